Source: an optimization exercise on an open RTL-to-GDS flow (aim: small area, a short achievable clock period and few clock cycles). Production flows keep margins and buffers that such runs may drop.
RTL that was checked went through simulation tests only; none was proved equivalent to the original.
The runs stand in the order in which they began. Some may have run side by side, so a run need not build on the results above it, and the first need not be the original design.
Not every run is shown, and edits may drop behaviour that the tests do not exercise.
For runs 1 to 3, only the layout was checked, not whether the RTL still works.
No activity file was given, so power comes from the tool's default toggle rates.

--- flow/design.v ---
module aes_sbox (
    input  logic [7:0] x,
    output logic [7:0] s
);
    localparam logic [2047:0] SBOX_TBL = {
        128'h637c777bf26b6fc53001672bfed7ab76,
        128'hca82c97dfa5947f0add4a2af9ca472c0,
        128'hb7fd9326363ff7cc34a5e5f171d83115,
        128'h04c723c31896059a071280e2eb27b275,
        128'h09832c1a1b6e5aa0523bd6b329e32f84,
        128'h53d100ed20fcb15b6acbbe394a4c58cf,
        128'hd0efaafb434d338545f9027f503c9fa8,
        128'h51a3408f929d38f5bcb6da2110fff3d2,
        128'hcd0c13ec5f974417c4a77e3d645d1973,
        128'h60814fdc222a908846eeb814de5e0bdb,
        128'he0323a0a4906245cc2d3ac629195e479,
        128'he7c8376d8dd54ea96c56f4ea657aae08,
        128'hba78252e1ca6b4c6e8dd741f4bbd8b8a,
        128'h703eb5664803f60e613557b986c11d9e,
        128'he1f8981169d98e949b1e87e9ce5528df,
        128'h8ca1890dbfe6426841992d0fb054bb16
    };
    assign s = SBOX_TBL[{~x, 3'b000} +: 8];
endmodule
module aes_round_stream #(
    parameter int unsigned TAG_W = 4
) (
    input  logic             clk,
    input  logic             rst_n,
    input  logic             sys_en,
    input  logic             in_valid,
    output logic             in_ready,
    input  logic [127:0]     in_state,
    input  logic [127:0]     in_key,
    input  logic             in_last,
    input  logic [TAG_W-1:0] in_tag,
    output logic             out_valid,
    input  logic             out_ready,
    output logic [127:0]     out_state,
    output logic [TAG_W-1:0] out_tag,
    output logic             out_last
);
    function automatic logic [7:0] xtime(input logic [7:0] b);
        xtime = {b[6:0], 1'b0} ^ (b[7] ? 8'h1b : 8'h00);
    endfunction
    logic v1_q, v2_q, v3_q;
    logic en1, en2, en3;
    assign en3 = sys_en & (~v3_q | out_ready);
    assign en2 = sys_en & (~v2_q | ~v3_q | out_ready);
    assign en1 = sys_en & (~v1_q | ~v2_q | ~v3_q | out_ready);
    assign in_ready = ~v1_q | ~v2_q | ~v3_q | out_ready;
    always_ff @(posedge clk) begin
        if (!rst_n) begin
            v1_q <= 1'b0;
            v2_q <= 1'b0;
            v3_q <= 1'b0;
        end else begin
            if (en1) v1_q <= in_valid;
            if (en2) v2_q <= v1_q;
            if (en3) v3_q <= v2_q;
        end
    end
    logic [127:0]     s1_state_q, s1_key_q;
    logic             s1_last_q;
    logic [TAG_W-1:0] s1_tag_q;
    always_ff @(posedge clk) begin
        if (en1) begin
            s1_state_q <= in_state;
            s1_key_q   <= in_key;
            s1_last_q  <= in_last;
            s1_tag_q   <= in_tag;
        end
    end
    logic [7:0]   sb [16];
    logic [127:0] sr_w;
    for (genvar n = 0; n < 16; n++) begin : g_sb
        aes_sbox u_sbox (.x(s1_state_q[127 - 8*n -: 8]), .s(sb[n]));
    end
    for (genvar c = 0; c < 4; c++) begin : g_sr_col
        for (genvar r = 0; r < 4; r++) begin : g_sr_row
            assign sr_w[127 - 8*(4*c + r) -: 8] = sb[4*((c + r) % 4) + r];
        end
    end
    logic [127:0]     s2_sr_q, s2_key_q;
    logic             s2_last_q;
    logic [TAG_W-1:0] s2_tag_q;
    always_ff @(posedge clk) begin
        if (en2) begin
            s2_sr_q   <= sr_w;
            s2_key_q  <= s1_key_q;
            s2_last_q <= s1_last_q;
            s2_tag_q  <= s1_tag_q;
        end
    end
    logic [127:0] ark_w;
    for (genvar c = 0; c < 4; c++) begin : g_mc_col
        logic [7:0] a [4];
        logic [7:0] t;
        for (genvar r = 0; r < 4; r++) begin : g_in
            assign a[r] = s2_sr_q[127 - 8*(4*c + r) -: 8];
        end
        assign t = a[0] ^ a[1] ^ a[2] ^ a[3];
        for (genvar r = 0; r < 4; r++) begin : g_out
            assign ark_w[127 - 8*(4*c + r) -: 8] =
                a[r] ^ s2_key_q[127 - 8*(4*c + r) -: 8] ^
                ({8{~s2_last_q}} & (t ^ xtime(a[r] ^ a[(r + 1) % 4])));
        end
    end
    logic [127:0]     s3_state_q;
    logic             s3_last_q;
    logic [TAG_W-1:0] s3_tag_q;
    always_ff @(posedge clk) begin
        if (en3) begin
            s3_state_q <= ark_w;
            s3_last_q  <= s2_last_q;
            s3_tag_q   <= s2_tag_q;
        end
    end
    assign out_valid = v3_q;
    assign out_state = s3_state_q;
    assign out_tag   = s3_tag_q;
    assign out_last  = s3_last_q;
endmodule
--- flow/run.sh ---
#!/bin/bash
# synth_recipe.tcl (not shown) runs the flow's synth.tcl, then flattens the netlist and writes it again
# the make line also repeats each setting of config.mk as NAME=value (left out here)
make -C /OpenROAD-flow-scripts/flow DESIGN_CONFIG=/design/flow/config.mk WORK_HOME=/design/flow/orfs CLKGATE_MAP_FILE= SYNTH_SCRIPT=/design/flow/synth_recipe.tcl finish
--- flow/config.mk ---
export PLATFORM = sky130hd
export DESIGN_NAME = aes_round_stream
export DESIGN_NICKNAME = aes_round_stream
export VERILOG_FILES = /design/flow/design.v
export SDC_FILE = /design/flow/constraint.sdc
export NUM_CORES = 4
export LEC_CHECK = 0
export ABC_AREA = 1
export CAP_MARGIN = 20
export CORE_MARGIN = 2
export CORE_UTILIZATION = 45
export PLACE_DENSITY = 0.6
export SLEW_MARGIN = 20
--- flow/constraint.sdc ---
create_clock -name core_clock -period 5.0 [get_ports {clk}]
set_input_delay 1.0000 -clock core_clock [delete_from_list [all_inputs] [get_ports {clk}]]
set_output_delay 1.0000 -clock core_clock [all_outputs]
set_load 0.01 [all_outputs]
==> flow_summary_export.csv, run 1 <==
group,metric,value,unit
synthesis,synth.distinct_cells,37,
synthesis,netlist_area,71700,um^2
cells_and_area,fin_util,50.4,%
grt,grt_remaining_overflow,0,
clock_network,cts_tree,"built",
run_status,status,"no timing/DRC/antenna violations",
floorplan,die_h,403,um
synthesis,synth_nets,12100,
clock_network,numClockSinks,658,
clock_network,h-tree-depth,3,
grt,grt_max_degree,111,
timing,min_period,3.46,ns
route,totalWireLength,355,mm
power,ir_worst_vdd,338,uV
grt,grt_pass1_wl,523,mm
route,via_count,89400,
synthesis,ys_ff_latch,658,
cells_and_area,multi_input_area,46200,um^2
floorplan,die_x,403,um
timing,fin_crit_sh,69.1,%
route,wire_per_inst,26.0,um
timing,finalSetupTns,0,ns
run,cap_viol_max_count,0,
worst_setup_path,cp-end-kind,"flop",
cells_and_area,nets,12000,
synthesis,avgSynthCellArea,6.21,um^2
power,power_leakage,36.6,nW
clock_network,ctsHoldBuffers,0,
timing,fin_skew,0.0486,ns
worst_setup_path,start_kind,"flop",
route,drtAntennaViolNets,0,
worst_setup_path,crit_path_frequent_cell,"nand2_1",
clock_network,clock_latency,0.78,ns
worst_setup_path,critPathMaxFanout,15,
timing,setup_viol,0,
timing,tightest_slew,1.17,ns
cells_and_area,area_growth,11.2,%
cells_and_area,ff_latch_area,19700,um^2
synthesis,yosysSeqAreaShare,27.5,%
grt,grt_pass1_vias,81300,
grt,antenna_found_initial,9,
worst_setup_path,cp_cell_sequence,"buf_4 > inv_1 > ha_1 > inv_1 > nand2_1 > nand2_1 > inv_1 > nand2_1 > nand3_1 > nand2_1 > nand2_1 > nand3_1 > nand3_1 > nand2_1",
clock_network,clk_pin_slew,0.06,ns
route,viasPerCell,6.54,
floorplan,die_area,162000,um^2
clock_network,cts_resized,0,
worst_setup_path,cp_slowest_cell,"ha_1",
worst_setup_path,cp_slowest_stage_delay,0.56,ns
route,drc,0,
floorplan,rows,146,
route,drtIter0Drc,18100,
clock_network,cts-root-buf,"clkbuf_16",
floorplan,ios,401,
floorplan,core_area,158000,um^2
worst_setup_path,reg2regPathDepth,14,
timing,slew-limit-headroom,21.6,%
cells_and_area,layout-drive-gt1-share,3.36,%
clock_network,cts.path.max_buffers,3,
placement,dp_hpwl,254,mm
timing,maxClockFrequency,0.289,GHz
worst_setup_path,cp.arrival,3.97,ns
hold_path,min_path_cells,0,
power,power.density,329,nW/um^2
worst_setup_path,worstPathRequired,5.51,ns
worst_setup_path,crit_type,"flop to flop",
clock_network,cts_setup_buffers,0,
placement,portBuffers,400,
timing,rsz0062_at_grt,"false",
timing,final_hold_viol_count,0,
synthesis,syn_inst,11500,
hold_path,worstHoldPathType,"flop to flop",
floorplan,start_util,45.3,%
cells_and_area,nFillCells,16000,
grt,grt_use_total,41.6,%
synthesis,yosysWarnings,10,
timing,slew_viol_final,0,
route,drt_first_pass_iters,13,
clock_network,cts_buffers,79,
placement,gp_congestion,1.13,
[layer usage]
metal	routed length, um	GRT usage, %	vias to the layer above
met4	26200	23.3	12
met3	51200	11.8	1796
met5	98	0.208	-
li1	-	-	38800
met2	147000	61.5	8186
met1	131000	54.4	40600
[layout by cell type, fill, tap and decap left out, types with 3 or more instances in the layout]
cell / n
xor2_2: 8
nand3b_1: 21
edfxtp_1: 655
clkbuf_16: 79
o21a_1: 5
or2_2: 33
o31ai_1: 8
nor3_1: 11
xnor2_2: 4
o21ai_0: 518
buf_4: 162
diode_2: 4
or2_1: 4
bufinv_16: 12
inv_6: 9
dfxtp_1: 3
inv_2: 26
nand4_1: 110
nand2b_1: 8
o22ai_1: 8
inv_1: 711
buf_12: 14
xnor2_1: 300
a21oi_1: 351
nand2_1: 3791
nor2_1: 695
xor2_1: 140
o211ai_1: 222
clkinv_8: 3
a31oi_1: 22
nand3_1: 2934
inv_8: 3
clkinv_1: 22
clkbuf_1: 9
clkinv_2: 10
clkdlybuf4s50_1: 400
clkinv_4: 7
ha_1: 240
nand2_2: 7
[cell families (layout without fill, tap and decap cells)]
family | count (synthesis) | after routing | synth area share, %
compound gates | 1140 | 1140 | 8.85
buf+inv | 1439 | 1475 | 8.04
simple gates | 7618 | 7618 | 45.7
flops | 658 | 658 | 27.5
xor+xnor | 452 | 452 | 5.65
other cells | 0 | 4 | 0
fa+ha+maj | 240 | 240 | 4.19
[final timing paths]
kind                   from           end  slack [ns]
max          s1_state_q[57]   s2_sr_q[57]        1.54
min            s1_key_q[53]  s2_key_q[53]        0.40
max reg2reg  s1_state_q[57]   s2_sr_q[57]        1.54
min reg2reg    s1_key_q[53]  s2_key_q[53]        0.40
[sequential cells by signal, summed over array words and instances, names as in the netlist]
| name | count |
|---|---|
| s1_key_q | 128 |
| s1_state_q | 128 |
| s2_key_q | 128 |
| s2_sr_q | 128 |
| s3_state_q | 128 |
| s1_tag_q | 4 |
| s2_tag_q | 4 |
| s3_tag_q | 4 |
| s1_last_q | 1 |
| s2_last_q | 1 |
| s3_last_q | 1 |
| v1_q | 1 |
| v2_q | 1 |
| v3_q | 1 |
[area by class of cell]
cell class / instances / area share, %
sequential: 658 / 24.8
clock inverter: 55 / 0.942
inverter: 756 / 3.58
timing repair buffer: 576 / 6.91
clock buffer: 88 / 2.52
tap: 2072 / 3.25
antenna: 4 / 0.0126
multi-input combinational: 9450 / 58.0
[power breakdown]
group          internal [mW]  switching (mW)  total, mW
clock network           3.59            2.76       6.35
registers               7.02           0.889       7.91
logic                   3.80            8.16       12.0
[per-stage QoR]
stage               hold WS (ns)  setup WS, ns  total power [mW]  area, um^2  instances
finish                     0.403          1.54              26.2       79700      13700
global route               0.413          1.47              27.4       79700      13700
CTS                        0.399          1.60              25.7       79600      13700
detailed placement         0.405          1.58              19.3       76900      13500
global placement           0.400          1.62              19.4       76900      13500
floorplan                  0.400        -0.833              15.1       71700      11500
[worst max-delay path, delay by kind of cell, from the launching register on]
kind                     cells  cell delay (ns)
adder cells (fa/ha/maj)      1             0.56
buffers and inverters        4             0.95
flip-flops                   1             0.32
AND/OR/NAND/NOR              9             1.36
[synthesized netlist by cell type (all sizes together)]
library cell / count / share of area, %
a21boi: 1 / 0.010
a21oi: 353 / 2.5
a31oi: 22 / 0.19
and2: 2 / 0.017
buf: 427 / 2.7
clkbuf: 256 / 1.3
clkinv: 16 / 0.084
dfxtp: 3 / 0.084
edfxtp: 655 / 27
ha: 240 / 4.2
inv: 740 / 3.9
nand2: 3798 / 20
nand2b: 8 / 0.070
nand3: 2935 / 21
nand3b: 21 / 0.22
nand4: 110 / 0.96
nor2: 696 / 3.6
nor3: 11 / 0.077
o2111ai: 1 / 0.012
o211ai: 222 / 2.3
o21a: 5 / 0.052
o21ai: 519 / 3.6
o21bai: 1 / 0.010
o22ai: 8 / 0.070
o31ai: 8 / 0.084
or2: 37 / 0.32
xnor2: 304 / 3.8
xor2: 148 / 1.9
==> inputs of run 2 (changes only) <==
--- a/flow/design.v
+++ b/flow/design.v
@@ -43,21 +43,24 @@
     function automatic logic [7:0] xtime(input logic [7:0] b);
         xtime = {b[6:0], 1'b0} ^ (b[7] ? 8'h1b : 8'h00);
     endfunction
-    logic v1_q, v2_q, v3_q;
-    logic en1, en2, en3;
+    logic v1_q, v2_q, v3_q, vk_q;
+    logic en1, en2, en3, enk;
+    assign in_ready = ~(v1_q & v2_q & vk_q);
     assign en3 = sys_en & (~v3_q | out_ready);
-    assign en2 = sys_en & (~v2_q | ~v3_q | out_ready);
-    assign en1 = sys_en & (~v1_q | ~v2_q | ~v3_q | out_ready);
-    assign in_ready = ~v1_q | ~v2_q | ~v3_q | out_ready;
+    assign enk = sys_en & (~vk_q | out_ready);
+    assign en2 = sys_en & (~v2_q | ~vk_q | out_ready);
+    assign en1 = sys_en & (~v1_q | ~v2_q | ~vk_q | out_ready);
     always_ff @(posedge clk) begin
         if (!rst_n) begin
             v1_q <= 1'b0;
             v2_q <= 1'b0;
             v3_q <= 1'b0;
+            vk_q <= 1'b0;
         end else begin
-            if (en1) v1_q <= in_valid;
+            if (en1) v1_q <= in_valid & in_ready;
             if (en2) v2_q <= v1_q;
-            if (en3) v3_q <= v2_q;
+            if (en3) v3_q <= vk_q | v2_q;
+            if (enk) vk_q <= v2_q & (vk_q | (v3_q & ~out_ready));
         end
     end
     logic [127:0]     s1_state_q, s1_key_q;
@@ -106,14 +109,27 @@
                 ({8{~s2_last_q}} & (t ^ xtime(a[r] ^ a[(r + 1) % 4])));
         end
     end
-    logic [127:0]     s3_state_q;
-    logic             s3_last_q;
-    logic [TAG_W-1:0] s3_tag_q;
+    logic [127:0]     s3_state_q, sk_state_q;
+    logic             s3_last_q,  sk_last_q;
+    logic [TAG_W-1:0] s3_tag_q,   sk_tag_q;
     always_ff @(posedge clk) begin
         if (en3) begin
-            s3_state_q <= ark_w;
-            s3_last_q  <= s2_last_q;
-            s3_tag_q   <= s2_tag_q;
+            if (vk_q) begin
+                s3_state_q <= sk_state_q;
+                s3_last_q  <= sk_last_q;
+                s3_tag_q   <= sk_tag_q;
+            end else begin
+                s3_state_q <= ark_w;
+                s3_last_q  <= s2_last_q;
+                s3_tag_q   <= s2_tag_q;
+            end
+        end
+    end
+    always_ff @(posedge clk) begin
+        if (enk) begin
+            sk_state_q <= ark_w;
+            sk_last_q  <= s2_last_q;
+            sk_tag_q   <= s2_tag_q;
         end
     end
     assign out_valid = v3_q;
--- a/flow/config.mk
+++ b/flow/config.mk
@@ -10,4 +10,5 @@
 export CORE_MARGIN = 2
 export CORE_UTILIZATION = 45
 export PLACE_DENSITY = 0.6
+export SETUP_SLACK_MARGIN = 2.8
 export SLEW_MARGIN = 20
==> run 2 against run 1 <==
Effect of this change: via count rose by 14%; flip-flop and latch count rose by 134; sequential share of layout area fell by 1.9 points; worst hold slack improved by 0.016 ns; critical path type is now flop to primary output.
==> flow_summary_export.csv, run 2 <==
group,metric,value,unit
run_status,status,"no timing/DRC/antenna violations",
synthesis,synth_fa_ha_area_share,3.78,%
clock_network,cts_tree,"built",
floorplan,core_area,176000,um^2
synthesis,yosys-top-cells-count,"4193 x nand2_1, 3057 x nand3_1, 788 x edfxtp_1",
cells_and_area,nets,13600,
synthesis,synthTopCellsByArea,"edfxtp_1 30%, nand2_1 20%, nand3_1 19%",
grt,grt_pass1_wl,577,mm
worst_setup_path,critPathMaxFanout,1,
timing,min_period,2.58,ns
synthesis,synthXorXnorAreaFrac,3.58,%
synthesis,syn_inst,12500,
timing,fin_crit_sh,51.6,%
worst_setup_path,reg2regPathDepth,13,
timing,slew-limit-headroom,25.8,%
synthesis,synth_compound_area_share,8.30,%
route,totalWireLength,406,mm
clock_network,clock_latency,0.77,ns
timing,final_hold_viol_count,0,
power,power_leakage,45.9,nW
synthesis,synth_nets,13000,
synthesis,synth_comb_area_leader,"simple AND/OR/NAND/NOR gates",
timing,slew_viol_final,0,
clock_network,clk_pin_slew,0.06,ns
floorplan,start_util,45.2,%
timing,hold_slack,0.419,ns
worst_setup_path,crit_family,"flip-flops",
grt,grt_max_degree,84,
floorplan,die_x,424,um
synthesis,synth.distinct_cells,39,
worst_setup_path,cp.arrival,1.58,ns
hold_path,worstHoldPathType,"flop to flop",
timing,fin_skew,0.0488,ns
clock_network,h-tree-depth,3,
worst_setup_path,crit_type,"flop to primary output",
cells_and_area,fin_cells,15500,
synthesis,yosysSeqAreaShare,29.9,%
worst_setup_path,cp-end-kind,"primary output",
synthesis,synth.area.mux_share,0,%
cells_and_area,final_common_cell,"nand2_1",
synthesis,yosys.area.top_type,"edfxtp_1",
floorplan,die_h,424,um
placement,dp_hpwl,271,mm
worst_setup_path,reg2reg_from,"s1_state_q[17]",
worst_setup_path,start_kind,"flop",
timing,tightest_slew,1.11,ns
synthesis,ys.flop_type,"edfxtp_1",
placement,portBuffers,400,
route,drtIter0Drc,18700,
power,ir_worst_vdd,289,uV
run,cap_viol_max_count,0,
floorplan,rows,154,
synthesis,async_reset_ff_share,0,%
synthesis,synth_edf_count,788,
clock_network,cts.path.max_buffers,3,
cells_and_area,most-common-layout-cells,"3565 x nand2_1, 2604 x nand3_1, 788 x edfxtp_1",
route,wire_per_inst,26.2,um
synthesis,synth_top_area_share,29.8,%
worst_setup_path,cp_cell_sequence,"buf_2",
worst_setup_path,worstPathRequired,4.00,ns
timing,rsz0062_at_grt,"true",
cells_and_area,fin_util,59.2,%
route,viasPerCell,6.56,
synthesis,ys_ff_latch,792,
worst_setup_path,rr_endpoint,"s2_sr_q[49]",
floorplan,ios,401,
hold_path,min_path_cells,0,
route,via_count,102000,
route,drtAntennaViolNets,0,
hold_path,hold_end,"s2_key_q[79]",
clock_network,cts-root-buf,"clkbuf_16",
timing,setup_viol,0,
synthesis,synth_most_common_cell,"nand2_1",
placement,placed_area,84300,um^2
worst_setup_path,cp_slowest_stage_delay,0.60,ns
floorplan,die_area,180000,um^2
timing,fin_ws,2.42,ns
route,drc,0,
placement,dp_cells,14700,
clock_network,numClockSinks,792,
synthesis,synthSimpleGateAreaFrac,46.1,%
worst_setup_path,setup.reg_to_reg.worst_slack,2.57,ns
clock_network,cts_buffers,95,
clock_network,ctsHoldBuffers,0,
placement,gp_congestion,1.10,
hold_path,hold_start,"s1_key_q[79]",
grt,grt_pass1_vias,90400,
grt,grt_remaining_overflow,0,
worst_setup_path,cp_slowest_cell,"edfxtp_1",
power,power.density,290,nW/um^2
worst_setup_path,crit_buf_inv,1,
grt,antenna_found_initial,16,
placement,place_ws,1.22,ns
synthesis,netlist_area,79400,um^2
cells_and_area,layout-drive-gt1-share,23.4,%
synthesis,yosysWarnings,10,
grt,grt_use_total,41.6,%
cells_and_area,final_cell_area,104000,um^2
timing,maxClockFrequency,0.388,GHz
route,drt_first_pass_iters,20,
cells_and_area,area_growth,31.0,%
synthesis,avgSynthCellArea,6.33,um^2
run 2: changes by cell type after synthesis, sizes merged, moves of 42 or more:
cell	change
nand3	+122
edfxtp	+133
inv	+52
nand4	+110
buf	+71
xor2	+49
xnor2	-177
nand2	+406
and2	+127
nor2	+42
run 2: what timing repair did:
action | CTS | global route
gates resized for setup | 1926 | 1927
setup buffers | 268 | 308
pin swaps | 145 | 643
gates cloned | 11 | 29
endpoints found under the setup margin | 1153 | 530
run 2: final cells by class:
class	instances	area, um^2
diodes	13	32.5
clock buffers	108	2450
clock inverters	67	721
fillers	16000	71800
inverters	812	3780
multi-input cells	10200	58500
flip-flops and latches	792	23800
well taps	2340	2930
repair buffers	1186	11800
repair inverters	8	52.6
run 2: per-stage QoR:
step / TNS (ns) / power (mW)
global placement: 0 / 20.1
global route: 0 / 31.4
CTS: 0 / 28.1
floorplan: -410.44 / 16.2
detailed placement: 0 / 20.1
finish: 0 / 30.2
run 2: cell families after synthesis:
logic type,after synthesis
AOI/OAI and AO/OA,1166
buffers and inverters,1596
and+or+nand+nor,8421
DFF,792
xor gates and xnor gates,324
adders and majority gates,240
run 2: how the worst max path moves through the flow:
stage                                from              to  slack [ns]  cells past startpoint
after floorplan                    sys_en     s1_key_q[0]       -0.70                      2
after global placement             sys_en    s2_key_q[13]        1.29                      5
after detailed placement           sys_en      s2_sr_q[5]        1.22                      5
after CTS                 s3_state_q[105]  out_state[105]        2.37                      1
after global routing      s3_state_q[105]  out_state[105]        2.40                      1
final                     s3_state_q[105]  out_state[105]        2.42                      1
run 2: power by group:
part | total, mW | internal, mW | switching (mW)
clock | 7.20 | 4.05 | 3.15
sequential | 9.23 | 8.43 | 0.804
combinational | 13.8 | 4.67 | 9.10
run 2: layer usage:
layer	vias to the layer above	track usage (%)	routed length [um]
met4	6	30.0	39600
met3	2544	9.62	52700
met5	-	0	38
met2	9098	63.7	174000
li1	43400	-	-
met1	46500	51.4	139000
==> inputs of run 3 (changes only) <==
--- a/flow/design.v
+++ b/flow/design.v
@@ -43,41 +43,27 @@
     function automatic logic [7:0] xtime(input logic [7:0] b);
         xtime = {b[6:0], 1'b0} ^ (b[7] ? 8'h1b : 8'h00);
     endfunction
-    logic v1_q, v2_q, v3_q, vk_q;
-    logic en1, en2, en3, enk;
-    assign in_ready = ~(v1_q & v2_q & vk_q);
+    logic v2_q, v3_q, vk_q;
+    logic en2, en3, enk;
+    assign in_ready = ~(v2_q & vk_q);
     assign en3 = sys_en & (~v3_q | out_ready);
     assign enk = sys_en & (~vk_q | out_ready);
     assign en2 = sys_en & (~v2_q | ~vk_q | out_ready);
-    assign en1 = sys_en & (~v1_q | ~v2_q | ~vk_q | out_ready);
     always_ff @(posedge clk) begin
         if (!rst_n) begin
-            v1_q <= 1'b0;
             v2_q <= 1'b0;
             v3_q <= 1'b0;
             vk_q <= 1'b0;
         end else begin
-            if (en1) v1_q <= in_valid & in_ready;
-            if (en2) v2_q <= v1_q;
+            if (en2) v2_q <= in_valid & in_ready;
             if (en3) v3_q <= vk_q | v2_q;
             if (enk) vk_q <= v2_q & (vk_q | (v3_q & ~out_ready));
-        end
-    end
-    logic [127:0]     s1_state_q, s1_key_q;
-    logic             s1_last_q;
-    logic [TAG_W-1:0] s1_tag_q;
-    always_ff @(posedge clk) begin
-        if (en1) begin
-            s1_state_q <= in_state;
-            s1_key_q   <= in_key;
-            s1_last_q  <= in_last;
-            s1_tag_q   <= in_tag;
         end
     end
     logic [7:0]   sb [16];
     logic [127:0] sr_w;
     for (genvar n = 0; n < 16; n++) begin : g_sb
-        aes_sbox u_sbox (.x(s1_state_q[127 - 8*n -: 8]), .s(sb[n]));
+        aes_sbox u_sbox (.x(in_state[127 - 8*n -: 8]), .s(sb[n]));
     end
     for (genvar c = 0; c < 4; c++) begin : g_sr_col
         for (genvar r = 0; r < 4; r++) begin : g_sr_row
@@ -90,9 +76,9 @@
     always_ff @(posedge clk) begin
         if (en2) begin
             s2_sr_q   <= sr_w;
-            s2_key_q  <= s1_key_q;
-            s2_last_q <= s1_last_q;
-            s2_tag_q  <= s1_tag_q;
+            s2_key_q  <= in_key;
+            s2_last_q <= in_last;
+            s2_tag_q  <= in_tag;
         end
     end
     logic [127:0] ark_w;
==> flow/flow/run.sh (new file) <==
#!/bin/bash
# Layout flow: the standard ORFS flow (standard.sh, unchanged synthesis),
# with the ports buffered by plain buf_2 cells instead of the delay-buffer
# cell ORFS picks by default. Each step's full log stays in orfs/logs/; the
# make output goes to make_finish.log.
set -euo pipefail
export BUFFER_PORTS_ARGS="-buffer_cell sky130_fd_sc_hd__buf_2"
bash standard.sh finish > make_finish.log 2>&1
==> flow/standard.sh (new file) <==
#!/bin/bash
# synth_recipe.tcl (not shown) runs the flow's synth.tcl, then flattens the netlist and writes it again
# the make line also repeats each setting of config.mk as NAME=value (left out here)
make -C /OpenROAD-flow-scripts/flow DESIGN_CONFIG=/design/flow/config.mk WORK_HOME=/design/flow/orfs CLKGATE_MAP_FILE= SYNTH_SCRIPT=/design/flow/synth_recipe.tcl "${@:-finish}"
--- a/flow/config.mk
+++ b/flow/config.mk
@@ -8,7 +8,7 @@
 export ABC_AREA = 1
 export CAP_MARGIN = 20
 export CORE_MARGIN = 2
-export CORE_UTILIZATION = 45
-export PLACE_DENSITY = 0.6
+export CORE_UTILIZATION = 40
+export PLACE_DENSITY = 0.55
 export SETUP_SLACK_MARGIN = 2.8
 export SLEW_MARGIN = 20
removed: flow/run.sh
==> run 3 against run 2 <==
Effect of this change: sequential share of layout area decreased by 4.5 points; cell count is 2.9% lower; via count down 5.1%; clock power shrank 21%; worst setup slack gained 0.084 ns; flip-flop and latch count shrank 262; synthesized cell count is 1.3% lower; register-to-register slack improved by 0.29 ns; sequential power fell by 29%; cell area decreased by 17%; combinational power shrank 19%; critical path depth is the same; highest routed layer unchanged.
==> flow_summary_export.csv, run 3 <==
group,metric,value,unit
run_status,status,"no timing/DRC/antenna violations",
cells_and_area,area_growth,20.6,%
grt,grt_remaining_overflow,0,
power,seq_power_share,27.8,%
cells_and_area,ff_latch_area,15900,um^2
timing,final_hold_viol_count,0,
worst_setup_path,critPathMaxFanout,1,
grt,grt_pass1_wl,569,mm
floorplan,die_area,183000,um^2
grt,grt_util_met2,61.3,%
worst_setup_path,reg2regPathDepth,8,
power,p_sw,10.6,mW
route,totalWireLength,395,mm
worst_setup_path,crit_end,"out_state[44]",
synthesis,yosysWarnings,10,
worst_setup_path,crit_path_start,"s3_state_q[44]",
synthesis,synth_nets,12900,
cells_and_area,fin_cells,15000,
worst_setup_path,rr_endpoint,"s3_state_q[75]",
worst_setup_path,crit_type,"flop to primary output",
route,via_count,96300,
worst_setup_path,cp_slowest_cell,"edfxtp_1",
synthesis,synth_top_area_share,22.3,%
synthesis,synth_fa_ha_area_share,4.19,%
cells_and_area,final_common_cell,"nand2_1",
floorplan,ios,401,
grt,busiest_layer,"met2",
grt,met3_usage,9.92,%
timing,setup_viol,0,
synthesis,synth_comb_area_leader,"simple AND/OR/NAND/NOR gates",
timing,fin_ws,2.50,ns
clock_network,cts-root-buf,"clkbuf_16",
worst_setup_path,cp.depth,1,
clock_network,clock_latency,0.73,ns
worst_setup_path,reg2reg_from,"s2_sr_q[75]",
synthesis,synth_most_common_cell,"nand2_1",
hold_path,hold_start,"s2_tag_q[0]",
worst_setup_path,worstPathRequired,4.00,ns
worst_setup_path,cp_slowest_stage_delay,0.56,ns
placement,gp_congestion,1.10,
cells_and_area,nets,13100,
floorplan,die_h,428,um
power,power_leakage,40.7,nW
route,drc,0,
placement,dp_hpwl,281,mm
floorplan,die_x,428,um
grt,grt_pass1_vias,86700,
synthesis,yosys.area.top_type,"nand2_1",
clock_network,cts_tree,"built",
synthesis,yosysSeqAreaShare,22.1,%
power,power.density,271,nW/um^2
hold_path,worstHoldPathType,"flop to flop",
timing,fin_skew,0.0493,ns
synthesis,synth_edf_count,527,
timing,slew_viol_final,0,
timing,maxClockFrequency,0.401,GHz
floorplan,rows,155,
power,ir_worst_vdd,219,uV
worst_setup_path,cp-end-kind,"primary output",
synthesis,yosys-top-cells-count,"4262 x nand2_1, 2935 x nand3_1, 781 x inv_1",
synthesis,netlist_area,71700,um^2
synthesis,syn_inst,12400,
synthesis,synthXorXnorAreaFrac,3.94,%
synthesis,async_reset_ff_share,0,%
synthesis,synthSimpleGateAreaFrac,50.8,%
synthesis,synth.distinct_cells,40,
timing,rsz0062_at_grt,"true",
grt,grt_max_degree,82,
placement,dp_cells,14500,
power,p_comb_share,47.8,%
grt,met1_usage,51.7,%
clock_network,h-tree-depth,3,
synthesis,synthTopCellsByArea,"nand2_1 22%, edfxtp_1 22%, nand3_1 20%",
worst_setup_path,start_kind,"flop",
synthesis,avgSynthCellArea,5.80,um^2
power,intPower,12.8,mW
grt,grt_use_total,40.7,%
route,wire_per_inst,26.3,um
clock_network,numClockSinks,530,
floorplan,core_area,178000,um^2
cells_and_area,layout-drive-gt1-share,17.0,%
worst_setup_path,setup.reg_to_reg.worst_slack,2.86,ns
worst_setup_path,cp_cell_sequence,"buf_2",
run,cap_viol_max_count,0,
cells_and_area,most-common-layout-cells,"3908 x nand2_1, 2808 x nand3_1, 653 x inv_1",
worst_setup_path,crit_family,"flip-flops",
floorplan,start_util,40.2,%
placement,place_ws,1.32,ns
timing,tightest_slew,1.02,ns
worst_setup_path,cp.arrival,1.50,ns
power,clkPwrFrac,24.3,%
synthesis,synth_compound_area_share,9.63,%
route,drt_first_pass_iters,11,
timing,fin_crit_sh,49.9,%
route,drtAntennaViolNets,0,
synthesis,ys.flop_type,"edfxtp_1",
power,p_sw_share,45.4,%
synthesis,ys_ff_latch,530,
clock_network,cts.path.max_buffers,3,
synthesis,synth.area.mux_share,0,%
cells_and_area,nFillCells,18800,
placement,portBuffers,400,
clock_network,cts_buffers,74,
timing,min_period,2.50,ns
clock_network,clk_pin_slew,0.07,ns
grt,antenna_found_initial,31,
timing,slew-limit-headroom,31.9,%
cells_and_area,multi_input_area,53900,um^2
route,viasPerCell,6.41,
route,drtIter0Drc,17000,
worst_setup_path,crit_buf_inv,1,
run 3: cell count changes after synthesis, sizes merged, moves of 8 or more:
cell    before   now
a21oi      334   365
a31oi       14    22
clkbuf     286   294
edfxtp     788   527
inv        792   810
nand2     4204  4270
nand3     3057  2935
nand4      220   239
nor2       738   773
o211ai     233   214
o21ai      530   593
run 3: layout make-up:
type	count	area share, %
antenna	21	0.0608
clock buffer	81	2.17
clock inverter	52	0.764
inverter	826	3.99
multi-input combinational	10200	62.3
sequential	530	18.4
tap	2355	3.41
timing repair buffer	928	8.85
timing repair inverter	7	0.0579
run 3: worst min path at each step:
stage | cells after the start | to | slack (ns)
2_1_floorplan | 0 | sk_last_q | 0.42
3_3_place_gp | 0 | sk_tag_q[0] | 0.43
3_5_place_dp | 0 | sk_tag_q[0] | 0.43
4_1_cts | 1 | s2_key_q[22] | 0.40
5_1_grt | 1 | s2_key_q[9] | 0.43
6_report | 0 | sk_tag_q[0] | 0.44
run 3: metrics by stage:
stage	util, %	hold WS [ns]	total power, mW	setup TNS (ns)	area, um^2
detailed placement	41.8	0.435	16.2	0	74600
global placement	41.8	0.434	16.2	0	74600
finish	48.5	0.436	23.5	0	86500
CTS	45.2	0.398	22.4	0	80700
global route	48.5	0.427	24.6	0	86500
floorplan	-	0.424	12.8	-390.14	71800
run 3: per-layer routing:
layer  vias up  share of wire (%)  wire length, um
met5         -              0.018               71
met4        10                8.9            35000
li1      42000                  -                -
met3      2047                 13            50300
met1     44000                 36           144000
met2      8310                 42           166000
run 3: power groups by stage:
stage	logic, mW	clock network [mW]	registers, mW
2_1_floorplan	6.39	0	6.39
3_3_place_gp	9.47	0	6.77
3_5_place_dp	9.41	0	6.77
4_1_cts	9.97	5.81	6.63
5_1_grt	12.1	5.96	6.58
6_report	11.2	5.71	6.54
run 3: cells by family (layout without fill, tap and decap cells):
| group | Yosys count | count (layout) |
|---|---|---|
| simple gates | 8418 | 8419 |
| buf+inv | 1617 | 1894 |
| compound gates | 1244 | 1244 |
| flops | 530 | 530 |
| xor+xnor | 323 | 323 |
| fa+ha+maj | 240 | 240 |
| other cells | 0 | 21 |
run 3: what timing repair did:
item,4_1_cts,5_1_grt
setup buffers,144,212
gates resized for setup,716,1061
pin swaps,24,161
cloned,6,6
hold buffers,0,0
endpoints found under the setup margin,624,449
==> inputs of run 4 (changes only) <==
--- a/flow/design.v
+++ b/flow/design.v
@@ -43,21 +43,18 @@
     function automatic logic [7:0] xtime(input logic [7:0] b);
         xtime = {b[6:0], 1'b0} ^ (b[7] ? 8'h1b : 8'h00);
     endfunction
-    logic v2_q, v3_q, vk_q;
-    logic en2, en3, enk;
-    assign in_ready = ~(v2_q & vk_q);
-    assign en3 = sys_en & (~v3_q | out_ready);
-    assign enk = sys_en & (~vk_q | out_ready);
-    assign en2 = sys_en & (~v2_q | ~vk_q | out_ready);
+    logic v2_q, v3_q;
+    logic en2, en3;
+    assign en3      = sys_en & (~v3_q | out_ready);
+    assign en2      = sys_en & (~v2_q | ~v3_q | out_ready);
+    assign in_ready = ~v2_q | ~v3_q | out_ready;
     always_ff @(posedge clk) begin
         if (!rst_n) begin
             v2_q <= 1'b0;
             v3_q <= 1'b0;
-            vk_q <= 1'b0;
         end else begin
-            if (en2) v2_q <= in_valid & in_ready;
-            if (en3) v3_q <= vk_q | v2_q;
-            if (enk) vk_q <= v2_q & (vk_q | (v3_q & ~out_ready));
+            if (en2) v2_q <= in_valid;
+            if (en3) v3_q <= v2_q;
         end
     end
     logic [7:0]   sb [16];
@@ -95,27 +92,14 @@
                 ({8{~s2_last_q}} & (t ^ xtime(a[r] ^ a[(r + 1) % 4])));
         end
     end
-    logic [127:0]     s3_state_q, sk_state_q;
-    logic             s3_last_q,  sk_last_q;
-    logic [TAG_W-1:0] s3_tag_q,   sk_tag_q;
+    logic [127:0]     s3_state_q;
+    logic             s3_last_q;
+    logic [TAG_W-1:0] s3_tag_q;
     always_ff @(posedge clk) begin
         if (en3) begin
-            if (vk_q) begin
-                s3_state_q <= sk_state_q;
-                s3_last_q  <= sk_last_q;
-                s3_tag_q   <= sk_tag_q;
-            end else begin
-                s3_state_q <= ark_w;
-                s3_last_q  <= s2_last_q;
-                s3_tag_q   <= s2_tag_q;
-            end
-        end
-    end
-    always_ff @(posedge clk) begin
-        if (enk) begin
-            sk_state_q <= ark_w;
-            sk_last_q  <= s2_last_q;
-            sk_tag_q   <= s2_tag_q;
+            s3_state_q <= ark_w;
+            s3_last_q  <= s2_last_q;
+            s3_tag_q   <= s2_tag_q;
         end
     end
     assign out_valid = v3_q;
==> run 4 against run 3 <==
Effect of this change: fmax up 6.1%; combinational power fell by 19%; synthesized cell count fell by 8.2%; cell count is 9.4% lower; global-route usage shrank 0.78 points; synthesized area shrank 11%; wire length is 12% lower; non-clock buffer count shrank 147; clock power decreased by 29%; total power decreased by 24%; largest cell class unchanged.
==> flow_summary_export.csv, run 4 <==
group,metric,value,unit
worst_setup_path,critPathMaxFanout,1,
synthesis,yosysWarnings,10,
run_status,status,"no timing/DRC/antenna violations",
worst_setup_path,cp_slowest_cell,"edfxtp_1",
clock_network,clk_pin_slew,0.06,ns
clock_network,cts_buffers,53,
timing,fin_crit_sh,47.0,%
grt,antenna_found_initial,27,
cells_and_area,most-common-layout-cells,"3501 x nand2_1, 2841 x nand3_1, 527 x inv_1",
timing,setup_viol,0,
synthesis,synth_most_common_cell,"nand2_1",
grt,met3_usage,10.5,%
worst_setup_path,cp-end-kind,"primary output",
placement,dp_hpwl,248,mm
cells_and_area,top_regs,"s2_key_q x128, s2_sr_q x128, s3_state_q x128",
timing,final_hold_viol_count,0,
route,drc,0,
route,drtIter0Drc,16200,
timing,maxClockFrequency,0.425,GHz
power,power_leakage,36.1,nW
route,wire_per_inst,25.6,um
route,viasPerCell,6.46,
synthesis,ys_ff_latch,396,
worst_setup_path,cp.arrival,1.35,ns
clock_network,h-tree-depth,2,
synthesis,yosys.area.top_type,"nand3_1",
power,total_power,17.8,mW
power,ir_worst_vdd,252,uV
synthesis,synthTopCellsByArea,"nand3_1 24%, nand2_1 23%, edfxtp_1 18%",
hold_path,worstHoldPathType,"flop to flop",
placement,dp_cells,13200,
floorplan,die_h,404,um
route,drt_first_pass_iters,14,
worst_setup_path,crit_buf_inv,1,
worst_setup_path,worstPathRequired,4.00,ns
route,drtAntennaViolNets,0,
clock_network,ctsHoldBuffers,0,
run,cap_viol_max_count,0,
synthesis,synth_nets,11900,
timing,fin_skew,0.0427,ns
timing,rsz0062_at_grt,"true",
synthesis,avgSynthCellArea,5.63,um^2
worst_setup_path,crit_type,"flop to primary output",
synthesis,synth.distinct_cells,40,
cells_and_area,final_common_cell,"nand2_1",
floorplan,ios,401,
cells_and_area,nets,12000,
worst_setup_path,setup.reg_to_reg.worst_slack,2.85,ns
route,totalWireLength,348,mm
floorplan,core_area,159000,um^2
worst_setup_path,cp_cell_sequence,"buf_2",
grt,grt_util_met2,60.6,%
clock_network,cts_tree,"built",
timing,tightest_slew,0.859,ns
placement,portBuffers,400,
timing,min_period,2.35,ns
cells_and_area,layout-drive-gt1-share,18.1,%
floorplan,die_area,163000,um^2
cells_and_area,area_growth,20.5,%
grt,grt_use_total,39.9,%
power,power.density,230,nW/um^2
worst_setup_path,crit_family,"flip-flops",
route,via_count,87900,
timing,slew_viol_final,0,
synthesis,ys.flop_type,"edfxtp_1",
synthesis,synth_edf_count,394,
synthesis,netlist_area,64000,um^2
synthesis,syn_inst,11400,
placement,gp_congestion,1.11,
clock_network,cts-root-buf,"clkbuf_16",
floorplan,die_x,404,um
clock_network,cts.path.max_buffers,3,
worst_setup_path,start_kind,"flop",
grt,grt_remaining_overflow,0,
grt,met1_usage,52.4,%
floorplan,rows,146,
grt,grt_pass1_vias,78700,
grt,busiest_layer,"met2",
grt,grt_pass1_wl,507,mm
floorplan,start_util,40.3,%
synthesis,yosysSeqAreaShare,18.6,%
clock_network,clock_latency,0.70,ns
synthesis,yosys-top-cells-count,"3868 x nand2_1, 3017 x nand3_1, 660 x nor2_1",
timing,slew-limit-headroom,42.6,%
synthesis,async_reset_ff_share,0,%
grt,grt_max_degree,100,
clock_network,numClockSinks,396,
worst_setup_path,cp_slowest_stage_delay,0.49,ns
cells_and_area,fin_cells,13600,
synthesis,synth_top_area_share,23.6,%
==> run 4: cell families (layout without fill, tap and decap cells) <==
kind of cell    after synthesis  in the layout  share of synthesized area (%)
simple gates               7814           7815                           52.8
other cells                   0              7                              0
fa+ha+maj                   240            240                           4.70
xor+xnor                    428            428                           6.10
compound gates             1019           1019                           8.72
buf+inv                    1455           1642                           9.11
flops                       396            396                           18.6
==> run 4: report_power, final <==
group	internal [mW]	switching, mW
clock network	2.26	1.77
registers	4.23	0.402
logic	2.96	6.14
==> run 4: metrics by stage <==
step	setup TNS, ns	setup slack [ns]	area, um^2	hold WS (ns)	util [%]
final	0	2.65	77100	0.419	48.6
after CTS	0	2.63	71700	0.420	45.2
after global routing	0	2.63	77000	0.420	48.6
after global placement	0	1.15	66600	0.400	42.0
after floorplan	-296.30	-0.928	64000	0.400	-
after detailed placement	0	1.29	66600	0.406	42.0
==> run 4: layer usage <==
metal	up-vias	part of all wire, %
li1	38400	-
met1	40000	37
met2	7752	42
met3	1758	14
met4	26	6.8
met5	-	0.049
==> run 4: area by class of cell <==
| cell class | count | area (um^2) |
|---|---|---|
| tap | 2072 | 2590 |
| clock buffer | 57 | 1360 |
| clock inverter | 41 | 412 |
| timing repair inverter | 7 | 46.3 |
| timing repair buffer | 781 | 6440 |
| antenna | 7 | 17.5 |
| sequential | 396 | 11900 |
| multi-input combinational | 9502 | 51000 |
| fill | 16800 | 81500 |
| inverter | 756 | 3270 |
==> run 4: final timing paths <==
path / from / endpoint / depth (start not counted)
max: s3_state_q[112] / out_state[112] / 1
min: s2_tag_q[1] / s3_tag_q[1] / 0
max reg2reg: s2_sr_q[121] / s3_state_q[97] / 7
min reg2reg: s2_tag_q[1] / s3_tag_q[1] / 0
==> run 4: what timing repair did <==
| item | 4_1_cts | 5_1_grt |
|---|---|---|
| setup buffers | 107 | 150 |
| resized for setup | 782 | 1090 |
| pin swaps | 31 | 199 |
| gates cloned | 5 | 6 |
| endpoints found under the setup margin | 274 | 268 |
Testbench counts for the RTL of run 4, summed over its fixed seeds: cycles 2,064.
==> inputs of run 5 (changes only) <==
--- a/flow/config.mk
+++ b/flow/config.mk
@@ -10,5 +10,5 @@
 export CORE_MARGIN = 2
 export CORE_UTILIZATION = 40
 export PLACE_DENSITY = 0.55
-export SETUP_SLACK_MARGIN = 2.8
+export SETUP_SLACK_MARGIN = 2.6
 export SLEW_MARGIN = 20
==> run 5 against run 4 <==
Effect of this change: first-iteration DRC count is 0.53% higher; fmax decreased by 5.0%; critical endpoint is now s2_sr_q[114]; global-route usage shrank 0.25 points; largest power group unchanged; highest routed layer unchanged; worst hold slack barely moved; non-clock buffer count is 154 lower; synthesized cell count unchanged; clock power about the same.
==> flow_summary_export.csv, run 5 <==
group,metric,value,unit
synthesis,synth_edf_count,394,
placement,gp_congestion,1.11,
placement,place_ws,1.29,ns
synthesis,netlist_area,64000,um^2
worst_setup_path,worstPathRequired,5.42,ns
floorplan,die_x,404,um
worst_setup_path,cp-end-kind,"flop",
power,total_power,17.1,mW
synthesis,yosys.area.top_type,"nand3_1",
grt,grt_remaining_overflow,0,
grt,antenna_found_initial,27,
synthesis,synthTopCellsByArea,"nand3_1 24%, nand2_1 23%, edfxtp_1 18%",
route,drtIter0Drc,16200,
worst_setup_path,cp.arrival,2.89,ns
floorplan,core_area,159000,um^2
timing,maxClockFrequency,0.404,GHz
clock_network,clock_latency,0.70,ns
clock_network,numClockSinks,396,
timing,finalSetupTns,0,ns
grt,grt_use_total,39.7,%
placement,portBuffers,400,
grt,grt_pass1_wl,504,mm
synthesis,yosys-top-cells-count,"3868 x nand2_1, 3017 x nand3_1, 660 x nor2_1",
synthesis,yosysWarnings,10,
cells_and_area,nFillCells,17200,
clock_network,cts.path.max_buffers,3,
synthesis,syn_inst,11400,
floorplan,start_util,40.3,%
power,ir_worst_vdd,251,uV
synthesis,synth.distinct_cells,40,
clock_network,cts_tree,"built",
route,drtAntennaViolNets,0,
run,cap_viol_max_count,0,
route,totalWireLength,343,mm
route,viasPerCell,6.44,
timing,slew_viol_final,0,
timing,tightest_slew,1.04,ns
clock_network,cts-root-buf,"clkbuf_16",
timing,slew-limit-headroom,30.6,%
floorplan,ios,401,
floorplan,die_h,404,um
synthesis,ys.flop_type,"edfxtp_1",
timing,final_hold_viol_count,0,
timing,fin_skew,0.0420,ns
floorplan,die_area,163000,um^2
cells_and_area,ff_latch_area,11900,um^2
cells_and_area,top_regs,"s2_key_q x128, s2_sr_q x128, s3_state_q x128",
power,power_leakage,34.3,nW
power,power.density,239,nW/um^2
clock_network,clk_pin_slew,0.07,ns
clock_network,ctsHoldBuffers,0,
cells_and_area,multi_input_area,48100,um^2
worst_setup_path,crit_type,"primary input to flop",
timing,fin_ws,2.52,ns
worst_setup_path,start_kind,"primary input",
timing,setup_viol,0,
timing,min_period,2.48,ns
timing,rsz0062_at_grt,"true",
worst_setup_path,reg2regPathDepth,5,
cells_and_area,layout-drive-gt1-share,11.9,%
hold_path,min_path_cells,0,
synthesis,avgSynthCellArea,5.63,um^2
placement,dp_hpwl,248,mm
synthesis,yosysSeqAreaShare,18.6,%
cells_and_area,most-common-layout-cells,"3703 x nand2_1, 2973 x nand3_1, 576 x inv_1",
timing,fin_crit_sh,49.5,%
synthesis,synth_most_common_cell,"nand2_1",
synthesis,synth_nets,11900,
synthesis,synth_top_area_share,23.6,%
run_status,status,"no timing/DRC/antenna violations",
worst_setup_path,critPathMaxFanout,11,
route,wire_per_inst,25.5,um
route,drc,0,
cells_and_area,final_common_cell,"nand2_1",
grt,grt_pass1_vias,78000,
route,via_count,86700,
synthesis,ys_ff_latch,396,
clock_network,h-tree-depth,2,
hold_path,worstHoldPathType,"flop to flop",
grt,grt_max_degree,100,
synthesis,async_reset_ff_share,0,%
cells_and_area,area_growth,12.2,%
cells_and_area,nets,11800,
floorplan,rows,146,
route,drt_first_pass_iters,12,
clock_network,cts_buffers,53,
[run 5: changes by cell type in the layout (fill, tap and decap cells not counted), sizes merged]
| cell | change |
|---|---|
| nand2 | -1 |
| diode | -1 |
| clkinv | -8 |
| bufinv | -1 |
| clkbuf | +1 |
| buf | -155 |
| clkinvlp | +4 |
| inv | +3 |
[run 5: cell type report]
class | instances | area share [%]
tap | 2072 | 3.61
multi-input combinational | 9501 | 67.0
sequential | 396 | 16.5
timing repair buffer | 627 | 6.00
antenna | 6 | 0.0209
clock buffer | 57 | 1.90
timing repair inverter | 5 | 0.0453
inverter | 756 | 4.33
clock inverter | 41 | 0.574
[run 5: metrics by stage]
stage / cells / cell area, um^2 / hold WS (ns) / util [%]
finish: 13500 / 71700 / 0.419 / 45.2
global route: 13500 / 71700 / 0.420 / 45.2
CTS: 13400 / 69600 / 0.420 / 43.9
detailed placement: 13200 / 66600 / 0.406 / 42.0
global placement: 13200 / 66600 / 0.400 / 42.0
floorplan: 11400 / 64000 / 0.400 / -
[run 5: final timing paths]
path | start | slack [ns] | end
setup / recovery | in_state[80] | 2.52 | s2_sr_q[114]
hold / removal | s2_tag_q[1] | 0.42 | s3_tag_q[1]
setup reg to reg | s2_sr_q[20] | 2.67 | s3_state_q[12]
hold reg to reg | s2_tag_q[1] | 0.42 | s3_tag_q[1]
[run 5: kinds of logic (layout without fill, tap and decap cells)]
kind of cell	count (synthesis)	after routing	share of synthesized area, %
DFF	396	396	18.6
and+or+nand+nor	7814	7814	52.8
adders and majority gates	240	240	4.70
buffers and inverters	1455	1486	9.11
xor gates and xnor gates	428	428	6.10
AOI/OAI and AO/OA	1019	1019	8.72
other	0	6	0
[run 5: worst max-delay path, stage by stage]
cell        delay (ns)
buf_6             0.17
clkinvlp_4        0.15
buf_4             0.16
ha_1              0.28
inv_1             0.12
nand2_1           0.20
nand2_1           0.19
nand3_1           0.08
nand3_1           0.13
nand3_1           0.08
nand3_1           0.23
nand2_1           0.09
[run 5: report_power, final]
part	switching (mW)	internal (mW)
Combinational	5.85	2.61
Clock	1.76	2.26
Sequential	0.414	4.23
[run 5: routing by layer]
metal,track usage [%],wire (um),share of wire (%),vias to the layer above
li1,-,-,-,38000
met1,52.1,128000,37,39400
met2,60.0,144000,42,7603
met3,10.5,47600,14,1639
met4,19.5,22600,6.6,28
met5,0,174,0.051,-
[run 5: what timing repair did]
item	CTS	global route
endpoints found under the hold margin	0	0
resized for setup	263	535
setup endpoints to repair	131	133
setup buffers	55	52
pin swaps	1	37
gates cloned	2	3
==> inputs of run 6 (changes only) <==
--- a/flow/config.mk
+++ b/flow/config.mk
@@ -8,7 +8,7 @@
 export ABC_AREA = 1
 export CAP_MARGIN = 20
 export CORE_MARGIN = 2
-export CORE_UTILIZATION = 40
-export PLACE_DENSITY = 0.55
-export SETUP_SLACK_MARGIN = 2.6
+export CORE_UTILIZATION = 55
+export PLACE_DENSITY = 0.68
+export SETUP_SLACK_MARGIN = 2.7
 export SLEW_MARGIN = 20
==> run 6 against run 5 <==
Effect of this change: cell count down 4.0%; non-clock buffer count up 12; synthesized area unchanged; critical path type unchanged; critical endpoint is now s2_sr_q[90]; largest power group unchanged; highest routed layer unchanged.
==> flow_summary_export.csv, run 6 <==
group,metric,value,unit
clock_network,numClockSinks,396,
route,drtAntennaViolNets,0,
timing,fin_skew,0.0349,ns
worst_setup_path,cp-end-kind,"flop",
cells_and_area,layout-drive-gt1-share,13.8,%
placement,dp_hpwl,227,mm
synthesis,synth_top_area_share,23.6,%
synthesis,syn_inst,11400,
worst_setup_path,crit_path_frequent_cell,"nand3_1",
worst_setup_path,worstPathRequired,5.42,ns
run,cap_viol_max_count,0,
synthesis,synth_most_common_cell,"nand2_1",
grt,grt_pass1_vias,80300,
synthesis,yosys.area.top_type,"nand3_1",
synthesis,synth_edf_count,394,
timing,slew-limit-headroom,28.5,%
run_status,status,"no timing/DRC/antenna violations",
grt,grt_pass1_wl,481,mm
grt,busiest_layer,"met2",
clock_network,h-tree-depth,2,
clock_network,clk_pin_slew,0.07,ns
cells_and_area,most-common-layout-cells,"3613 x nand2_1, 2950 x nand3_1, 545 x inv_1",
synthesis,synth.distinct_cells,40,
cells_and_area,top_regs,"s2_key_q x128, s2_sr_q x128, s3_state_q x128",
timing,final_hold_viol_count,0,
power,ir_worst_vdd,272,uV
route,viasPerCell,6.94,
grt,met1_usage,63.6,%
grt,met3_usage,21.9,%
placement,placed_area,65800,um^2
grt,antenna_found_initial,22,
synthesis,avgSynthCellArea,5.63,um^2
worst_setup_path,cp_slowest_cell,"nand2_1",
cells_and_area,final_cell_area,72400,um^2
cells_and_area,area_growth,13.3,%
clock_network,cts_tree,"built",
cells_and_area,final_common_cell,"nand2_1",
floorplan,core_area,116000,um^2
worst_setup_path,cp_cell_sequence,"buf_6 > nand2_1 > nand3_1 > nand3_1 > nand3_1 > nand3_2 > nand3_2 > nand2_1",
route,drt_first_pass_iters,17,
worst_setup_path,cp.arrival,2.84,ns
grt,grt_remaining_overflow,0,
synthesis,netlist_area,64000,um^2
placement,gp_congestion,1.19,
synthesis,ys_ff_latch,396,
clock_network,cts_buffers,50,
floorplan,die_area,119000,um^2
synthesis,synthTopCellsByArea,"nand3_1 24%, nand2_1 23%, edfxtp_1 18%",
timing,setup_viol,0,
placement,portBuffers,400,
timing,tightest_slew,1.07,ns
synthesis,ys.flop_type,"edfxtp_1",
grt,grt_max_degree,102,
grt,grt_util_met2,71.2,%
timing,slew_viol_final,0,
route,wire_per_inst,25.2,um
synthesis,yosysWarnings,10,
clock_network,ctsHoldBuffers,0,
synthesis,async_reset_ff_share,0,%
timing,rsz0062_at_grt,"true",
synthesis,yosysSeqAreaShare,18.6,%
synthesis,synth_nets,11900,
clock_network,clock_latency,0.67,ns
timing,maxClockFrequency,0.413,GHz
clock_network,cts.path.max_buffers,3,
timing,fin_crit_sh,48.4,%
floorplan,start_util,55.3,%
grt,grt_use_total,50.8,%
worst_setup_path,start_kind,"primary input",
power,power_leakage,34.5,nW
floorplan,die_x,345,um
cells_and_area,nets,11900,
floorplan,rows,125,
worst_setup_path,cp_slowest_stage_delay,0.35,ns
worst_setup_path,crit_type,"primary input to flop",
route,via_count,89700,
synthesis,yosys-top-cells-count,"3868 x nand2_1, 3017 x nand3_1, 660 x nor2_1",
route,totalWireLength,325,mm
cells_and_area,fin_util,62.6,%
floorplan,ios,401,
clock_network,cts-root-buf,"clkbuf_16",
power,power.density,237,nW/um^2
floorplan,die_h,345,um
route,drtIter0Drc,20400,
hold_path,worstHoldPathType,"flop to flop",
worst_setup_path,critPathMaxFanout,36,
timing,min_period,2.42,ns
route,drc,0,
[run 6: cell counts after synthesis]
Identical to the previous run, type by type.
[run 6: timing repair]
item | 4_1_cts | 5_1_grt
cloned | 5 | 2
setup buffers | 65 | 70
pin swaps | 11 | 85
setup endpoints to repair | 182 | 142
gates resized for setup | 448 | 760
[run 6: stage by stage]
step	power, mW	setup WS [ns]	std cells	TNS [ns]	hold WS, ns
after floorplan	9.81	-0.928	11400	-296.30	0.400
after global placement	12.2	1.27	12700	0	0.401
after detailed placement	12.3	1.32	12700	0	0.407
after CTS	16.2	2.63	12800	0	0.422
after global routing	17.8	2.57	12900	0	0.430
final	17.2	2.58	12900	0	0.418
[run 6: final cells by class]
cell class	count	area, um^2
multi-input combinational	9501	49000
fill	11100	43300
sequential	396	11900
timing repair buffer	639	4740
inverter	756	3210
tap	1524	1910
clock buffer	59	1310
clock inverter	34	305
timing repair inverter	6	40.0
antenna	14	35.0
[run 6: worst max-delay path: cells and delay by family]
family | cells | cell delay (ns)
and+or+nand+nor | 7 | 1.46
buffers and inverters | 1 | 0.32
[run 6: final timing paths]
kind / startpoint / endpoint / slack (ns) / cells past startpoint
worst max-delay path: in_state[90] / s2_sr_q[90] / 2.58 / 8
worst min-delay path: s2_tag_q[1] / s3_tag_q[1] / 0.42 / 0
worst min register to register: s2_tag_q[1] / s3_tag_q[1] / 0.42 / 0
worst max register to register: s2_sr_q[78] / s3_state_q[70] / 2.66 / 6
[run 6: kinds of logic after synthesis]
kind of cell,Yosys count,share of synthesized area [%]
AOI/OAI and AO/OA,1019,8.72
xor gates and xnor gates,428,6.10
adders and majority gates,240,4.70
buffers and inverters,1455,9.11
DFF,396,18.6
and+or+nand+nor,7814,52.8
[run 6: per-layer routing]
metal,vias up,wire [um]
li1,38000,-
met1,39300,110000
met2,9682,126000
met3,2712,60300
met4,18,29300
met5,-,180
[run 6: power by group]
part	switching, mW	leakage [nW]	total, mW	internal [mW]
Sequential	0.425	3.88	4.65	4.23
Combinational	6.00	29.9	8.70	2.70
Clock	1.76	0.779	3.81	2.05
Total	8.19	34.5	17.2	8.98
==> inputs of run 7 (changes only) <==
==> flow/flow/run.sh (replaced) <==
#!/bin/bash
# Layout flow: the standard ORFS flow (standard.sh) with two changes:
#  - synthesis skips Yosys's adder extraction (ADDER_MAP_FILE empty), so the
#    S-box decode logic is left to ABC instead of being cut into half-adder
#    cells; registers are untouched by this (it only affects combinational
#    mapping);
#  - the ports are buffered by plain buf_2 cells instead of the delay-buffer
#    cell ORFS picks by default.
# Each ORFS step's full log stays in orfs/logs/; make's output goes to
# make_finish.log.
set -euo pipefail
export ADDER_MAP_FILE=
export BUFFER_PORTS_ARGS="-buffer_cell sky130_fd_sc_hd__buf_2"
bash standard.sh finish > make_finish.log 2>&1
==> run 7 against run 6 <==
Effect of this change: combinational power down 9.5%; worst hold slack barely moved; highest routed layer unchanged; clock-buffer cell count grew 3; cell count down 8.8%; sequential share of layout area grew 2.0 points; flip-flop and latch count stayed put; synthesized cell count shrank 9.4%; clock skew up 0.033 ns.
==> flow_summary_export.csv, run 7 <==
group,metric,value,unit
timing,slew_viol_final,0,
clock_network,cts-root-buf,"clkbuf_16",
grt,grt_use_total,51.0,%
cells_and_area,nets,10600,
clock_network,h-tree-depth,2,
worst_setup_path,setup.reg_to_reg.worst_slack,2.70,ns
worst_setup_path,cp_cell_sequence,"buf_2",
floorplan,die_area,108000,um^2
route,drtAntennaViolNets,0,
timing,setup_viol,0,
clock_network,numClockSinks,396,
route,via_count,83300,
synthesis,yosysSeqAreaShare,20.6,%
timing,min_period,2.41,ns
worst_setup_path,worstPathRequired,4.00,ns
worst_setup_path,reg2reg_from,"s2_sr_q[15]",
cells_and_area,top_regs,"s2_key_q x128, s2_sr_q x128, s3_state_q x128",
worst_setup_path,start_kind,"flop",
synthesis,synth_most_common_cell,"nand2_1",
timing,rsz0062_at_grt,"true",
synthesis,synth_nets,10600,
clock_network,cts_tree,"built",
synthesis,async_reset_ff_share,0,%
hold_path,hold_start,"s2_tag_q[3]",
placement,dp_cells,11500,
floorplan,rows,118,
route,drc,0,
worst_setup_path,crit_type,"flop to primary output",
synthesis,synth.distinct_cells,44,
hold_path,hold_end,"s3_tag_q[3]",
route,drt_first_pass_iters,23,
synthesis,yosys-top-cells-count,"3528 x nand2_1, 2398 x nand3_1, 655 x nor2_1",
timing,final_hold_viol_count,0,
route,drtIter0Drc,24300,
synthesis,synth_edf_count,394,
timing,slew-limit-headroom,33.2,%
synthesis,netlist_area,57800,um^2
timing,tightest_slew,1.00,ns
worst_setup_path,crit_path_start,"s3_state_q[55]",
placement,placed_area,59500,um^2
cells_and_area,final_common_cell,"nand2_1",
worst_setup_path,reg2regPathDepth,8,
floorplan,core_area,104000,um^2
clock_network,ctsHoldBuffers,0,
placement,portBuffers,400,
hold_path,worstHoldPathType,"flop to flop",
grt,grt_pass1_vias,73300,
synthesis,synthTopCellsByArea,"nand2_1 23%, nand3_1 21%, edfxtp_1 20%",
clock_network,cts.path.max_buffers,3,
cells_and_area,most-common-layout-cells,"3309 x nand2_1, 2383 x nand3_1, 604 x o21ai_0",
route,totalWireLength,294,mm
run,cap_viol_max_count,0,
placement,dp_hpwl,201,mm
cells_and_area,nFillCells,10000,
hold_path,min_path_cells,0,
cells_and_area,fin_util,62.4,%
cells_and_area,layout-drive-gt1-share,12.6,%
synthesis,ys_ff_latch,396,
power,power_leakage,30.6,nW
synthesis,yosys.area.top_type,"nand2_1",
grt,grt_max_degree,154,
run_status,status,"no timing/DRC/antenna violations",
worst_setup_path,rr_endpoint,"s3_state_q[23]",
floorplan,die_h,328,um
synthesis,syn_inst,10300,
worst_setup_path,cp.arrival,1.41,ns
worst_setup_path,critPathMaxFanout,1,
clock_network,clk_pin_slew,0.07,ns
clock_network,cts_buffers,53,
synthesis,yosysWarnings,10,
floorplan,die_x,328,um
worst_setup_path,crit_family,"flip-flops",
cells_and_area,final_cell_area,64800,um^2
worst_setup_path,cp_slowest_cell,"edfxtp_1",
placement,gp_congestion,1.23,
cells_and_area,area_growth,12.1,%
timing,fin_skew,0.0675,ns
synthesis,avgSynthCellArea,5.61,um^2
grt,antenna_found_initial,23,
timing,finalSetupTns,0,ns
route,viasPerCell,7.06,
floorplan,start_util,55.7,%
cells_and_area,fin_cells,11800,
worst_setup_path,cp_slowest_stage_delay,0.52,ns
clock_network,clock_latency,0.71,ns
route,wire_per_inst,24.9,um
grt,grt_pass1_wl,436,mm
power,ir_worst_vdd,458,uV
timing,fin_crit_sh,48.1,%
synthesis,ys.flop_type,"edfxtp_1",
timing,maxClockFrequency,0.416,GHz
worst_setup_path,cp-end-kind,"primary output",
synthesis,synth_top_area_share,22.9,%
floorplan,ios,401,
grt,grt_remaining_overflow,0,
worst_setup_path,crit_buf_inv,1,
power,power.density,258,nW/um^2
==> run 7: changes by cell type after synthesis, moves of 44 or more <==
cell,delta
o211ai_1,+46
inv_2,-48
nand2_1,-340
nand2_2,+44
a21oi_1,+114
o21ai_0,+300
o21ai_1,-116
nand3_1,-619
buf_1,-50
ha_1,-240
nand4_1,-98
inv_1,-140
or2_2,+49
==> run 7: final cells by class <==
cell class              instances  area, um^2  share of cell area (%)
multi-input cells            8676       42500                    65.6
flip-flops and latches        396       11900                    18.3
repair buffers                623        4250                    6.57
inverters                     584        2450                    3.78
well taps                    1380        1730                    2.67
clock buffers                  62        1380                    2.13
clock inverters                38         459                   0.709
repair inverters               14        80.1                   0.124
diodes                         18        45.0                  0.0696
==> run 7: worst max-delay path by stage <==
stage                          to  cells past startpoint
floorplan             s2_key_q[0]                      2
global placement      s2_sr_q[65]                     13
detailed placement   s2_sr_q[122]                     11
CTS                 out_state[55]                      1
global route           s2_sr_q[5]                     13
finish              out_state[55]                      1
==> run 7: report_power, final <==
| part | leakage [nW] | internal (mW) | switching [mW] | total, mW |
|---|---|---|---|---|
| logic | 25.8 | 2.45 | 5.42 | 7.87 |
| registers | 3.87 | 4.26 | 0.406 | 4.67 |
| clock network | 0.867 | 2.41 | 1.78 | 4.18 |
==> run 7: per-stage QoR <==
stage	worst slack, ns	power [mW]	hold slack, ns
after floorplan	-0.928	9.41	0.400
after global placement	1.56	11.6	0.402
after detailed placement	1.63	11.6	0.406
after CTS	2.62	15.9	0.420
after global routing	2.60	17.3	0.433
final	2.59	16.7	0.418
==> run 7: layer usage <==
metal / GRT usage [%] / wire length (um)
met1: 63.9 / 98300
met2: 71.8 / 113000
met3: 22.3 / 54700
met4: 30.2 / 28100
met5: 0.133 / 147
==> run 7: what timing repair did <==
| action | in CTS | in global routing |
|---|---|---|
| setup endpoints to repair | 183 | 169 |
| setup buffers | 63 | 63 |
| hold endpoints to repair | 0 | 0 |
| cloned | 8 | 7 |
| resized for setup | 227 | 491 |
| pin swaps | 0 | 8 |
==> run 7: cells by family (layout without fill, tap and decap cells) <==
family | after synthesis | after routing | share of synthesized area, %
compound gates | 1430 | 1430 | 13.6
xor+xnor | 444 | 444 | 6.86
buf+inv | 1217 | 1321 | 8.61
flops | 396 | 396 | 20.6
other cells | 0 | 18 | 0
simple gates | 6802 | 6802 | 50.4
==> inputs of run 8 (changes only) <==
--- a/flow/config.mk
+++ b/flow/config.mk
@@ -8,7 +8,7 @@
 export ABC_AREA = 1
 export CAP_MARGIN = 20
 export CORE_MARGIN = 2
-export CORE_UTILIZATION = 55
-export PLACE_DENSITY = 0.68
+export CORE_UTILIZATION = 40
+export PLACE_DENSITY = 0.55
 export SETUP_SLACK_MARGIN = 2.7
 export SLEW_MARGIN = 20
==> run 8 against run 7 <==
Effect of this change: still clean on timing, DRC and antenna; clock skew down 0.032 ns; synthesized area is the same; first-iteration DRC count fell by 34%; critical path type is now primary input to flop; highest routed layer unchanged.
==> flow_summary_export.csv, run 8 <==
group,metric,value,unit
synthesis,synth_edf_count,394,
clock_network,ctsHoldBuffers,0,
route,via_count,80400,
synthesis,synth_nets,10600,
placement,dp_cells,12100,
synthesis,syn_inst,10300,
cells_and_area,nFillCells,15600,
route,drtIter0Drc,15900,
cells_and_area,most-common-layout-cells,"3280 x nand2_1, 2380 x nand3_1, 599 x o21ai_0",
timing,slew-limit-headroom,33.3,%
floorplan,die_area,147000,um^2
timing,finalSetupTns,0,ns
synthesis,async_reset_ff_share,0,%
route,drt_first_pass_iters,10,
clock_network,clk_pin_slew,0.06,ns
worst_setup_path,crit_buf_inv,2,
synthesis,ys_ff_latch,396,
grt,grt_remaining_overflow,0,
synthesis,yosys.area.top_type,"nand2_1",
cells_and_area,fin_cells,12300,
cells_and_area,final_cell_area,66000,um^2
route,drtAntennaViolNets,0,
worst_setup_path,cp_cell_sequence,"buf_4 > nand2_2 > nand2_1 > inv_1 > nand2_1 > o21ai_0 > nand2_1 > nand2_1 > nand3_1 > nand3_1 > nand2_1",
grt,antenna_found_initial,29,
route,viasPerCell,6.53,
clock_network,cts-root-buf,"clkbuf_16",
synthesis,avgSynthCellArea,5.61,um^2
timing,maxClockFrequency,0.401,GHz
grt,grt_use_total,41.5,%
floorplan,die_h,384,um
cells_and_area,nets,10600,
clock_network,clock_latency,0.70,ns
synthesis,yosysWarnings,10,
timing,tightest_slew,1.00,ns
worst_setup_path,reg2reg_from,"v3_q",
power,ir_worst_vdd,350,uV
route,drc,0,
grt,grt_pass1_vias,73200,
synthesis,ys.flop_type,"edfxtp_1",
clock_network,h-tree-depth,2,
clock_network,cts_tree,"built",
timing,fin_crit_sh,49.8,%
hold_path,hold_end,"s3_tag_q[3]",
hold_path,hold_start,"s2_tag_q[3]",
hold_path,worstHoldPathType,"flop to flop",
worst_setup_path,cp.arrival,2.92,ns
placement,portBuffers,400,
worst_setup_path,start_kind,"primary input",
clock_network,cts_buffers,56,
worst_setup_path,cp-end-kind,"flop",
cells_and_area,layout-drive-gt1-share,13.1,%
synthesis,synth_most_common_cell,"nand2_1",
synthesis,synth_top_area_share,22.9,%
synthesis,yosysSeqAreaShare,20.6,%
grt,grt_pass1_wl,475,mm
floorplan,start_util,40.3,%
cells_and_area,fin_util,46.0,%
floorplan,die_x,384,um
run,cap_viol_max_count,0,
timing,min_period,2.49,ns
worst_setup_path,setup.reg_to_reg.worst_slack,2.72,ns
synthesis,synthTopCellsByArea,"nand2_1 23%, nand3_1 21%, edfxtp_1 20%",
synthesis,yosys-top-cells-count,"3528 x nand2_1, 2398 x nand3_1, 655 x nor2_1",
clock_network,cts.path.max_buffers,3,
timing,slew_viol_final,0,
cells_and_area,final_common_cell,"nand2_1",
route,wire_per_inst,26.2,um
cells_and_area,top_regs,"s2_key_q x128, s2_sr_q x128, s3_state_q x128",
cells_and_area,area_growth,14.3,%
synthesis,netlist_area,57800,um^2
placement,placed_area,60400,um^2
hold_path,min_path_cells,0,
timing,fin_skew,0.0351,ns
route,totalWireLength,323,mm
worst_setup_path,critPathMaxFanout,13,
worst_setup_path,cp_slowest_cell,"nand2_1",
worst_setup_path,worstPathRequired,5.43,ns
timing,final_hold_viol_count,0,
synthesis,synth.distinct_cells,44,
floorplan,ios,401,
worst_setup_path,crit_family,"simple AND/OR/NAND/NOR gates",
placement,gp_congestion,1.10,
power,power_leakage,30.8,nW
timing,rsz0062_at_grt,"true",
power,power.density,257,nW/um^2
worst_setup_path,crit_path_frequent_cell,"nand2_1",
run_status,status,"no timing/DRC/antenna violations",
floorplan,core_area,143000,um^2
worst_setup_path,crit_type,"primary input to flop",
worst_setup_path,cp_slowest_stage_delay,0.29,ns
timing,setup_viol,0,
clock_network,numClockSinks,396,
timing,hold_slack,0.413,ns
grt,grt_max_degree,136,
worst_setup_path,reg2regPathDepth,3,
placement,dp_hpwl,231,mm
worst_setup_path,rr_endpoint,"s2_key_q[18]",
floorplan,rows,139,
-- run 8: cell counts after synthesis --
No cell type changed its count.
-- run 8: power breakdown --
part / switching (mW) / total [mW] / leakage, nW / internal (mW)
combinational: 5.51 / 8.01 / 26.0 / 2.51
clock: 1.83 / 4.28 / 0.921 / 2.45
sequential: 0.438 / 4.70 / 3.87 / 4.26
total: 7.77 / 17.0 / 30.8 / 9.22
-- run 8: logic make-up (layout without fill, tap and decap cells) --
group | count (synthesis) | in the layout | synth area share, %
and+or+nand+nor | 6802 | 6802 | 50.4
AOI/OAI and AO/OA | 1430 | 1430 | 13.6
buffers and inverters | 1217 | 1317 | 8.61
xor gates and xnor gates | 444 | 444 | 6.86
DFF | 396 | 396 | 20.6
other | 0 | 18 | 0
-- run 8: area by class of cell --
class	count	area, um^2	area share, %
multi-input combinational	8676	42800	64.9
sequential	396	11900	18.0
timing repair buffer	632	4560	6.91
inverter	584	2420	3.67
tap	1903	2380	3.61
clock buffer	62	1450	2.19
clock inverter	38	435	0.660
antenna	18	45.0	0.0682
timing repair inverter	1	5.00	0.00758
-- run 8: metrics by stage --
step	power [mW]	setup WS, ns
CTS	16.5	2.56
global placement	12.0	1.32
floorplan	9.41	-0.928
finish	17.0	2.51
detailed placement	11.9	1.38
global route	17.7	2.56
-- run 8: metal layers --
metal	track usage [%]	vias to the layer above	share of wire, %
met1	54.6	36100	37
met2	61.7	7584	41
li1	-	34900	-
met5	0	-	0.043
met3	10.4	1768	14
met4	22.8	24	7.4
-- run 8: worst max path at each step --
| stage | startpoint | end | depth (start not counted) |
|---|---|---|---|
| finish | in_state[10] | s2_sr_q[79] | 11 |
| global route | s3_state_q[19] | out_state[19] | 1 |
| CTS | s3_state_q[19] | out_state[19] | 1 |
| detailed placement | in_state[18] | s2_sr_q[51] | 10 |
| global placement | in_state[18] | s2_sr_q[51] | 10 |
| floorplan | sys_en | s2_key_q[0] | 2 |
-- run 8: timing repair --
item / CTS / global route
pin swaps: 1 / 9
gates resized for setup: 306 / 554
gates cloned: 1 / 1
endpoints found under the setup margin: 179 / 176
setup buffers: 51 / 55
==> inputs of run 9 (changes only) <==
--- a/flow/config.mk
+++ b/flow/config.mk
@@ -10,5 +10,5 @@
 export CORE_MARGIN = 2
 export CORE_UTILIZATION = 40
 export PLACE_DENSITY = 0.55
-export SETUP_SLACK_MARGIN = 2.7
+export SETUP_SLACK_MARGIN = 3.0
 export SLEW_MARGIN = 20
==> run 9 against run 8 <==
Effect of this change: still clean on timing, DRC and antenna; non-clock buffer count is 430 higher; critical path depth is 10 lower; worst hold slack better by 0.0044 ns; via count is 5.2% higher; utilization is 7.9 points higher; clock power hardly changed; first-iteration DRC count is 4.7% higher; global-route usage is 0.88 points higher; flip-flop and latch count stayed put; register-to-register slack better by 0.28 ns; sequential share of layout area is 2.6 points lower; largest cell class unchanged.
==> flow_summary_export.csv, run 9 <==
group,metric,value,unit
grt,grt_pass1_vias,74900,
worst_setup_path,cp.arrival,1.42,ns
worst_setup_path,cp-end-kind,"primary output",
route,totalWireLength,343,mm
clock_network,h-tree-depth,2,
synthesis,async_reset_ff_share,0,%
timing,rsz0062_at_grt,"true",
floorplan,start_util,40.3,%
worst_setup_path,crit_family,"flip-flops",
worst_setup_path,crit_type,"flop to primary output",
cells_and_area,nFillCells,14300,
clock_network,clk_pin_slew,0.06,ns
cells_and_area,nets,11100,
worst_setup_path,crit_buf_inv,1,
run_status,status,"no timing/DRC/antenna violations",
timing,slew_viol_final,0,
synthesis,syn_inst,10300,
worst_setup_path,critPathMaxFanout,1,
cells_and_area,multi_input_area,48400,um^2
timing,maxClockFrequency,0.414,GHz
route,drc,0,
grt,grt_max_degree,136,
synthesis,synth_most_common_cell,"nand2_1",
synthesis,synthTopCellsByArea,"nand2_1 23%, nand3_1 21%, edfxtp_1 20%",
floorplan,die_h,384,um
hold_path,min_path_cells,0,
synthesis,avgSynthCellArea,5.61,um^2
grt,grt_util_met2,62.9,%
cells_and_area,layout-drive-gt1-share,24.7,%
synthesis,synth.distinct_cells,44,
clock_network,cts_buffers,56,
cells_and_area,most-common-layout-cells,"2921 x nand2_1, 2238 x nand3_1, 496 x o21ai_0",
cells_and_area,final_cell_area,77400,um^2
timing,slew-limit-headroom,32.8,%
clock_network,cts-root-buf,"clkbuf_16",
synthesis,yosysWarnings,10,
grt,antenna_found_initial,33,
floorplan,die_x,384,um
power,ir_worst_vdd,364,uV
synthesis,synth_nets,10600,
timing,fin_ws,2.58,ns
timing,final_hold_viol_count,0,
worst_setup_path,cp_cell_sequence,"buf_6",
grt,grt_pass1_wl,484,mm
grt,met3_usage,11.2,%
placement,gp_congestion,1.10,
route,viasPerCell,6.63,
timing,min_period,2.42,ns
grt,busiest_layer,"met2",
cells_and_area,ff_latch_area,11900,um^2
synthesis,synth_edf_count,394,
clock_network,ctsHoldBuffers,0,
cells_and_area,final_common_cell,"nand2_1",
placement,place_ws,1.38,ns
timing,fin_skew,0.0371,ns
cells_and_area,fin_util,53.9,%
route,wire_per_inst,26.9,um
synthesis,synth_top_area_share,22.9,%
route,via_count,84500,
worst_setup_path,cp.depth,1,
route,drtAntennaViolNets,0,
clock_network,numClockSinks,396,
clock_network,clock_latency,0.70,ns
floorplan,core_area,143000,um^2
synthesis,yosys-top-cells-count,"3528 x nand2_1, 2398 x nand3_1, 655 x nor2_1",
floorplan,die_area,147000,um^2
synthesis,ys.flop_type,"edfxtp_1",
grt,grt_use_total,42.4,%
floorplan,rows,139,
cells_and_area,area_growth,33.9,%
placement,placed_area,60400,um^2
power,total_power,18.5,mW
grt,met1_usage,55.1,%
route,drt_first_pass_iters,15,
worst_setup_path,cp_slowest_stage_delay,0.53,ns
clock_network,cts_tree,"built",
synthesis,netlist_area,57800,um^2
cells_and_area,top_regs,"s2_key_q x128, s2_sr_q x128, s3_state_q x128",
synthesis,yosysSeqAreaShare,20.6,%
grt,grt_remaining_overflow,0,
worst_setup_path,worstPathRequired,4.00,ns
placement,portBuffers,400,
synthesis,yosys.area.top_type,"nand2_1",
worst_setup_path,reg2regPathDepth,7,
clock_network,cts.path.max_buffers,3,
worst_setup_path,start_kind,"flop",
floorplan,ios,401,
timing,fin_crit_sh,48.3,%
hold_path,worstHoldPathType,"flop to flop",
timing,setup_viol,0,
power,power.density,239,nW/um^2
synthesis,ys_ff_latch,396,
route,drtIter0Drc,16700,
run,cap_viol_max_count,0,
timing,tightest_slew,1.01,ns
placement,dp_hpwl,231,mm
power,power_leakage,35.3,nW
worst_setup_path,cp_slowest_cell,"edfxtp_1",
## run 9: cell counts after synthesis
No cell type changed its count.
## run 9: kinds of logic (layout without fill, tap and decap cells)
| group | Yosys count | after routing | share of synthesized area (%) |
|---|---|---|---|
| AO/OA/AOI/OAI | 1430 | 1430 | 13.6 |
| other | 0 | 12 | 0 |
| AND/OR/NAND/NOR | 6802 | 6805 | 50.4 |
| buffers and inverters | 1217 | 1753 | 8.61 |
| XOR/XNOR | 444 | 444 | 6.86 |
| flip-flops | 396 | 396 | 20.6 |
## run 9: worst paths after layout
path / start / endpoint / slack (ns)
setup / recovery: s3_state_q[19] / out_state[19] / 2.58
setup reg to reg: s2_sr_q[39] / s3_state_q[63] / 3.00
hold / removal: s2_tag_q[3] / s3_tag_q[3] / 0.42
hold reg to reg: s2_tag_q[3] / s3_tag_q[3] / 0.42
## run 9: stage by stage
stage / hold slack, ns / std cells / setup TNS [ns]
after global placement: 0.404 / 12100 / 0
after CTS: 0.417 / 12400 / 0
after detailed placement: 0.408 / 12100 / 0
after global routing: 0.440 / 12700 / 0
after floorplan: 0.400 / 10300 / -296.30
final: 0.418 / 12700 / 0
## run 9: what timing repair did
action | in CTS | in global routing
gates cloned | 6 | 43
pin swaps | 43 | 213
gates resized for setup | 1248 | 1454
setup buffers | 212 | 286
endpoints found under the setup margin | 514 | 349
## run 9: metal layers
metal,vias up,part of all wire [%]
li1,35800,-
met1,37900,36
met2,8350,41
met3,2428,15
met4,34,8.7
met5,-,0.064
## run 9: power by group
| group | switching, mW | internal, mW |
|---|---|---|
| clock | 1.84 | 2.45 |
| sequential | 0.373 | 4.26 |
| combinational | 6.26 | 3.33 |
## run 9: layout make-up
| cell class | instances | share of cell area, % |
|---|---|---|
| multi-input combinational | 8679 | 62.5 |
| sequential | 396 | 15.3 |
| timing repair buffer | 1062 | 13.0 |
| inverter | 584 | 3.54 |
| tap | 1903 | 3.08 |
| clock buffer | 62 | 1.87 |
| clock inverter | 38 | 0.563 |
| timing repair inverter | 7 | 0.0582 |
| antenna | 12 | 0.0388 |
==> inputs of run 10 (changes only) <==
--- a/flow/config.mk
+++ b/flow/config.mk
@@ -8,7 +8,7 @@
 export ABC_AREA = 1
 export CAP_MARGIN = 20
 export CORE_MARGIN = 2
-export CORE_UTILIZATION = 40
-export PLACE_DENSITY = 0.55
-export SETUP_SLACK_MARGIN = 3.0
+export CORE_UTILIZATION = 48
+export PLACE_DENSITY = 0.62
+export SETUP_SLACK_MARGIN = 2.9
 export SLEW_MARGIN = 20
==> run 10 against run 9 <==
Effect of this change: clock power shrank 2%; worst setup slack improved by 0.019 ns; combinational power decreased by 4.3%; fmax rose by 0.80%; highest routed layer unchanged.
==> flow_summary_export.csv, run 10 <==
group,metric,value,unit
run_status,status,"no timing/DRC/antenna violations",
timing,final_hold_viol_count,0,
route,totalWireLength,328,mm
placement,portBuffers,400,
power,ir_worst_vdd,353,uV
synthesis,synth_top_area_share,22.9,%
power,clkPwrFrac,23.3,%
timing,slew_viol_final,0,
synthesis,syn_inst,10300,
synthesis,ys_ff_latch,396,
clock_network,cts.path.max_buffers,3,
synthesis,async_reset_ff_share,0,%
route,drtAntennaViolNets,0,
timing,fin_skew,0.0309,ns
grt,grt_use_total,48.9,%
worst_setup_path,worstPathRequired,4.00,ns
grt,grt_pass1_wl,470,mm
synthesis,yosys-top-cells-count,"3528 x nand2_1, 2398 x nand3_1, 655 x nor2_1",
power,power_leakage,33.6,nW
worst_setup_path,cp_slowest_stage_delay,0.54,ns
route,drt_first_pass_iters,22,
clock_network,clk_pin_slew,0.06,ns
cells_and_area,nFillCells,11400,
grt,grt_remaining_overflow,0,
cells_and_area,layout-drive-gt1-share,20.3,%
clock_network,cts-root-buf,"clkbuf_16",
clock_network,ctsHoldBuffers,0,
timing,maxClockFrequency,0.417,GHz
power,p_sw_share,46.3,%
worst_setup_path,cp_cell_sequence,"buf_6",
worst_setup_path,crit_family,"flip-flops",
power,intPower,9.67,mW
cells_and_area,most-common-layout-cells,"3069 x nand2_1, 2320 x nand3_1, 543 x o21ai_0",
synthesis,synth.distinct_cells,44,
run,cap_viol_max_count,0,
cells_and_area,area_growth,24.9,%
floorplan,start_util,48.3,%
clock_network,cts_tree,"built",
synthesis,netlist_area,57800,um^2
power,p_comb_share,51.0,%
grt,antenna_found_initial,21,
cells_and_area,final_common_cell,"nand2_1",
timing,min_period,2.40,ns
floorplan,die_area,123000,um^2
synthesis,synth_nets,10600,
clock_network,clock_latency,0.69,ns
worst_setup_path,cp_slowest_cell,"edfxtp_1",
worst_setup_path,cp.arrival,1.40,ns
grt,grt_max_degree,85,
placement,dp_hpwl,223,mm
hold_path,worstHoldPathType,"flop to flop",
power,total_power,18.0,mW
synthesis,synthTopCellsByArea,"nand2_1 23%, nand3_1 21%, edfxtp_1 20%",
synthesis,yosysWarnings,10,
grt,grt_pass1_vias,75700,
power,seq_power_share,25.7,%
cells_and_area,final_cell_area,72100,um^2
synthesis,yosys.area.top_type,"nand2_1",
cells_and_area,nets,10900,
timing,rsz0062_at_grt,"true",
synthesis,synth_most_common_cell,"nand2_1",
route,drc,0,
synthesis,avgSynthCellArea,5.61,um^2
worst_setup_path,cp-end-kind,"primary output",
floorplan,rows,127,
synthesis,yosysSeqAreaShare,20.6,%
route,wire_per_inst,26.7,um
worst_setup_path,critPathMaxFanout,1,
worst_setup_path,crit_type,"flop to primary output",
floorplan,die_h,351,um
timing,fin_ws,2.60,ns
clock_network,cts_buffers,51,
timing,setup_viol,0,
floorplan,core_area,120000,um^2
power,power.density,250,nW/um^2
timing,slew-limit-headroom,43.1,%
worst_setup_path,start_kind,"flop",
worst_setup_path,crit_buf_inv,1,
route,via_count,85500,
placement,place_ws,1.53,ns
power,p_sw,8.33,mW
placement,placed_area,60100,um^2
route,viasPerCell,6.95,
clock_network,h-tree-depth,2,
route,drtIter0Drc,20400,
timing,fin_crit_sh,47.9,%
floorplan,ios,401,
timing,tightest_slew,0.853,ns
placement,gp_congestion,1.18,
floorplan,die_x,351,um
synthesis,ys.flop_type,"edfxtp_1",
clock_network,numClockSinks,396,
cells_and_area,top_regs,"s2_key_q x128, s2_sr_q x128, s3_state_q x128",
synthesis,synth_edf_count,394,
==> run 10: cell counts after synthesis <==
Identical to the previous run, type by type.
==> run 10: worst paths after layout <==
| check | startpoint | to | slack [ns] | cells after the start |
|---|---|---|---|---|
| min reg2reg | s2_tag_q[1] | s3_tag_q[1] | 0.43 | 0 |
| max | s3_state_q[121] | out_state[121] | 2.60 | 1 |
| max reg2reg | s2_sr_q[23] | s3_state_q[19] | 2.84 | 8 |
| min | s2_tag_q[1] | s3_tag_q[1] | 0.43 | 0 |
==> run 10: timing repair <==
| action | CTS | global route |
|---|---|---|
| setup endpoints to repair | 520 | 347 |
| setup buffers | 155 | 229 |
| resized for setup | 798 | 1099 |
| pin swaps | 14 | 103 |
| gates cloned | 8 | 17 |
| endpoints found under the hold margin | 0 | 0 |
==> run 10: final cells by class <==
cell class	count	area (um^2)	share of cell area [%]
Multi-Input combinational cell	8677	45700	63.4
Sequential cell	396	11900	16.5
Clock buffer	59	1310	1.81
Inverter	584	2610	3.62
Timing Repair inverter	10	67.6	0.0937
Clock inverter	36	498	0.690
Timing Repair Buffer	920	8010	11.1
Tap cell	1612	2020	2.80
Antenna cell	13	32.5	0.0451
==> run 10: cell families (layout without fill, tap and decap cells) <==
logic type | Yosys count | after routing | synth area share (%)
other | 0 | 13 | 0
AOI/OAI and AO/OA | 1430 | 1430 | 13.6
buffers and inverters | 1217 | 1609 | 8.61
xor gates and xnor gates | 444 | 444 | 6.86
DFF | 396 | 396 | 20.6
and+or+nand+nor | 6802 | 6803 | 50.4
==> run 10: stage by stage <==
step / instances / hold slack [ns] / TNS [ns] / util, %
2_1_floorplan: 10300 / 0.400 / -296.30 / -
3_3_place_gp: 11800 / 0.402 / 0 / 50.2
3_5_place_dp: 11800 / 0.413 / 0 / 50.2
4_1_cts: 12000 / 0.430 / 0 / 55.1
5_1_grt: 12300 / 0.431 / 0 / 60.3
6_report: 12300 / 0.426 / 0 / 60.3
==> run 10: routing by layer <==
metal	vias to the layer above	wire length (um)	track usage, %
met5	-	234	0.275
met2	9317	129000	70.2
met3	2816	59500	21.3
li1	35500	-	-
met4	24	29400	27.9
met1	37900	110000	60.5
==> run 10: power groups by stage <==
stage	combinational, mW	sequential, mW	clock (mW)
3_3_place_gp	7.16	4.74	0
6_report	9.18	4.62	4.20
4_1_cts	7.76	4.64	4.18
2_1_floorplan	4.73	4.68	0
5_1_grt	9.60	4.64	4.28
3_5_place_dp	7.16	4.74	0

separate check: timing with driven ports:
No port has a modelled driver above. Below, the same layouts with a new extraction and two added sets of constraints.
Step 1 assumes that a clkbuf_16 drives the clock port and a buf_2 every other input.
Step 2 also shifts input and output timing later by t, the mid clock arrival at the registers, as if the neighbouring blocks saw the same clock.
Slacks: ideal ports / drivers / drivers and shift; pairs: ideal ports / drivers.
| run | t (ns) | slack for setup (ns) | worst setup path at the end | clock arrival spread, ns | slew at the worst register clock pin (ns) |
|---|---|---|---|---|---|
| run 1 | 0.847 | 1.544 / 1.544 / 1.544 | register to register | 0.055 / 0.055 | 0.08 / 0.08 |
| run 2 | 0.835 | 2.420 / 2.335 / 1.949 | input to register | 0.054 / 0.054 | 0.07 / 0.07 |
| run 3 | 0.790 | 2.504 / 2.420 / 1.804 | input to register | 0.056 / 0.056 | 0.07 / 0.07 |
| run 4 | 0.759 | 2.649 / 2.571 / 1.881 | input to register | 0.048 / 0.048 | 0.07 / 0.07 |
| run 5 | 0.758 | 2.525 / 2.505 / 1.747 | input to register | 0.048 / 0.047 | 0.08 / 0.08 |
| run 6 | 0.729 | 2.579 / 2.454 / 1.725 | input to register | 0.036 / 0.036 | 0.08 / 0.08 |
| run 7 | 0.748 | 2.594 / 2.498 / 1.750 | input to register | 0.070 / 0.070 | 0.07 / 0.07 |
| run 8 | 0.754 | 2.509 / 2.521 / 1.805 | input to register | 0.037 / 0.037 | 0.08 / 0.08 |
| run 9 | 0.753 | 2.585 / 2.511 / 2.016 | input to register | 0.038 / 0.038 | 0.08 / 0.08 |
| run 10 | 0.742 | 2.604 / 2.534 / 1.949 | input to register | 0.033 / 0.033 | 0.08 / 0.08 |
After both steps every run listed still meets setup and hold. The setup slack of run 6, which loses most, moves by -0.125 ns with the drivers and by -0.854 ns with both steps.
